This is an optimization exercise on Yosys and OpenROAD, whose aim is small area, not a production implementation.
Where RTL was checked, it was by simulation tests only, not by an equivalence proof against the original.
Order is by start time. A run may have started before the one above it ended, and the first run may already hold edits.
Not every run is shown, and edits may drop behaviour that the tests do not exercise.
The RTL of runs 3 to 5 and 11 was laid out without a check of its function.
Power is estimated from default activity; no workload was simulated.

`config.mk`:
```
export PLATFORM = sky130hd
export DESIGN_NAME = pio_req_unit
export DESIGN_NICKNAME = pio_req_unit
export VERILOG_FILES = /design/flow/design.v
export SDC_FILE = /design/flow/constraint.sdc
export NUM_CORES = 4
export LEC_CHECK = 0
export CAP_MARGIN = 20
export CORE_MARGIN = 2
export CORE_UTILIZATION = 40
export SLEW_MARGIN = 20
```
`constraint.sdc`:
```
create_clock -name core_clock -period 5.0 [get_ports {clk}]
set_input_delay 1.0000 -clock core_clock [delete_from_list [all_inputs] [get_ports {clk}]]
set_output_delay 1.0000 -clock core_clock [all_outputs]
set_load 0.01 [all_outputs]
```
`design.v`:
```
`default_nettype none
package pio_pkg;
   typedef struct packed {
      logic [5-1:0]  thr_id;
      logic [2-1:0]  buf_id;
      logic [3-1:0] size;
      logic [40-1:0] addr;
      logic [64-1:0] data;
   } ucb_req_t;
   typedef struct packed {
      logic [64-43-1:0] pad;
      logic [43-1:0]             map_addr;
   } pio_hdr_t;
   typedef union packed {
      pio_hdr_t                hdr;
      logic [64-1:0]  raw;
   } pio_payload_u;
   typedef struct packed {
      logic                   is_data;
      logic                   rw;         
      logic [1:0]             dest;
      logic [5-1:0]  thr_id;
      logic [2-1:0]  buf_id;
      logic [3-1:0] size;
      logic                   dword;      
      logic                   word_sel;   
      pio_payload_u           payload;
   } queue_word_t;
   typedef struct packed {
      logic                   rw;
      logic [1:0]             dest;
      logic [15:0]            be;
      logic [64-1:0] ad;
      logic [5-1:0]  thr_id;
      logic [2-1:0]  buf_id;
   } pio_out_t;
   typedef struct packed {
      logic [16-1:0] addr;
      logic [32-1:0]      data;
   } csr_wr_t;
endpackage
`default_nettype wire
`timescale 1ns/1ps
`default_nettype none
module pio_accept (
   input  wire logic                       clk,
   input  wire logic                       rst,
   input  wire logic                       rd_vld,
   input  wire logic                       wr_vld,
   input  pio_pkg::ucb_req_t                   req,
   input  wire logic                       q_full,
   output logic                            req_accepted,
   output logic                            csr_wr,
   output pio_pkg::csr_wr_t                         csr_wr_bus,
   output logic [16-1:0]      csr_rd_addr,
   output logic                            csr_rd_ack,
   output logic [5-1:0]           csr_ack_thr,
   output logic [2-1:0]           csr_ack_buf,
   output logic                            push,
   output pio_pkg::queue_word_t                     push_word
);
   localparam logic [1:0] ST_IDLE = 2'd0;
   localparam logic [1:0] ST_HDR  = 2'd1;
   localparam logic [1:0] ST_DATA = 2'd2;
   logic [1:0]            state;
   logic [1:0]            state_nxt;
   logic                  req_vld;
   logic                  csr_hit;
   logic                  in_idle;
   logic [43-1:0] map_addr;
   logic [1:0]            dest;
   pio_pkg::pio_payload_u          payload;
   assign req_vld = rd_vld | wr_vld;
   assign in_idle = state == ST_IDLE;
   always_comb begin
      state_nxt = state;
      case (state)
         ST_IDLE: begin
            if (req_vld & ~csr_hit & ~q_full)
               state_nxt = ST_HDR;
         end
         ST_HDR: begin
            if (wr_vld)
               state_nxt = ST_DATA;
            else
               state_nxt = ST_IDLE;
         end
         ST_DATA: state_nxt = ST_IDLE;
         default: state_nxt = ST_IDLE;
      endcase
   end
   always_ff @(posedge clk) begin
      if (rst)
         state <= ST_IDLE;
      else
         state <= state_nxt;
   end
   assign req_accepted = (state == ST_HDR & ~wr_vld)
                       | (state == ST_DATA)
                       | (in_idle & req_vld & csr_hit);
   assign csr_hit = req.addr[39:24] == 16'h80_00;
   assign csr_wr          = in_idle & wr_vld & csr_hit;
   assign csr_wr_bus.addr = req.addr[16-1:0];
   assign csr_wr_bus.data = req.data[32-1:0];
   assign csr_rd_addr     = req.addr[16-1:0];
   assign csr_rd_ack  = in_idle & rd_vld & csr_hit;
   assign csr_ack_thr = req.thr_id;
   assign csr_ack_buf = req.buf_id;
   always_comb begin
      if (req.addr[39:32] == 8'h80) begin
         if (req.addr[31:28] == 4'h0) begin
            map_addr = {15'h4000, req.addr[27:0]};
            if (req.addr[27:24] == 4'hE)
               dest = 2'd2;
            else if (req.addr[27:24] == 4'hF)
               dest = 2'd3;
            else
               dest = 2'd1;
         end else begin
            map_addr = {11'h600, req.addr[31:0]};
            dest     = 2'd0;
         end
      end else begin
         map_addr = {3'h7, req.addr};
         if (req.addr[39:38] == 2'b11)
            dest = req.addr[37] ? 2'd3 : 2'd2;
         else
            dest = 2'd1;
      end
   end
   always_comb begin
      if (state == ST_DATA) begin
         payload.raw = req.data;
      end else begin
         payload.hdr.pad      = '0;
         payload.hdr.map_addr = map_addr;
      end
   end
   assign push = (state == ST_HDR) | (state == ST_DATA);
   assign push_word.is_data  = state == ST_DATA;
   assign push_word.rw       = rd_vld;
   assign push_word.dest     = dest;
   assign push_word.thr_id   = req.thr_id;
   assign push_word.buf_id   = req.buf_id;
   assign push_word.size     = req.size;
   assign push_word.dword    = req.size == 3'd4;
   assign push_word.word_sel = req.addr[3];
   assign push_word.payload  = payload;
endmodule
`default_nettype wire
`timescale 1ns/1ps
`default_nettype none
module pio_queue (
   input  wire logic        clk,
   input  wire logic        rst,
   input  wire logic        push,
   input  pio_pkg::queue_word_t push_word,
   input  wire logic        pop,
   output logic             full,
   output logic             head_vld,
   output pio_pkg::queue_word_t      head_word
);
   logic [4:0] wptr;
   logic [4:0] rptr;
   logic [4:0] wptr_d1;
   logic [4:0] level;
   logic [4:0] level_nxt;
   logic [79:0] mem [0:16-1];
   always_ff @(posedge clk) begin
      if (push)
         mem[wptr[4-1:0]] <= push_word;
   end
   assign head_word = mem[rptr[4-1:0]];
   always_ff @(posedge clk) begin
      if (rst) begin
         wptr    <= '0;
         rptr    <= '0;
         wptr_d1 <= '0;
      end else begin
         if (push)
            wptr <= wptr + 1'b1;
         if (pop)
            rptr <= rptr + 1'b1;
         wptr_d1 <= wptr;
      end
   end
   assign head_vld = rptr != wptr_d1;
   always_comb begin
      case ({push, pop})
         2'b10:   level_nxt = level + 1'b1;
         2'b01:   level_nxt = level - 1'b1;
         default: level_nxt = level;
      endcase
   end
   always_ff @(posedge clk) begin
      if (rst)
         level <= '0;
      else
         level <= level_nxt;
   end
   assign full = level >= (4+1)'(15);
endmodule
`default_nettype wire
`timescale 1ns/1ps
`default_nettype none
module pio_issue (
   input  wire logic        clk,
   input  wire logic        rst,
   input  wire logic [3:0]  max_pio,
   input  wire logic        head_vld,
   input  pio_pkg::queue_word_t head_word,
   input  wire logic        pio_pop,
   input  wire logic        rd_done,
   output logic             pop,
   output logic             pio_req,
   output logic             pio_data_vld,
   output pio_pkg::pio_out_t         pio_out
);
   logic                   hdr_vld;
   logic                   stall_rd;
   logic                   rd_inc;
   logic [5-1:0] pend_cnt;
   logic [5-1:0] pend_nxt;
   logic [7:0]             pre_be;
   logic [7:0]             shift_be;
   logic [15:0]            be;
   assign hdr_vld      = head_vld & ~head_word.is_data;
   assign pio_data_vld = head_vld & head_word.is_data;
   assign pio_req = hdr_vld & ~(head_word.rw & stall_rd);
   assign pop = pio_pop & head_vld;
   assign rd_inc   = pop & hdr_vld & head_word.rw;
   assign stall_rd = pend_cnt > {1'b0, max_pio};
   always_comb begin
      pend_nxt = pend_cnt;
      if (rd_inc & ~rd_done)
         pend_nxt = pend_cnt + 1'b1;
      else if (~rd_inc & rd_done & (pend_cnt != '0))
         pend_nxt = pend_cnt - 1'b1;
   end
   always_ff @(posedge clk) begin
      if (rst)
         pend_cnt <= '0;
      else
         pend_cnt <= pend_nxt;
   end
   always_comb begin
      case (head_word.size)
         3'd0: pre_be = 8'h01;
         3'd1: pre_be = 8'h03;
         3'd2: pre_be = 8'h0f;
         3'd3: pre_be = 8'hff;
         default:      pre_be = 8'hff;
      endcase
   end
   assign shift_be = pre_be << head_word.payload.hdr.map_addr[2:0];
   always_comb begin
      if (head_word.dword)
         be = 16'hffff;
      else if (head_word.word_sel)
         be = {shift_be, 8'h00};
      else
         be = {8'h00, shift_be};
   end
   assign pio_out.rw     = head_word.rw;
   assign pio_out.dest   = head_word.dest;
   assign pio_out.be     = be;
   assign pio_out.ad     = head_word.payload.raw;
   assign pio_out.thr_id = head_word.thr_id;
   assign pio_out.buf_id = head_word.buf_id;
endmodule
`default_nettype wire
`timescale 1ns/1ps
`default_nettype none
module pio_req_top (
   input  wire logic                  clk,
   input  wire logic                  rst,
   input  wire logic [3:0]            max_pio,
   input  wire logic                  rd_vld,
   input  wire logic                  wr_vld,
   input  pio_pkg::ucb_req_t              req,
   output logic                       req_accepted,
   output logic                       csr_wr,
   output pio_pkg::csr_wr_t                    csr_wr_bus,
   output logic [16-1:0] csr_rd_addr,
   output logic                       csr_rd_ack,
   output logic [5-1:0]      csr_ack_thr,
   output logic [2-1:0]      csr_ack_buf,
   input  wire logic                  pio_pop,
   input  wire logic                  rd_done,
   output logic                       pio_req,
   output logic                       pio_data_vld,
   output pio_pkg::pio_out_t                   pio_out
);
   logic        q_full;
   logic        push;
   pio_pkg::queue_word_t push_word;
   logic        pop;
   logic        head_vld;
   pio_pkg::queue_word_t head_word;
   pio_accept pio_accept_inst (
      .clk          (clk),
      .rst          (rst),
      .rd_vld       (rd_vld),
      .wr_vld       (wr_vld),
      .req          (req),
      .q_full       (q_full),
      .req_accepted (req_accepted),
      .csr_wr       (csr_wr),
      .csr_wr_bus   (csr_wr_bus),
      .csr_rd_addr  (csr_rd_addr),
      .csr_rd_ack   (csr_rd_ack),
      .csr_ack_thr  (csr_ack_thr),
      .csr_ack_buf  (csr_ack_buf),
      .push         (push),
      .push_word    (push_word)
   );
   pio_queue pio_queue_inst (
      .clk       (clk),
      .rst       (rst),
      .push      (push),
      .push_word (push_word),
      .pop       (pop),
      .full      (q_full),
      .head_vld  (head_vld),
      .head_word (head_word)
   );
   pio_issue pio_issue_inst (
      .clk          (clk),
      .rst          (rst),
      .max_pio      (max_pio),
      .head_vld     (head_vld),
      .head_word    (head_word),
      .pio_pop      (pio_pop),
      .rd_done      (rd_done),
      .pop          (pop),
      .pio_req      (pio_req),
      .pio_data_vld (pio_data_vld),
      .pio_out      (pio_out)
   );
endmodule
`default_nettype wire
`timescale 1ns/1ps
`default_nettype none
module pio_req_unit (
   input  wire logic        clk,
   input  wire logic        rst,
   input  wire logic [3:0]  max_pio,
   input  wire logic        rd_vld,
   input  wire logic        wr_vld,
   input  wire logic [4:0]  req_thr_id,
   input  wire logic [1:0]  req_buf_id,
   input  wire logic [2:0]  req_size,
   input  wire logic [39:0] req_addr,
   input  wire logic [63:0] req_data,
   output logic             req_accepted,
   output logic             csr_wr,
   output logic [15:0]      csr_wr_addr,
   output logic [31:0]      csr_wr_data,
   output logic [15:0]      csr_rd_addr,
   output logic             csr_rd_ack,
   output logic [4:0]       csr_ack_thr,
   output logic [1:0]       csr_ack_buf,
   input  wire logic        pio_pop,
   input  wire logic        rd_done,
   output logic             pio_req,
   output logic             pio_data_vld,
   output logic             pio_out_rw,
   output logic [1:0]       pio_out_dest,
   output logic [15:0]      pio_out_be,
   output logic [63:0]      pio_out_ad,
   output logic [4:0]       pio_out_thr_id,
   output logic [1:0]       pio_out_buf_id
);
   pio_pkg::ucb_req_t req;
   pio_pkg::csr_wr_t  csr_wr_bus;
   pio_pkg::pio_out_t pio_out;
   assign req.thr_id = req_thr_id;
   assign req.buf_id = req_buf_id;
   assign req.size   = req_size;
   assign req.addr   = req_addr;
   assign req.data   = req_data;
   pio_req_top pio_req_top_inst (
      .clk          (clk),
      .rst          (rst),
      .max_pio      (max_pio),
      .rd_vld       (rd_vld),
      .wr_vld       (wr_vld),
      .req          (req),
      .req_accepted (req_accepted),
      .csr_wr       (csr_wr),
      .csr_wr_bus   (csr_wr_bus),
      .csr_rd_addr  (csr_rd_addr),
      .csr_rd_ack   (csr_rd_ack),
      .csr_ack_thr  (csr_ack_thr),
      .csr_ack_buf  (csr_ack_buf),
      .pio_pop      (pio_pop),
      .rd_done      (rd_done),
      .pio_req      (pio_req),
      .pio_data_vld (pio_data_vld),
      .pio_out      (pio_out)
   );
   assign csr_wr_addr    = csr_wr_bus.addr;
   assign csr_wr_data    = csr_wr_bus.data;
   assign pio_out_rw     = pio_out.rw;
   assign pio_out_dest   = pio_out.dest;
   assign pio_out_be     = pio_out.be;
   assign pio_out_ad     = pio_out.ad;
   assign pio_out_thr_id = pio_out.thr_id;
   assign pio_out_buf_id = pio_out.buf_id;
endmodule
`default_nettype wire
```
`run.sh`:
```
#!/bin/bash
# synth_recipe.tcl (not shown) runs the flow's synth.tcl, then flattens the netlist and writes it again
# the make line also repeats each setting of config.mk as NAME=value (left out here)
make -C /OpenROAD-flow-scripts/flow DESIGN_CONFIG=/design/flow/config.mk WORK_HOME=/design/flow/orfs CLKGATE_MAP_FILE= SYNTH_SCRIPT=/design/flow/synth_recipe.tcl finish
```
==> impl_results.md, run 1 <==
- Status: complete, no violations
- Area fraction in compound gates after synthesis: 0.978%
- Xor/xnor share of the synthesized area: less than 1%
- Proportion of synthesized area in mux cells: 18.2%
- Pwr dens: around 430 nW/um^2
- Hold Crit Class: reg2reg
- Syn Nets: approximately 2400
- TritonRoute pass-1 iters: 5
- Die H: about 360 um
- Syn Std Cell Area: between 50000 and 60000 um^2
- Seq cells post-synth: around 1300
- Hold Fails Final Rpt: 0
- Clock Tree Buf Depth: 3
- Seq/Total Area, Yosys: between 70 and 80%
- PortBufs: a little under 300
- Clk Latency, worst-skew pair: ~0.74 ns
- Initial antenna violation count: 4
- Post-synth EDFFs: between 1000 and 1500
- Initial Util: 40.2%
- Cts hold-fix bufs: 0
- PnR worst setup slack: 0.156 ns
- Slowest-stage cell, CP: clkdlybuf4s50_1
- Async SR Flop Fraction: 0%
- IO Count: 290
- Post-route ant nets: 0
- Simple-gate share of the synthesized area: between 1 and 1.5%
- Clock slew at reported path FFs: roughly 0.060 ns
- Final setup viols: 0
- Static leakage: roughly 19 nW
- Fraction of layout cells with a size suffix above 1: a little over a quarter
- First-pass GRT wire length: around 170000 um
- Final Cycle Share: 96.9%
- RSZ-0062 raised after global routing: false
- CORE AREA: about 130000 um^2
- Setup TNS: 0 ns
- Ys Warns: 3
- Post-DP HPWL: approximately 63000 um
- Worst Tran Pin Value: roughly 1.0 ns
- Share of the synthesized area in the top cell type: about three quarters
- Peak fanout along the critical path: 10
- Die span in x: ~360 um
- CP Cell Sequence: buf_4, mux4_2, a22o_1, nor2_2, nand2_1, and2_1, o31ai_1, clkdlybuf4s50_1
- Ranking of synthesized cells by area: edfxtp_1, mux4_2, dfxtp_1
- R2r setup slk: 1.06 ns
- Vias in the first global route: between 20000 and 30000
- Filler Cells Inserted: a little over 10000
- Largest family of logic cells by synthesized area: multiplexers
- Required @ worst endpoint: around 4.0 ns
- Max stage delay on crit path: approximately 0.60 ns
- Synthesized area per cell: between 20 and 25 um^2
- Most common flop cell mapped by yosys: edfxtp_1
- All-layer global routing usage: about 18%
- Register area: between 30000 and 40000 um^2
- Fmax: roughly 210 MHz
- Clock Tree Root: clkbuf_16
- Largest area contributor in the netlist: edfxtp_1
- Post-synthesis cell count: between 2000 and 2500
- Normalized max-slew margin: a little under a third
- Dpl ws: 0.649 ns
- Multi-input gate area: between 10000 and 15000 um^2
- Clk_skew: between 0.02 and 0.025 ns
- Crit path buf inv count: 2
- Final Instance Area: roughly 60000 um^2
- Core Util, Final: between 40% and 50%
- Cell Rows: 131
- Crit Path Category: reg2out
- Placed instance area: 56000 um^2
- Final WL: around 120000 um
- Netlist cell types: 53
- Via count: 23900
- Die ar.: 131000 um^2
- Final nets: 2675
- CP startpoint kind: register
- Area Overhead vs Synth: 18.0%
- Slew Viols, Final: 0
- Pin count of the biggest net entering global routing: ~80
- CTS Sinks: 1311
- DR vias/cell: 5.56
- H-tree depth: 4
- Critical Path Sink Type: output pin
- CTS buffer count: approximately 140
- Arr. time, crit path: roughly 3.8 ns
- Congestion Overflow GR: 0
- Total DRC errors in the routed layout: 0
- Max_cap viols: 0
- Post-synthesis adder-cell area fraction: 0.567%
- WHS: between 0.4 and 0.5 ns
- CP top delay family: simple AND/OR/NAND/NOR gates
- Crit path time final: around 4.8 ns
- Worst vdd ir: roughly 0.22 mV
- Iter 0 DRT Violations: 2333
- Gpl congestion: about 0.76
- Routed length per instance: around 28 um
- TritonCTS clock tree: done
-- cell families (layout without fill, tap and decap cells) --
| logic type | Yosys count | in the layout |
|---|---|---|
| AOI/OAI and AO/OA | 74 | 74 |
| DFF | 1311 | 1311 |
| buffers and inverters | 200 | 630 |
| other | 0 | 2 |
| muxes | 438 | 438 |
| xor gates and xnor gates | 18 | 18 |
| adders and majority gates | 22 | 22 |
| and+or+nand+nor | 144 | 144 |
-- placed cells by master (no fill, tap or decap), types with 24 or more instances in the layout --
master	count
edfxtp_1	1280
mux4_2	391
clkdlybuf4s50_1	288
clkbuf_16	139
buf_4	44
mux2_2	42
clkinv_1	36
nor2_1	33
dfxtp_1	27
inv_1	25
nand2_1	24
and2_1	24
clkinv_2	24
-- worst paths after layout --
check,startpoint,end,cells past startpoint
max,register,pio_out_be[12],8
min,pio_req_top_inst.pio_queue_inst.wptr[4],pio_req_top_inst.pio_queue_inst.wptr_d1[4],1
max reg2reg,register,pio_req_top_inst.pio_issue_inst.pend_cnt[4],12
min reg2reg,pio_req_top_inst.pio_queue_inst.wptr[4],pio_req_top_inst.pio_queue_inst.wptr_d1[4],1
-- state kept, by name, summed over array words and instances, names as in the netlist, named ones only --
signal                                    count
pio_req_top_inst.pio_queue_inst.level         5
pio_req_top_inst.pio_queue_inst.mem        1280
pio_req_top_inst.pio_issue_inst.pend_cnt      5
pio_req_top_inst.pio_queue_inst.wptr_d1       5
pio_req_top_inst.pio_queue_inst.rptr          5
pio_req_top_inst.pio_queue_inst.wptr          5
pio_req_top_inst.pio_accept_inst.state        2
-- layer usage --
metal	wire [um]	vias up	global-route usage (%)
li1	-	9951	-
met1	49800	13000	24.3
met2	61100	831	31.1
met3	6650	166	3.06
met4	2830	4	5.80
met5	25	-	0
-- cell usage after synthesis (20+ instances only) --
cell	n
mux4_2	391
edfxtp_1	1280
buf_2	34
inv_1	25
nand2_1	24
dfxtp_1	31
and2_1	40
o21ai_0	20
mux2_2	42
buf_4	73
nor2_1	33
clkbuf_1	63
ha_1	20
-- power by group --
part / switching (mW) / internal (mW)
Combinational: 1.82 / 2.00
Clock: 4.17 / 5.51
Sequential: 0.103 / 12.4
-- metrics by stage --
step / cells / total power, mW
after global placement: 4043 / 16.4
after detailed placement: 4043 / 16.5
after CTS: 4291 / 26.2
after floorplan: 2207 / 15.1
final: 4301 / 25.9
after global routing: 4299 / 26.9
-- cell type report --
class                      count  share of cell area [%]
inverter                      26                   0.170
sequential                  1311                    64.7
tap                         1662                    3.44
timing repair buffer         358                    6.20
antenna                        2                 0.00828
clock inverter                87                    1.25
multi-input combinational    696                    18.4
clock buffer                 159                    5.85
-- timing repair --
item                                    in CTS  in global routing
pin swaps                                    0                  0
gates resized for setup                      3                  3
cloned                                       0                  1
setup buffers                                2                  7
endpoints found under the setup margin      60                 20
==> inputs of run 2 (changes only) <==
==> design.v (replaced) <==
`default_nettype none
package pio_pkg;
   typedef struct packed {
      logic [5-1:0]  thr_id;
      logic [2-1:0]  buf_id;
      logic [3-1:0] size;
      logic [40-1:0] addr;
      logic [64-1:0] data;
   } ucb_req_t;
   typedef struct packed {
      logic [64-43-1:0] pad;
      logic [43-1:0]             map_addr;
   } pio_hdr_t;
   typedef union packed {
      pio_hdr_t                hdr;
      logic [64-1:0]  raw;
   } pio_payload_u;
   typedef struct packed {
      logic                   is_data;
      logic                   rw;         
      logic [1:0]             dest;
      logic [5-1:0]  thr_id;
      logic [2-1:0]  buf_id;
      logic [3-1:0] size;
      logic                   dword;      
      logic                   word_sel;   
      pio_payload_u           payload;
   } queue_word_t;
   typedef struct packed {
      logic                   rw;
      logic [1:0]             dest;
      logic [15:0]            be;
      logic [64-1:0] ad;
      logic [5-1:0]  thr_id;
      logic [2-1:0]  buf_id;
   } pio_out_t;
   typedef struct packed {
      logic [16-1:0] addr;
      logic [32-1:0]      data;
   } csr_wr_t;
endpackage
`default_nettype wire
`timescale 1ns/1ps
`default_nettype none
module pio_req_unit (
   input  wire logic        clk,
   input  wire logic        rst,
   input  wire logic [3:0]  max_pio,
   input  wire logic        rd_vld,
   input  wire logic        wr_vld,
   input  wire logic [4:0]  req_thr_id,
   input  wire logic [1:0]  req_buf_id,
   input  wire logic [2:0]  req_size,
   input  wire logic [39:0] req_addr,
   input  wire logic [63:0] req_data,
   output logic             req_accepted,
   output logic             csr_wr,
   output logic [15:0]      csr_wr_addr,
   output logic [31:0]      csr_wr_data,
   output logic [15:0]      csr_rd_addr,
   output logic             csr_rd_ack,
   output logic [4:0]       csr_ack_thr,
   output logic [1:0]       csr_ack_buf,
   input  wire logic        pio_pop,
   input  wire logic        rd_done,
   output logic             pio_req,
   output logic             pio_data_vld,
   output logic             pio_out_rw,
   output logic [1:0]       pio_out_dest,
   output logic [15:0]      pio_out_be,
   output logic [63:0]      pio_out_ad,
   output logic [4:0]       pio_out_thr_id,
   output logic [1:0]       pio_out_buf_id
);
   logic st_hdr;     
   logic st_data;    
   logic idle;
   logic req_vld;
   logic csr_hit;
   logic q_full;
   logic take;
   assign idle    = ~st_hdr & ~st_data;
   assign req_vld = rd_vld | wr_vld;
   assign csr_hit = req_addr[39:24] == 16'h8000;
   assign take    = idle & req_vld & ~csr_hit & ~q_full;
   always_ff @(posedge clk) begin
      if (rst) begin
         st_hdr  <= 1'b0;
         st_data <= 1'b0;
      end else begin
         st_hdr  <= take;
         st_data <= st_hdr & wr_vld;
      end
   end
   assign req_accepted = (st_hdr & ~wr_vld) | st_data | (idle & req_vld & csr_hit);
   assign csr_wr      = idle & wr_vld & csr_hit;
   assign csr_rd_ack  = idle & rd_vld & csr_hit;
   assign csr_wr_addr = req_addr[15:0];
   assign csr_wr_data = req_data[31:0];
   assign csr_rd_addr = req_addr[15:0];
   assign csr_ack_thr = req_thr_id;
   assign csr_ack_buf = req_buf_id;
   logic        push;
   logic [50:0] push_word;
   logic [4:0]  wptr;
   logic [4:0]  rptr;
   logic        push_d1;
   logic [4:0]  level;
   logic        head_vld;
   logic        pop;
   logic [50:0] mem [0:15];
   logic [50:0] hw;
   assign push      = st_hdr | st_data;
   assign push_word = st_data ? req_data[50:0]
                              : {req_size, req_buf_id, req_thr_id, ~wr_vld, req_addr};
   always_ff @(posedge clk) begin
      if (push)
         mem[wptr[3:0]] <= push_word;
   end
   assign hw = mem[rptr[3:0]];
   always_ff @(posedge clk) begin
      if (rst) begin
         wptr    <= '0;
         rptr    <= '0;
         push_d1 <= 1'b0;
      end else begin
         if (push)
            wptr <= wptr + 1'b1;
         if (pop)
            rptr <= rptr + 1'b1;
         push_d1 <= push;
      end
   end
   assign level    = wptr - rptr;
   assign head_vld = (level != 5'd0) & ~(push_d1 & (level == 5'd1));
   assign q_full   = level[4] | (level[3:0] == 4'hf);
   logic [2:0]  swptr;
   logic [2:0]  srptr;
   logic [12:0] smem [0:7];
   logic [12:0] sw;
   always_ff @(posedge clk) begin
      if (st_data)
         smem[swptr] <= req_data[63:51];
   end
   assign sw = smem[srptr];
   logic       hd;         
   logic       h_rw;
   logic       stall_rd;
   logic       rd_inc;
   logic [4:0] pend_cnt;
   assign h_rw = hw[40];
   assign pop  = pio_pop & head_vld;
   always_ff @(posedge clk) begin
      if (rst) begin
         hd    <= 1'b0;
         swptr <= '0;
         srptr <= '0;
      end else begin
         if (pop)
            hd <= ~hd & ~h_rw;
         if (st_data)
            swptr <= swptr + 1'b1;
         if (pop & hd)
            srptr <= srptr + 1'b1;
      end
   end
   assign pio_data_vld = head_vld & hd;
   assign pio_req      = head_vld & ~hd & ~(h_rw & stall_rd);
   assign rd_inc   = pop & ~hd & h_rw;
   assign stall_rd = pend_cnt > {1'b0, max_pio};
   always_ff @(posedge clk) begin
      if (rst)
         pend_cnt <= '0;
      else if (rd_inc & ~rd_done)
         pend_cnt <= pend_cnt + 1'b1;
      else if (~rd_inc & rd_done & (pend_cnt != '0))
         pend_cnt <= pend_cnt - 1'b1;
   end
   logic [39:0] ha;
   logic        r_hi80;    
   logic        r_a;       
   logic        r_c;       
   logic [1:0]  dest;
   assign ha     = hw[39:0];
   assign r_hi80 = ha[39:32] == 8'h80;
   assign r_a    = r_hi80 & (ha[31:28] == 4'h0);
   assign r_c    = ~r_hi80;
   always_comb begin
      if (r_a)
         dest = (ha[27:24] == 4'hE) ? 2'd2 : (ha[27:24] == 4'hF) ? 2'd3 : 2'd1;
      else if (r_c)
         dest = (ha[39:38] == 2'b11) ? (ha[37] ? 2'd3 : 2'd2) : 2'd1;
      else
         dest = 2'd0;
   end
   logic [2:0]  h_size;
   logic [7:0]  pre_be;
   logic [7:0]  shift_be;
   assign h_size = hw[50:48];
   always_comb begin
      case (h_size)
         3'd0:    pre_be = 8'h01;
         3'd1:    pre_be = 8'h03;
         3'd2:    pre_be = 8'h0f;
         default: pre_be = 8'hff;
      endcase
   end
   assign shift_be = pre_be << ha[2:0];
   always_comb begin
      if (h_size == 3'd4)
         pio_out_be = 16'hffff;
      else if (ha[3])
         pio_out_be = {shift_be, 8'h00};
      else
         pio_out_be = {8'h00, shift_be};
   end
   assign pio_out_rw     = h_rw;
   assign pio_out_dest   = dest;
   assign pio_out_thr_id = hw[45:41];
   assign pio_out_buf_id = hw[47:46];
   assign pio_out_ad[31:0]  = hw[31:0];
   assign pio_out_ad[39:32] = hw[39:32] & {8{hd | r_c}};
   assign pio_out_ad[40]    = hd ? hw[40] : r_c;
   assign pio_out_ad[41]    = hd ? hw[41] : ~r_a;
   assign pio_out_ad[42]    = hd ? hw[42] : 1'b1;
   assign pio_out_ad[50:43] = hw[50:43] & {8{hd}};
   assign pio_out_ad[63:51] = sw & {13{hd}};
endmodule
`default_nettype wire
==> run 2 against run 1 <==
Net effect: still clean; area after synthesis shrank 26%; maximum frequency fell by 1.5%; clock power is 28% lower; worst setup slack got worse by 0.073 ns; first-iteration DRC count is 27% lower; clock-buffer cell count down 54; highest routed layer is now met4.
==> impl_results.md, run 2 <==
- Status: complete, no violations
- Inst Count DP: 3215
- Most common flop cell mapped by yosys: edfxtp_1
- TritonRoute pass-1 iters: 5
- Die span in x: between 300 and 400 um
- Synthesized area per cell: roughly 22 um^2
- Initial Util: 40.2%
- Seq/Total Area, Yosys: between 70% and 80%
- Most common cell after layout, fill and taps aside: edfxtp_1
- Reg2reg path depth: 12
- Syn Std Cell Area: 38100 um^2
- Crit path time final: just under 5 ns
- Initial antenna violation count: 4
- Fmax: a little over 200 MHz
- Routed length per instance: ~26 um
- CTS Sinks: approximately 950
- Layout Cells excl Fill: about 3400
- Max stage delay on crit path: ~0.61 ns
- First-pass GRT wire length: between 100000 and 150000 um
- Most frequent cells in the layout: edfxtp_1, clkdlybuf4s50_1, mux4_2, clkbuf_16, buf_4
- Hold Crit Class: reg2reg
- Congestion Overflow GR: 0
- CP Depth: 9
- CP top delay family: buffers and inverters
- WHS: around 0.51 ns
- Crit Path Category: reg2out
- Async SR Flop Fraction: 0%
- Peak fanout along the critical path: 31
- PortBufs: 289
- Hold Fails Final Rpt: 0
- Final WL: roughly 90000 um
- Clock slew at reported path FFs: around 0.06 ns
- Top-count cell post-synth: edfxtp_1
- Hold Crit Depth: 2
- Fraction of layout cells with a size suffix above 1: about 27%
- Die H: around 310 um
- Normalized max-slew margin: approximately 24%
- IO Count: 290
- CP Cell Sequence: buf_12, mux4_2, a22oi_1, nand2_1, nand4b_1, o221a_2, and4b_1, a21oi_1, clkdlybuf4s50_1
- PnR Total Power: between 20 and 25 mW
- Area Overhead vs Synth: 19.5%
- Slew Viols, Final: 0
- Static leakage: about 14 nW
- Ranking of synthesized cells by area: edfxtp_1, mux4_2, dfxtp_1
- Ys Warns: 1
- Max_cap viols: 0
- Iter 0 DRT Violations: ~1700
- Number of flip-flops under the largest register name: between 800 and 900
- Cell Rows: roughly 110
- TritonCTS clock tree: done
- Post-synth EDFFs: roughly 900
- Pwr dens: 477 nW/um^2
- Arr. time, crit path: 3.92 ns
- CP startpoint kind: register
- CORE AREA: 94700 um^2
- Vias in the first global route: a little under 20000
- Clk Latency, worst-skew pair: 0.66 ns
- Crit path buf inv count: 2
- H-tree depth: 3
- RSZ-0062 raised after global routing: true
- Clock Tree Root: clkbuf_16
- Pin count of the biggest net entering global routing: 60
- Required @ worst endpoint: about 4.0 ns
- Hold Crit Start: st_hdr
- Largest area contributor in the netlist: edfxtp_1
- Worst vdd ir: approximately 0.28 mV
- Syn Nets: roughly 1900
- Final Instance Area: 45500 um^2
- Final Cycle Share: 98.4%
- Post-DP HPWL: a little over 50000 um
- Placed instance area: approximately 42000 um^2
- Setup TNS: 0 ns
- Share of the synthesized area in the top cell type: just over 70%
- Worst Tran Pin Value: between 1 and 1.5 ns
- Netlist cell types: 55
- Die ar.: slightly below 100000 um^2
- Gpl congestion: between 0.8 and 0.9
- Seq cells post-synth: between 900 and 1000
- All-layer global routing usage: a little under a fifth
- Clk_skew: about 0.041 ns
- Final nets: between 2000 and 2500
- Final setup viols: 0
- Slowest-stage cell, CP: clkdlybuf4s50_1
- Via count: approximately 18000
- DR vias/cell: ~5.4
- Commonest cells post-synth: edfxtp_1, mux4_2, buf_4
- Filler Cells Inserted: between 7000 and 8000
- Post-synthesis cell count: approximately 1800
- Post-route ant nets: 0
- Total DRC errors in the routed layout: 0
- CTS buffer count: between 90 and 100
- Critical Path Sink Type: output pin
- Clock Tree Buf Depth: 3
run 2: cell count changes after synthesis, sizes merged, moves of 10 or more:
cell and delta:
and2 -26, edfxtp -360, nand2 +10, nor2b +15, mux2i +14, mux4 -119
clkbuf -26, mux2 +12, nor2 +18, inv -11
run 2: worst reg2reg max path, cell delays in order (launching register included):
cell       delay [ns]
dfxtp_4          0.70
buf_12           0.30
mux4_2           0.35
a22o_1           0.22
a221oi_1         0.45
buf_4            0.26
nor2_1           0.07
nand4b_1         0.25
ha_1             0.32
a21o_1           0.20
a21oi_1          0.19
a2bb2oi_1        0.22
mux2_2           0.35
run 2: logic make-up (layout without fill, tap and decap cells):
family / after synthesis / in the layout / synth area share [%]
AOI/OAI and AO/OA: 73 / 73 / 1.24
buffers and inverters: 171 / 548 / 2.74
and+or+nand+nor: 179 / 179 / 2.45
adders and majority gates: 20 / 20 / 0.697
other: 0 / 1 / 0
muxes: 345 / 345 / 18.3
DFF: 952 / 952 / 74.3
xor gates and xnor gates: 15 / 15 / 0.345
run 2: power breakdown:
group	internal, mW	switching, mW
Combinational	2.75	2.66
Clock	3.99	2.95
Sequential	9.17	0.185
Total	15.9	5.79
run 2: per-layer routing:
metal	share of wire, %	track usage (%)
met2	52	31.6
met5	0	0
met3	5.2	2.63
met1	42	24.1
met4	1.5	4.30
run 2: metrics by stage:
step                util [%]  setup WS (ns)
global route            48.0        -0.0253
floorplan                  -         0.0322
finish                  48.0         0.0822
global placement        44.6          0.289
detailed placement      44.6          0.306
CTS                     47.8        -0.0213
run 2: worst paths after layout:
check	endpoint	slack, ns
worst max-delay path	pio_out_be[6]	0.08
worst max register to register	pend_cnt[4]	1.02
worst min-delay path	st_data	0.51
worst min register to register	st_data	0.51
run 2: cell type report:
type / instances / area, um^2 / area share (%)
timing repair buffer: 363 / 3600 / 7.91
clock inverter: 66 / 636 / 1.40
inverter: 14 / 52.6 / 0.116
sequential: 952 / 28300 / 62.2
tap: 1265 / 1580 / 3.48
multi-input combinational: 632 / 8920 / 19.6
clock buffer: 105 / 2400 / 5.28
antenna: 1 / 2.50 / 0.00550
run 2: repair_timing:
action	CTS	global route
resized for setup	5	8
pin swaps	0	1
setup endpoints to repair	19	11
gates cloned	0	2
hold buffers	0	0
setup buffers	1	8
==> inputs of run 3 (changes only) <==
--- a/design.v
+++ b/design.v
@@ -40,4 +40,21 @@
    } csr_wr_t;
 endpackage
+`default_nettype wire
+`timescale 1ns/1ps
+`default_nettype none
+module pio_rdmux #(
+   parameter int N = 16,
+   parameter int W = 51
+) (
+   input  wire logic [N-1:0] sel,
+   input  wire logic [N*W-1:0] din,
+   output logic      [W-1:0] dout
+);
+   always_comb begin
+      dout = '0;
+      for (int i = 0; i < N; i++)
+         dout = dout | (din[i*W +: W] & {W{sel[i]}});
+   end
+endmodule
 `default_nettype wire
 `timescale 1ns/1ps
@@ -118,5 +135,14 @@
          mem[wptr[3:0]] <= push_word;
    end
-   assign hw = mem[rptr[3:0]];
+   logic [15:0] rsel;
+   always_comb begin
+      rsel = '0;
+      rsel[rptr[3:0]] = 1'b1;
+   end
+   logic [16*51-1:0] mem_flat;
+   always_comb
+      for (int i = 0; i < 16; i++)
+         mem_flat[i*51 +: 51] = mem[i];
+   pio_rdmux #(.N(16), .W(51)) rdmux_q (.sel(rsel), .din(mem_flat), .dout(hw));
    always_ff @(posedge clk) begin
       if (rst) begin
@@ -143,5 +169,14 @@
          smem[swptr] <= req_data[63:51];
    end
-   assign sw = smem[srptr];
+   logic [7:0] ssel;
+   always_comb begin
+      ssel = '0;
+      ssel[srptr] = 1'b1;
+   end
+   logic [8*13-1:0] smem_flat;
+   always_comb
+      for (int i = 0; i < 8; i++)
+         smem_flat[i*13 +: 13] = smem[i];
+   pio_rdmux #(.N(8), .W(13)) rdmux_s (.sel(ssel), .din(smem_flat), .dout(sw));
    logic       hd;         
    logic       h_rw;
--- a/config.mk
+++ b/config.mk
@@ -8,4 +8,8 @@
 export CAP_MARGIN = 20
 export CORE_MARGIN = 2
-export CORE_UTILIZATION = 40
+export CORE_UTILIZATION = 65
+export CTS_BUF_LIST = sky130_fd_sc_hd__clkbuf_8 sky130_fd_sc_hd__clkbuf_16
+export CTS_CLUSTER_DIAMETER = 60
+export CTS_CLUSTER_SIZE = 40
 export SLEW_MARGIN = 20
+export SYNTH_HIERARCHICAL = 1
==> run 3 against run 2 <==
Net effect: now fails the layout checks on negative setup slack; via count up 16%; critical path depth up 9; combinational power up 55%; sequential power down 1%; highest routed layer unchanged; largest power group unchanged.
==> impl_results.md, run 3 <==
- Diode count: 0
- Reg2reg path depth: 21
- Initial Util: ~65%
- Cell Rows: 87
- Ranking of synthesized cells by area: edfxtp_1, a22o_1, a221oi_1
- Most common flop cell mapped by yosys: edfxtp_1
- Congestion Overflow GR: 0
- Clk Latency, worst-skew pair: between 0.6 and 0.7 ns
- CP startpoint kind: register
- PnR Total Power: around 22 mW
- Hold Crit Start: rptr[4]
- First-pass GRT wire length: about 130000 um
- Total DRC errors in the routed layout: 0
- Iter 0 DRT Violations: 2554
- WHS: 0.524 ns
- CP Depth: 18
- CP Cell Sequence: nor2_4, xnor2_2, nor2_1, a21oi_4, buf_6, nor2_4, buf_12, a22o_1, a221oi_1, nand4_1, buf_4, buf_4, buf_4, o21ai_0, a21oi_1, nor2_1, o21ai_0, clkdlybuf4s50_1
- IO Count: 290
- Die H: approximately 240 um
- Crit path buf inv count: 6
- RR Startpoint: rptr[3]
- Fraction of layout cells with a size suffix above 1: between 10% and 20%
- Final nets: 2534
- Share of the synthesized area in the top cell type: approximately 75%
- Pwr dens: between 500 and 600 nW/um^2
- Slowest-stage cell, CP: clkdlybuf4s50_1
- R2r setup slk: 0.31 ns
- Synthesized area per cell: between 15 and 20 um^2
- Die ar.: a little under 60000 um^2
- Gpl congestion: roughly 0.82
- Critical Path Sink Type: output pin
- Peak fanout along the critical path: 31
- Syn Nets: around 2200
- Worst reg2reg endpoint: pend_cnt[4]
- Required @ worst endpoint: 4.00 ns
- Hold Crit Class: reg2reg
- Arr. time, crit path: about 4 ns
- Post-route ant nets: 0
- Static leakage: about 14 nW
- CTS buffer count: 47
- Largest area contributor in the netlist: edfxtp_1
- Crit path time final: 5.12 ns
- Max_cap viols: 0
- Pin count of the biggest net entering global routing: 60
- Status: complete, but fails checks
- PortBufs: slightly below 300
- Routed length per instance: slightly below 30 um
- Clock slew at reported path FFs: 0.11 ns
- Commonest cells post-synth: edfxtp_1, a22o_1, a221oi_1
- Area Overhead vs Synth: 17.4%
- Post-DP HPWL: between 50000 and 60000 um
- PnR worst setup slack: -0.121 ns
- Number of flip-flops under the largest register name: approximately 820
- Max stage delay on crit path: 0.49 ns
- Async SR Flop Fraction: 0%
- Worst Tran Pin Value: about 1.1 ns
- Ys Warns: 9
- Initial antenna violation count: 0
- Seq cells post-synth: between 900 and 1000
- Netlist cell types: between 50 and 60
- Normalized max-slew margin: between 20% and 30%
- TritonCTS clock tree: done
- Layout violations: negative setup slack
- Most frequent cells in the layout: edfxtp_1, clkdlybuf4s50_1, a22o_1, a221oi_1, buf_4
- Post-synth EDFFs: 920
- Cts hold-fix bufs: 0
- Post-synthesis cell count: between 2000 and 2500
- Final setup viols: 4
- DR vias/cell: 6.75
- Hold Fails Final Rpt: 0
- Final WL: ~92000 um
- Clock Tree Buf Depth: 3
- CP top delay family: buffers and inverters
- H-tree depth: 2
- TritonRoute pass-1 iters: 7
- Die span in x: between 200 and 250 um
- Clock Tree Root: clkbuf_16
- CP most frequent cell: buf_4
- Worst vdd ir: about 0.65 mV
- RSZ-0062 raised after global routing: true
- Most common cell after layout, fill and taps aside: edfxtp_1
- Seq/Total Area, Yosys: approximately 77%
- Vias in the first global route: 20400
- All-layer global routing usage: a little under a third
- Slew Viols, Final: 0
- Via count: roughly 21000
- Clk_skew: ~0.046 ns
- Final Cycle Share: 102%
- CTS Sinks: 945
- CORE AREA: roughly 56000 um^2
- Worst Hold End: rptr[4]
- Syn Std Cell Area: between 30000 and 40000 um^2
- Fmax: a little under 200 MHz
- Hold Crit Depth: 2
- Crit Path Category: reg2out
- Top-count cell post-synth: edfxtp_1
==> run 3: cells by family after synthesis <==
group,share of synthesized area (%)
compound gates,12.0
flops,76.8
buf+inv,4.18
simple gates,3.83
fa+ha+maj,0.929
xor+xnor,0.355
mux,1.90
==> run 3: final cells by class <==
class	instances	area (um^2)
clock buffers	49	1230
clock inverters	37	519
fillers	3161	13100
inverters	20	82.6
multi-input cells	906	7660
flip-flops and latches	945	28100
well taps	756	946
repair buffers	464	4430
==> run 3: per-stage QoR <==
step / area (um^2) / instances / setup TNS, ns / util [%] / setup WS, ns
4_1_cts: 42600 / 3151 / -0.660 / 76.0 / -0.143
6_report: 43000 / 3177 / -0.401 / 76.7 / -0.121
3_5_place_dp: 40300 / 3026 / -0.964 / 71.8 / -0.256
3_3_place_gp: 40200 / 3023 / -1.21 / 71.7 / -0.281
2_1_floorplan: 36600 / 2071 / 0 / - / 0.0329
5_1_grt: 43000 / 3177 / -1.56 / 76.7 / -0.300
==> run 3: per-layer routing <==
layer  up-vias  global-route usage, %  routed length, um
met4         0                   8.36               2270
met5         -                      0                  0
met2      1222                   51.4              45500
li1       9140                      -                  -
met3       167                   6.28               9130
met1     10900                   43.0              35300
==> run 3: tightest hold or removal path, stage by stage, from the launching register on <==
cell	delay [ns]
dfxtp_1	0.34
o21ai_0	0.08
a21oi_1	0.06
==> run 3: what timing repair did <==
action / CTS / global route
setup endpoints to repair: 55 / 22
resized for setup: 80 / 64
gates cloned: 6 / 2
setup buffers: 34 / 24
pin swaps: 22 / 24
==> run 3: worst max path at each step <==
stage | start | end
after detailed placement | rptr[0] | pio_out_ad[40]
after global placement | rptr[0] | pio_out_ad[40]
after floorplan | st_data | mem[3][0]
final | rptr[0] | pio_out_be[15]
after CTS | rptr[0] | pio_out_ad[39]
after global routing | rptr[0] | pio_out_be[15]
==> run 3: report_power, final <==
group / total, mW / switching [mW] / leakage, nW / internal [mW]
sequential: 9.22 / 0.130 / 8.49 / 9.09
clock: 4.77 / 2.75 / 0.841 / 2.02
combinational: 8.39 / 4.45 / 4.56 / 3.94
total: 22.4 / 7.33 / 13.9 / 15.0
==> inputs of run 4 (changes only) <==
--- a/design.v
+++ b/design.v
@@ -43,17 +43,23 @@
 `timescale 1ns/1ps
 `default_nettype none
+module pio_tnext (
+   input  wire logic q,
+   input  wire logic col,
+   input  wire logic frc,
+   output logic      d
+);
+   assign d = ~((col & frc) | q);
+endmodule
+`default_nettype wire
+`timescale 1ns/1ps
+`default_nettype none
 module pio_rdmux #(
-   parameter int N = 16,
-   parameter int W = 51
+   parameter int N = 16
 ) (
    input  wire logic [N-1:0] sel,
-   input  wire logic [N*W-1:0] din,
-   output logic      [W-1:0] dout
+   input  wire logic [N-1:0] din,
+   output logic              dout
 );
-   always_comb begin
-      dout = '0;
-      for (int i = 0; i < N; i++)
-         dout = dout | (din[i*W +: W] & {W{sel[i]}});
-   end
+   assign dout = |(sel & din);
 endmodule
 `default_nettype wire
@@ -119,5 +125,4 @@
    assign csr_ack_buf = req_buf_id;
    logic        push;
-   logic [50:0] push_word;
    logic [4:0]  wptr;
    logic [4:0]  rptr;
@@ -126,23 +131,33 @@
    logic        head_vld;
    logic        pop;
+   logic        ph;
+   logic [50:0] hdr_word;
+   logic [50:0] col [0:1];
+   logic [15:0] frc;
    logic [50:0] mem [0:15];
    logic [50:0] hw;
-   assign push      = st_hdr | st_data;
-   assign push_word = st_data ? req_data[50:0]
-                              : {req_size, req_buf_id, req_thr_id, ~wr_vld, req_addr};
-   always_ff @(posedge clk) begin
-      if (push)
-         mem[wptr[3:0]] <= push_word;
-   end
-   logic [15:0] rsel;
-   always_comb begin
-      rsel = '0;
-      rsel[rptr[3:0]] = 1'b1;
-   end
-   logic [16*51-1:0] mem_flat;
-   always_comb
+   logic        f_cur;     
+   logic        f_nxt;     
+   assign push     = st_hdr | st_data;
+   assign hdr_word = {req_size, req_buf_id, req_thr_id, ~wr_vld, req_addr};
+   assign f_cur    = take | st_hdr | st_data;
+   assign f_nxt    = st_hdr & wr_vld;
+   always_comb begin
+      for (int b = 0; b < 2; b++)
+         col[b] = (((wptr[0] == b[0]) & ~st_data) ? hdr_word : req_data[50:0]) ^ {51{ph}};
+      frc = '0;
+      frc[wptr[3:0]]        = f_cur;
+      frc[wptr[3:0] + 4'd1] = f_nxt;
+   end
+   logic [50:0] mem_d [0:15];
+   for (genvar i = 0; i < 16; i++) begin : g_row
+      for (genvar j = 0; j < 51; j++) begin : g_bit
+         pio_tnext tnext (.q(mem[i][j]), .col(col[i % 2][j]), .frc(frc[i]), .d(mem_d[i][j]));
+      end
+   end
+   always_ff @(posedge clk) begin
       for (int i = 0; i < 16; i++)
-         mem_flat[i*51 +: 51] = mem[i];
-   pio_rdmux #(.N(16), .W(51)) rdmux_q (.sel(rsel), .din(mem_flat), .dout(hw));
+         mem[i] <= mem_d[i];
+   end
    always_ff @(posedge clk) begin
       if (rst) begin
@@ -150,4 +165,5 @@
          rptr    <= '0;
          push_d1 <= 1'b0;
+         ph      <= 1'b0;
       end else begin
          if (push)
@@ -156,27 +172,58 @@
             rptr <= rptr + 1'b1;
          push_d1 <= push;
-      end
-   end
+         ph      <= ~ph;
+      end
+   end
+   logic [15:0]      rsel;
+   logic [50:0]      hw_raw;
+   always_comb begin
+      rsel = '0;
+      rsel[rptr[3:0]] = 1'b1;
+   end
+   for (genvar j = 0; j < 51; j++) begin : g_rd
+      logic [15:0] bits;
+      for (genvar i = 0; i < 16; i++)
+         assign bits[i] = mem[i][j];
+      pio_rdmux #(.N(16)) rdmux (.sel(rsel), .din(bits), .dout(hw_raw[j]));
+   end
+   assign hw = hw_raw ^ {51{ph}};
    assign level    = wptr - rptr;
    assign head_vld = (level != 5'd0) & ~(push_d1 & (level == 5'd1));
    assign q_full   = level[4] | (level[3:0] == 4'hf);
-   logic [2:0]  swptr;
-   logic [2:0]  srptr;
-   logic [12:0] smem [0:7];
-   logic [12:0] sw;
-   always_ff @(posedge clk) begin
-      if (st_data)
-         smem[swptr] <= req_data[63:51];
-   end
-   logic [7:0] ssel;
+   logic [2:0]      swptr;
+   logic [2:0]      srptr;
+   logic [12:0]     scol;
+   logic            sfrc;
+   logic [12:0]     smem [0:7];
+   logic [7:0]      ssel;
+   logic [12:0]     sw_raw;
+   logic [12:0]     sw;
+   assign scol = req_data[63:51] ^ {13{ph}};
+   assign sfrc = f_nxt | st_data;
+   logic [12:0] smem_d [0:7];
+   logic [7:0]  sfrow;
+   always_comb
+      for (int i = 0; i < 8; i++)
+         sfrow[i] = sfrc & (swptr == 3'(i));
+   for (genvar i = 0; i < 8; i++) begin : g_srow
+      for (genvar j = 0; j < 13; j++) begin : g_bit
+         pio_tnext tnext (.q(smem[i][j]), .col(scol[j]), .frc(sfrow[i]), .d(smem_d[i][j]));
+      end
+   end
+   always_ff @(posedge clk) begin
+      for (int i = 0; i < 8; i++)
+         smem[i] <= smem_d[i];
+   end
    always_comb begin
       ssel = '0;
       ssel[srptr] = 1'b1;
    end
-   logic [8*13-1:0] smem_flat;
-   always_comb
-      for (int i = 0; i < 8; i++)
-         smem_flat[i*13 +: 13] = smem[i];
-   pio_rdmux #(.N(8), .W(13)) rdmux_s (.sel(ssel), .din(smem_flat), .dout(sw));
+   for (genvar j = 0; j < 13; j++) begin : g_srd
+      logic [7:0] bits;
+      for (genvar i = 0; i < 8; i++)
+         assign bits[i] = smem[i][j];
+      pio_rdmux #(.N(8)) rdmux (.sel(ssel), .din(bits), .dout(sw_raw[j]));
+   end
+   assign sw = sw_raw ^ {13{ph}};
    logic       hd;         
    logic       h_rw;
==> flow/run.sh (new file) <==
#!/bin/bash
# Standard layout with three changes: combinational cells start at their
# smallest drive strength after floorplan (repair then upsizes where timing,
# slew or load needs it), ports are buffered with buf_1, and CTS inserts no
# dummy loads.
set -e
F=$(cd "$(dirname "${BASH_SOURCE[0]}")" && pwd)
export POST_FLOORPLAN_TCL=$F/downsize.tcl
export BUFFER_PORTS_ARGS="-buffer_cell sky130_fd_sc_hd__buf_1"
export CTS_ARGS="-sink_clustering_enable -repair_clock_nets -dont_use_dummy_load"
cp standard.sh standard_sh.log
bash standard.sh > standard.log 2>&1
==> flow/downsize.tcl (new file) <==
# Swap every cell to the smallest-area drive variant of the same function
# (same base name and pins); later repair upsizes where needed.
set db [ord::get_db]
set block [ord::get_db_block]
set dont_use {}
if { [info exists ::env(DONT_USE_CELLS)] } { set dont_use $::env(DONT_USE_CELLS) }
set variants [dict create]
foreach lib [$db getLibs] {
  foreach m [$lib getMasters] {
    set n [$m getName]
    if { [regexp {^(sky130_fd_sc_hd__[a-z0-9]+)_([0-9]+)$} $n -> base drv] } {
      if { [lsearch -exact $dont_use $n] >= 0 } { continue }
      if { [get_lib_cells -quiet */$n] eq "" } { continue }
      dict lappend variants $base $m
    }
  }
}
set swapped 0
set saved 0.0
foreach inst [$block getInsts] {
  set m [$inst getMaster]
  set n [$m getName]
  if { ![regexp {^(sky130_fd_sc_hd__[a-z0-9]+)_([0-9]+)$} $n -> base drv] } { continue }
  if { ![dict exists $variants $base] } { continue }
  set best $m
  set best_area [expr { [$m getWidth] * [$m getHeight] }]
  foreach c [dict get $variants $base] {
    set a [expr { [$c getWidth] * [$c getHeight] }]
    if { $a < $best_area } {
      set same 1
      set pins {}
      foreach t [$m getMTerms] { lappend pins [$t getName] }
      set cpins {}
      foreach t [$c getMTerms] { lappend cpins [$t getName] }
      if { [lsort $pins] ne [lsort $cpins] } { continue }
      set best $c
      set best_area $a
    }
  }
  if { $best ne $m } {
    set saved [expr { $saved + ([$m getWidth] * [$m getHeight] - $best_area) / 1e6 }]
    replace_cell [$inst getName] [$best getName]
    incr swapped
  }
}
puts "downsize: swapped $swapped cells, saved [format %.1f $saved] um2"
==> standard.sh (new file) <==
#!/bin/bash
# synth_recipe.tcl (not shown) runs the flow's synth.tcl, then flattens the netlist and writes it again
# the make line also repeats each setting of config.mk as NAME=value (left out here)
make -C /OpenROAD-flow-scripts/flow DESIGN_CONFIG=/design/flow/config.mk WORK_HOME=/design/flow/orfs CLKGATE_MAP_FILE= SYNTH_SCRIPT=/design/flow/synth_recipe.tcl "${@:-finish}"
--- a/config.mk
+++ b/config.mk
@@ -8,8 +8,5 @@
 export CAP_MARGIN = 20
 export CORE_MARGIN = 2
-export CORE_UTILIZATION = 65
-export CTS_BUF_LIST = sky130_fd_sc_hd__clkbuf_8 sky130_fd_sc_hd__clkbuf_16
-export CTS_CLUSTER_DIAMETER = 60
-export CTS_CLUSTER_SIZE = 40
+export CORE_UTILIZATION = 40
 export SLEW_MARGIN = 20
 export SYNTH_HIERARCHICAL = 1
removed: run.sh
==> run 4 against run 3 <==
Net effect: the layout still fails its checks (negative setup slack); sequential power increased by 23%; die area increased by 70%; combinational power increased by 32%; cell count increased by 56%; utilization decreased by 34 points; critical path depth unchanged; sequential share of layout area decreased by 19 points; largest cell class unchanged.
==> impl_results.md, run 4 <==
- Status: complete, but fails checks
- Layout violations: negative setup slack
- Hold Crit Class: reg2reg
- Seq/Total Area, Yosys: around 49%
- Final Instance Area: approximately 41000 um^2
- Initial antenna violation count: 2
- Clk Latency, worst-skew pair: approximately 0.67 ns
- All-layer global routing usage: a little under a quarter
- Ranking of synthesized cells by area: dfxtp_1, a21oi_2, a221oi_2
- TritonRoute pass-1 iters: 7
- Met3 wire len: ~9100 um
- Wl on met1: 52800 um
- Required @ worst endpoint: 4.00 ns
- CP startpoint kind: register
- Die H: about 320 um
- Crit path from: rptr[1]
- PnR worst setup slack: -0.00827 ns
- Synthesized area per cell: about 12 um^2
- Crit path to: pio_out_dest[0]
- Clock slew at reported path FFs: about 0.060 ns
- Gpl congestion: between 0.8 and 0.9
- Netlist cell types: about 60
- Worst reg2reg endpoint: pend_cnt[4]
- Post-synth EDFFs: 0
- Top Layer Used: met5
- Number of flip-flops under the largest register name: around 800
- Syn Std Cell Area: roughly 39000 um^2
- DR vias/cell: around 5.8
- Syn Nets: about 3400
- Hold Fails Final Rpt: 0
- R2r setup slk: about 0.5 ns
- Most common flop cell mapped by yosys: dfxtp_1
- Share of the synthesized area in the top cell type: around half
- Worst vdd ir: 0.764 mV
- Final nets: about 3800
- Critical Path Sink Type: output pin
- Met2 wire len: around 52000 um
- Max_cap viols: 0
- Reg2reg path depth: 20
- Post-route ant nets: 0
- Most common cell after layout, fill and taps aside: a21oi_1
- Final Cycle Share: 100%
- RR Startpoint: rptr[2]
- Post-synthesis cell count: between 3000 and 4000
- Cell Rows: about 110
- Initial Util: roughly two fifths
- Ys Warns: 15
- PnR Total Power: ~29 mW
- Worst Tran Pin Value: between 1 and 1.5 ns
- Total DRC errors in the routed layout: 0
- Diode count: 0
- Die ar.: approximately 100000 um^2
- Fmax: 200 MHz
- IO Count: just under 300
- Final WL: 118000 um
- Congestion Overflow GR: 0
- Via count: roughly 29000
- Setup TNS: -0.00827 ns
- Normalized max-slew margin: between 20% and 30%
- Iter 0 DRT Violations: approximately 2500
- Async SR Flop Fraction: 0%
- Clk_skew: about 0.11 ns
- Peak fanout along the critical path: 14
- H-tree depth: 3
- Most frequent cells in the layout: a21oi_1, dfxtp_1, buf_1, a22o_1, a221oi_1
- First-pass GRT wire length: about 170000 um
- Cts hold-fix bufs: 0
- Fraction of layout cells with a size suffix above 1: 11.4%
- Hold Crit Depth: 1
- Vias in the first global route: about 27000
- WHS: 0.404 ns
- CTS buffer count: 97
- Seq cells post-synth: around 950
- Crit Path Category: reg2out
- Clock Tree Buf Depth: 3
- CORE AREA: between 90000 and 100000 um^2
- Post-DP HPWL: about 72000 um
- Pwr dens: 694 nW/um^2
- Area Overhead vs Synth: 6.19%
- Routed length per instance: between 20 and 25 um
- Arr. time, crit path: 4.01 ns
- Largest area contributor in the netlist: dfxtp_1
- Placed instance area: ~37000 um^2
- Top-count cell post-synth: dfxtp_1
- Final setup viols: 1
- Clock Tree Root: clkbuf_16
- Commonest cells post-synth: dfxtp_1, a21oi_2, a221oi_2, a22o_1, xnor2_1
- Pin count of the biggest net entering global routing: 52
- RSZ-0062 raised after global routing: true
- Die span in x: approximately 320 um
- TritonCTS clock tree: done
- Crit path time final: 5.01 ns
- CTS Sinks: between 900 and 1000
- PortBufs: roughly 290
- Static leakage: ~16 nW
- Slew Viols, Final: 0
[run 4: timing repair]
| item | 4_1_cts | 5_1_grt |
|---|---|---|
| setup buffers | 25 | 28 |
| pin swaps | 15 | 36 |
| setup endpoints to repair | 24 | 23 |
| gates resized for setup | 42 | 122 |
| cloned | 1 | 4 |
[run 4: power breakdown]
part	switching, mW	internal (mW)
Sequential	1.33	9.98
Combinational	6.90	4.21
Clock	2.75	3.38
[run 4: Yosys stat by module, one instance, submodules excluded, excerpt]
module	copies in the design	area, um^2
pio_req_unit	1	25000
pio_tnext	920	8.76
[run 4: per-layer routing]
layer,GRT usage [%],vias up
li1,-,13200
met1,31.8,13900
met2,35.2,1276
met3,3.73,247
met4,7.50,2
met5,0,-
[run 4: kinds of logic (layout without fill, tap and decap cells)]
family	after synthesis	after routing	share of synthesized area [%]
adder cells (fa/ha/maj)	31	31	1.04
buffers and inverters	154	595	2.28
XOR/XNOR	202	202	4.62
AO/OA/AOI/OAI	1504	1504	36.4
AND/OR/NAND/NOR	279	279	3.83
flip-flops	946	946	48.9
multiplexers	112	112	2.95
[run 4: worst max-delay path: stages (launching register included)]
cell	delay, ns
dfxtp_4	0.38
inv_6	0.07
ha_4	0.16
buf_6	0.13
nor3_2	0.05
a21oi_1	0.14
buf_4	0.18
nor2b_4	0.05
buf_4	0.15
buf_12	0.16
buf_6	0.14
a221oi_2	0.27
nand4_1	0.16
or4_4	0.53
o21ai_4	0.18
buf_6	0.13
o21ai_0	0.10
a21oi_1	0.21
buf_4	0.19
[run 4: worst min path at each step]
stage / start / to / slack [ns]
after floorplan: mem[0][0] / mem[0][0] / 0.40
after global placement: mem[11][31] / mem[11][31] / 0.40
after detailed placement: mem[6][13] / mem[6][13] / 0.40
after CTS: mem[14][5] / mem[14][5] / 0.41
after global routing: mem[6][26] / mem[6][26] / 0.41
final: mem[2][8] / mem[2][8] / 0.40
[run 4: layout make-up]
cell class / instances / area [um^2]
repair buffers: 471 / 3070
well taps: 1276 / 1600
clock buffers: 97 / 2430
fillers: 9197 / 55100
multi-input cells: 2128 / 15000
flip-flops and latches: 946 / 19000
inverters: 27 / 109
[run 4: through the flow]
| step | utilization, % | setup WS [ns] | cells |
|---|---|---|---|
| global route | 42.7 | -0.122 | 4945 |
| floorplan | - | -0.776 | 3228 |
| detailed placement | 38.9 | -0.192 | 4790 |
| CTS | 41.9 | -0.0590 | 4913 |
| finish | 42.7 | -0.00827 | 4945 |
| global placement | 38.9 | -0.135 | 4790 |
==> inputs of run 5 (changes only) <==
--- a/flow/run.sh
+++ b/flow/run.sh
@@ -8,5 +8,5 @@
 export POST_FLOORPLAN_TCL=$F/downsize.tcl
 export BUFFER_PORTS_ARGS="-buffer_cell sky130_fd_sc_hd__buf_1"
-export CTS_ARGS="-sink_clustering_enable -repair_clock_nets -dont_use_dummy_load"
+export CTS_ARGS="-sink_clustering_enable -repair_clock_nets -dont_use_dummy_load -sink_clustering_size 30 -sink_clustering_max_diameter 80"
 cp standard.sh standard_sh.log
 bash standard.sh > standard.log 2>&1
--- a/config.mk
+++ b/config.mk
@@ -9,4 +9,5 @@
 export CORE_MARGIN = 2
 export CORE_UTILIZATION = 40
+export SETUP_SLACK_MARGIN = 0.15
 export SLEW_MARGIN = 20
 export SYNTH_HIERARCHICAL = 1
==> run 5 against run 4 <==
Net effect: now clean on timing, DRC and antenna; sequential share of layout area grew 1.3 points; clock skew decreased by 0.0017 ns; utilization fell by 1.2 points; critical path type unchanged.
==> impl_results.md, run 5 <==
- Status: complete, no violations
- Gpl congestion: just over 0.8
- Post-synthesis cell count: 3228
- Peak fanout along the critical path: 25
- Clock Tree Root: clkbuf_16
- Hold Crit Class: reg2reg
- Via count: 28400
- Final nets: 3768
- Most frequent cells in the layout: dfxtp_1, a21oi_1, buf_1, a22o_1, a221oi_1
- Worst vdd ir: around 0.73 mV
- Seq/Total Area, Yosys: between 40% and 50%
- H-tree depth: 2
- Pin count of the biggest net entering global routing: between 80 and 90
- TritonRoute pass-1 iters: 6
- Max_cap viols: 0
- Critical Path Sink Type: output pin
- CP Cell Sequence: nor2_4, xnor2_2, and2_4, inv_1, o21ai_2, buf_4, and2_4, buf_16, a221oi_4, nand4_1, or3b_4, nor3_4, a31oi_4, nor3_4, buf_6, a21oi_2, buf_2
- PortBufs: ~290
- CTS Sinks: roughly 950
- Netlist cell types: around 60
- Final Instance Area: ~40000 um^2
- Ranking of synthesized cells by area: dfxtp_1, a21oi_2, a221oi_2
- NetSw: around 11 mW
- Async SR Flop Fraction: 0%
- Slowest-stage cell, CP: or3b_4
- Required @ worst endpoint: 4.00 ns
- Initial Util: roughly 40%
- Vias in the first global route: 26600
- Iter 0 DRT Violations: about 2500
- Worst Tran Pin Value: ~1.1 ns
- Post-route ant nets: 0
- DR vias/cell: 5.80
- Cts hold-fix bufs: 0
- Setup TNS: 0 ns
- Normalized max-slew margin: ~23%
- Number of flip-flops under the largest register name: roughly 800
- Syn Nets: ~3400
- Most common cell after layout, fill and taps aside: dfxtp_1
- Slew Viols, Final: 0
- Fmax: 202 MHz
- Largest area contributor in the netlist: dfxtp_1
- Crit Path Category: reg2out
- Share of the synthesized area in the top cell type: between 40 and 50%
- Post-synth EDFFs: 0
- Die H: 315 um
- Die ar.: just under 100000 um^2
- Static leakage: around 15 nW
- Cell Rows: between 100 and 150
- Initial antenna violation count: 2
- All-layer global routing usage: approximately 23%
- RSZ-0062 raised after global routing: true
- Syn Std Cell Area: approximately 39000 um^2
- Congestion Overflow GR: 0
- Top-count cell post-synth: dfxtp_1
- Wl on met1: between 50000 and 60000 um
- Clk Latency, worst-skew pair: 0.65 ns
- Crit path time final: approximately 5.0 ns
- Pwr dens: roughly 660 nW/um^2
- Register share of total power: 42.7%
- Fraction of layout cells with a size suffix above 1: roughly a tenth
- Routed length per instance: 24.3 um
- Ys Warns: 15
- TritonCTS clock tree: done
- Final WL: between 100000 and 150000 um
- CP top delay family: simple AND/OR/NAND/NOR gates
- Clock power frac: 14.4%
- Layout Cells excl Fill: roughly 4900
- Total DRC errors in the routed layout: 0
- Clock slew at reported path FFs: 0.09 ns
- IO Count: 290
- Combinational fraction of design power: 42.9%
- Met3 wire len: 8010 um
- Final setup viols: 0
- Hold Fails Final Rpt: 0
- CP startpoint kind: register
- Switching Fraction: 40.3%
- Inst Count DP: between 4000 and 5000
- Clock Tree Buf Depth: 3
- Post-DP HPWL: 68300 um
- Met2 wire len: between 50000 and 60000 um
- Diode count: 0
- Most common flop cell mapped by yosys: dfxtp_1
- Clk_skew: approximately 0.11 ns
- Placed instance area: between 30000 and 40000 um^2
- CTS buffer count: between 40 and 50
- First-pass GRT wire length: approximately 170000 um
- Internal: about 16 mW
- CORE AREA: just under 100000 um^2
- Final Cycle Share: 99.1%
- Max stage delay on crit path: about 0.47 ns
- Filler Cells Inserted: 9284
- Die span in x: roughly 320 um
- Arr. time, crit path: 3.96 ns
- Crit path buf inv count: 5
- Core Util, Final: approximately two fifths
- Seq cells post-synth: between 900 and 1000
- Synthesized area per cell: ~12 um^2
- Top Layer Used: met5
- Commonest cells post-synth: dfxtp_1, a21oi_2, a221oi_2, a22o_1, xnor2_1
- Area Overhead vs Synth: 3.31%
## run 5: worst paths after layout
kind,startpoint,to,slack [ns],cells after the start
setup / recovery,rptr[1],pio_out_ad[40],0.04,17
hold reg to reg,mem[5][20],mem[5][20],0.41,1
hold / removal,mem[5][20],mem[5][20],0.41,1
setup reg to reg,rptr[1],pend_cnt[4],0.52,20
## run 5: routing by layer
| metal | GRT usage [%] | vias to the layer above |
|---|---|---|
| li1 | - | 13000 |
| met1 | 32.3 | 14000 |
| met2 | 35.8 | 1111 |
| met3 | 2.49 | 199 |
| met4 | 7.36 | 2 |
| met5 | 0 | - |
## run 5: power by group through the flow
stage / clock [mW] / sequential (mW) / combinational, mW
global route: 4.08 / 11.5 / 12.1
finish: 3.79 / 11.3 / 11.3
CTS: 3.84 / 11.2 / 10.6
detailed placement: 0 / 11.3 / 9.97
global placement: 0 / 11.3 / 9.88
floorplan: 0 / 11.6 / 8.30
## run 5: per-module statistics from Yosys (local to each module, per instance), excerpt
module        cells inside  cell area (um^2)  times used
pio_req_unit          1784             25000           1
pio_tnext                1              8.76         920
## run 5: kinds of logic after synthesis
family	synth area share, %
AOI/OAI and AO/OA	36.4
xor gates and xnor gates	4.62
adders and majority gates	1.04
buffers and inverters	2.28
DFF	48.9
muxes	2.95
and+or+nand+nor	3.83
## run 5: repair_timing
item                                    CTS  global route
cloned                                    8             7
endpoints found under the setup margin   30            24
setup buffers                            35            26
pin swaps                                36            35
resized for setup                        95            92
## run 5: through the flow
step                      total power [mW]  hold WS (ns)  worst slack (ns)
after floorplan                       19.9         0.399            -0.751
after global placement                21.2         0.397           -0.0149
after detailed placement              21.3         0.399           -0.0251
after CTS                             25.6         0.410             0.148
after global routing                  27.7         0.420           -0.0551
final                                 26.4         0.411            0.0449
## run 5: cell type report
type,count,area (um^2),share of cell area [%]
inverter,27,110,0.275
tap,1276,1600,3.99
timing repair buffer,469,3300,8.24
sequential,946,19000,47.4
clock buffer,41,1030,2.56
multi-input combinational,2128,15000,37.6
## run 5: worst register-to-register path: stages, from the launching register on
cell and delay [ns]:
dfxtp_4 0.40, nor2_4 0.04, xnor2_2 0.14, and2_4 0.15, a21oi_2 0.14, buf_6 0.14, nor2b_4 0.08, buf_12 0.15
buf_4 0.14, clkbuf_16 0.17, a22o_1 0.25, a221oi_1 0.21, nand4_1 0.30, xnor2_2 0.27, nor3_1 0.17, o211ai_1 0.24
fa_1 0.49, a21o_1 0.17, a21oi_1 0.17, a2bb2oi_1 0.19, mux2_2 0.34
==> inputs of run 6 (changes only) <==
--- a/design.v
+++ b/design.v
@@ -125,6 +125,5 @@
    assign csr_ack_buf = req_buf_id;
    logic        push;
-   logic [4:0]  wptr;
-   logic [4:0]  rptr;
+   logic [3:0]  wptr;
    logic        push_d1;
    logic [4:0]  level;
@@ -147,6 +146,6 @@
          col[b] = (((wptr[0] == b[0]) & ~st_data) ? hdr_word : req_data[50:0]) ^ {51{ph}};
       frc = '0;
-      frc[wptr[3:0]]        = f_cur;
-      frc[wptr[3:0] + 4'd1] = f_nxt;
+      frc[wptr]        = f_cur;
+      frc[wptr + 4'd1] = f_nxt;
    end
    logic [50:0] mem_d [0:15];
@@ -163,5 +162,5 @@
       if (rst) begin
          wptr    <= '0;
-         rptr    <= '0;
+         level   <= '0;
          push_d1 <= 1'b0;
          ph      <= 1'b0;
@@ -169,6 +168,5 @@
          if (push)
             wptr <= wptr + 1'b1;
-         if (pop)
-            rptr <= rptr + 1'b1;
+         level   <= level + 5'(push) - 5'(pop);
          push_d1 <= push;
          ph      <= ~ph;
@@ -177,7 +175,9 @@
    logic [15:0]      rsel;
    logic [50:0]      hw_raw;
-   always_comb begin
-      rsel = '0;
-      rsel[rptr[3:0]] = 1'b1;
+   always_ff @(posedge clk) begin
+      if (rst)
+         rsel <= 16'd1;
+      else if (pop)
+         rsel <= {rsel[14:0], rsel[15]};
    end
    for (genvar j = 0; j < 51; j++) begin : g_rd
@@ -188,5 +188,4 @@
    end
    assign hw = hw_raw ^ {51{ph}};
-   assign level    = wptr - rptr;
    assign head_vld = (level != 5'd0) & ~(push_d1 & (level == 5'd1));
    assign q_full   = level[4] | (level[3:0] == 4'hf);
==> run 6 against run 5 <==
Net effect: clock power about the same; sequential cell count rose by 15; non-clock buffer count fell by 113; combinational power decreased by 42%; first-iteration DRC count fell by 3.5%; clock skew is 0.023 ns lower; critical endpoint is now pio_out_dest[0]; largest cell class unchanged; largest power group unchanged.
==> impl_results.md, run 6 <==
- Critical Path Sink Type: output pin
- Die H: roughly 320 um
- Syn Std Cell Area: around 40000 um^2
- Congestion Overflow GR: 0
- Most frequent cells in the layout: a21oi_1, dfxtp_1, buf_1, a221oi_1, a22o_1
- Gpl congestion: 0.794
- Inst Count DP: 4740
- Peak fanout along the critical path: 33
- PnR worst setup slack: 0.352 ns
- RR Startpoint: rsel[13]
- Pin count of the biggest net entering global routing: 54
- Top-count cell post-synth: dfxtp_1
- Synthesized area per cell: approximately 12 um^2
- Ranking of synthesized cells by area: dfxtp_1, a21oi_2, a221oi_2
- Most common cell after layout, fill and taps aside: a21oi_1
- Seq cells post-synth: around 960
- Fmax: 215 MHz
- Ys Warns: 15
- PortBufs: about 290
- Max stage delay on crit path: 0.56 ns
- TritonCTS clock tree: done
- Post-DP HPWL: 67000 um
- Via count: 27100
- IO Count: 290
- Final nets: between 3000 and 4000
- All-layer global routing usage: 20.1%
- Initial antenna violation count: 2
- Largest area contributor in the netlist: dfxtp_1
- CORE AREA: 96700 um^2
- Final setup viols: 0
- Worst vdd ir: ~0.25 mV
- CTS buffer count: 41
- Initial Util: about two fifths
- Normalized max-slew margin: 25.0%
- CTS Sinks: just under 1000
- Worst Tran Pin Value: ~1.1 ns
- Crit path from: rsel[2]
- Crit path buf inv count: 2
- Area Overhead vs Synth: -2.55%
- Status: complete, no violations
- Hold Fails Final Rpt: 0
- Crit path time final: ~4.6 ns
- CP Cell Sequence: buf_4, a22o_1, a221oi_1, nand4_1, or4_1, mux2i_1, nand2_1, o31ai_1, buf_1
- Required @ worst endpoint: around 4 ns
- Met2 wire len: slightly below 50000 um
- Top Layer Used: met5
- Crit Path Category: reg2out
- Layout Cells excl Fill: around 4800
- Pwr dens: roughly 580 nW/um^2
- Async SR Flop Fraction: 0%
- CP startpoint kind: register
- Met3 wire len: ~5800 um
- Share of the synthesized area in the top cell type: roughly half
- Iter 0 DRT Violations: between 2000 and 2500
- Hold Crit Start: mem[8][40]
- Fraction of layout cells with a size suffix above 1: 4.49%
- Netlist cell types: just over 70
- Final WL: approximately 110000 um
- Most common flop cell mapped by yosys: dfxtp_1
- Slowest-stage cell, CP: or4_1
- First-pass GRT wire length: between 150000 and 200000 um
- Number of flip-flops under the largest register name: 816
- Commonest cells post-synth: dfxtp_1, a21oi_2, a22o_1
- Die span in x: ~320 um
- Cts repair resizes: 0
- Dpl ws: roughly 0.82 ns
- Final Cycle Share: 93.0%
- Diode count: 0
- Clock Tree Buf Depth: 3
- Filler Cells Inserted: ~9600
- Static leakage: 14.1 nW
- Post-synth EDFFs: 0
- Post-synthesis cell count: approximately 3300
- Routed length per instance: approximately 22 um
- Core Util, Final: around 39%
- WHS: 0.407 ns
- Vias in the first global route: about 26000
- Clk Latency, worst-skew pair: 0.64 ns
- Arr. time, crit path: ~3.7 ns
- RSZ-0062 raised after global routing: false
- Die ar.: around 100000 um^2
- Post-route ant nets: 0
- Clk_skew: 0.0850 ns
- Seq/Total Area, Yosys: between 40% and 50%
- Clock Tree Root: clkbuf_16
- PnR Total Power: roughly 22 mW
- Hold Crit Class: reg2reg
- Cell Rows: approximately 110
- Wl on met1: ~49000 um
- CP top delay family: simple AND/OR/NAND/NOR gates
- Slew Viols, Final: 0
- Clock slew at reported path FFs: 0.11 ns
- DR vias/cell: 5.65
- H-tree depth: 2
- Total DRC errors in the routed layout: 0
- TritonRoute pass-1 iters: 5
- Syn Nets: about 3400
- Max_cap viols: 0
==> run 6: cell types whose count changed in the layout (fill, tap and decap cells not counted), sizes merged, moves of 4 or more <==
cell / delta
clkbuf: -8
buf: -101
o31ai: +5
nor2b: -14
nand3: -7
bufbuf: -4
o21ai: -16
dfxtp: +15
nor2: -7
nor3: -10
o2111ai: -4
a21oi: +10
nand2: +39
==> run 6: what timing repair did <==
action | in CTS | in global routing
setup endpoints to repair | 1 | 15
setup buffers | 0 | 14
cloned | 0 | 0
hold buffers | 0 | 0
pin swaps | 1 | 5
==> run 6: modules after synthesis (local to each module, per instance), a selection <==
module        times used  area, um^2  flops+latches  cells
pio_req_unit           1       25400            961   1811
pio_tnext            920        8.76              0      1
==> run 6: layer usage <==
metal | global-route usage (%) | vias to the layer above
met3 | 2.00 | 115
met1 | 28.7 | 13200
met5 | 0 | -
met2 | 32.9 | 846
met4 | 4.36 | 2
li1 | - | 12900
==> run 6: worst register-to-register path: cells and delay by family, from the launching register on <==
kind,cells,cell delay (ns)
xor+xnor,1,0.18
compound gates,5,1.12
buf+inv,2,0.54
flops,1,0.51
fa+ha+maj,1,0.42
simple gates,5,0.99
==> run 6: per-stage QoR <==
| stage | TNS [ns] | area, um^2 |
|---|---|---|
| 6_report | 0 | 38100 |
| 5_1_grt | 0 | 38100 |
| 4_1_cts | 0 | 38000 |
| 3_5_place_dp | 0 | 36900 |
| 3_3_place_gp | 0 | 36900 |
| 2_1_floorplan | -106.18 | 39100 |
==> run 6: logic make-up (layout without fill, tap and decap cells) <==
| logic type | count (synthesis) | count (layout) | share of synthesized area [%] |
|---|---|---|---|
| XOR/XNOR | 197 | 197 | 4.46 |
| AND/OR/NAND/NOR | 281 | 281 | 3.72 |
| adder cells (fa/ha/maj) | 31 | 31 | 1.03 |
| multiplexers | 111 | 111 | 2.87 |
| buffers and inverters | 161 | 425 | 2.41 |
| flip-flops | 961 | 961 | 49.2 |
| AO/OA/AOI/OAI | 1513 | 1513 | 36.3 |
==> run 6: cell type report <==
class	instances	area (um^2)	share of cell area (%)
Sequential cell	961	19300	50.7
Inverter	28	105	0.276
Timing Repair Buffer	356	1710	4.49
Multi-Input combinational cell	2133	14300	37.7
Tap cell	1276	1600	4.19
Clock buffer	41	1030	2.69
==> run 6: power breakdown <==
group	leakage, nW	total, mW	internal, mW	switching, mW
Combinational	5.12	6.50	2.46	4.04
Clock	0.505	3.80	1.48	2.32
Sequential	8.52	11.9	10.4	1.51
==> run 6: worst paths after layout <==
| check | to | slack (ns) | cells after the start |
|---|---|---|---|
| worst max-delay path | pio_out_dest[0] | 0.35 | 9 |
| worst min-delay path | mem[8][40] | 0.41 | 1 |
| worst max register to register | pend_cnt[4] | 1.10 | 14 |
| worst min register to register | mem[8][40] | 0.41 | 1 |
==> inputs of run 7 (changes only) <==
--- a/config.mk
+++ b/config.mk
@@ -6,8 +6,8 @@
 export NUM_CORES = 4
 export LEC_CHECK = 0
-export CAP_MARGIN = 20
+export CAP_MARGIN = 0
 export CORE_MARGIN = 2
-export CORE_UTILIZATION = 40
-export SETUP_SLACK_MARGIN = 0.15
-export SLEW_MARGIN = 20
+export CORE_UTILIZATION = 55
+export SETUP_SLACK_MARGIN = 0.05
+export SLEW_MARGIN = 0
 export SYNTH_HIERARCHICAL = 1
==> run 7 against run 6 <==
Net effect: wire length rose by 3.8%; clock power rose by 2%; sequential power barely moved; largest cell class unchanged; highest routed layer is now met4; die area fell by 27%; total power rose by 0.79%.
==> impl_results.md, run 7 <==
- Status: complete, no violations
- Filler Cells Inserted: around 6300
- Die span in x: between 200 and 300 um
- TritonRoute pass-1 iters: 6
- DR vias/cell: 6.33
- Final Cycle Share: ~97%
- All-layer global routing usage: 28.4%
- Post-synth EDFFs: 0
- Final WL: between 100000 and 150000 um
- Slew Viols, Final: 0
- Most common flop cell mapped by yosys: dfxtp_1
- Hold Fails Final Rpt: 0
- Crit path from: rsel[14]
- RR Startpoint: wptr[1]
- Share of the synthesized area in the top cell type: 49.2%
- Static leakage: between 10 and 15 nW
- Peak fanout along the critical path: 32
- CTS Sinks: a little under 1000
- Max_cap viols: 0
- Worst Tran Pin Value: between 1 and 1.5 ns
- Gpl congestion: between 0.8 and 0.9
- Clk_skew: roughly 0.076 ns
- RSZ-0062 raised after global routing: false
- CP startpoint kind: register
- Fraction of layout cells with a size suffix above 1: around 4.8%
- Final nets: around 3700
- H-tree depth: 2
- Syn Nets: between 3000 and 4000
- Diode count: 0
- CTS buffer count: 43
- CORE AREA: between 70000 and 80000 um^2
- Synthesized area per cell: between 10 and 15 um^2
- Initial antenna violation count: 0
- First-pass GRT wire length: between 150000 and 200000 um
- Async SR Flop Fraction: 0%
- PortBufs: roughly 290
- Cell Rows: 97
- Die H: between 200 and 300 um
- Post-route ant nets: 0
- Ys Warns: 15
- Pwr dens: 596 nW/um^2
- Crit Path Category: reg2out
- TritonCTS clock tree: done
- Pin count of the biggest net entering global routing: a little under 60
- Initial Util: between 50% and 60%
- Via count: ~28000
- Hold Crit Start: mem[0][25]
- Crit path time final: 4.83 ns
- Die ar.: roughly 73000 um^2
- Cts hold-fix bufs: 0
- Required @ worst endpoint: roughly 4.0 ns
- Iter 0 DRT Violations: about 2500
- Most frequent cells in the layout: a21oi_1, dfxtp_1, buf_1, a221oi_1, a22o_1
- Clock Tree Buf Depth: 3
- Routed length per instance: 24.4 um
- Clk Latency, worst-skew pair: ~0.64 ns
- Hold Crit Class: reg2reg
- Commonest cells post-synth: dfxtp_1, a21oi_2, a22o_1
- Syn Std Cell Area: between 30000 and 40000 um^2
- Vias in the first global route: 27400
- Arr. time, crit path: around 3.8 ns
- Fmax: 207 MHz
- Seq cells post-synth: just under 1000
- Layout Cells excl Fill: about 4500
- Inst Count DP: about 4400
- Clock Tree Root: clkbuf_16
- Area Overhead vs Synth: -3.73%
- PnR Total Power: 22.4 mW
- Post-synthesis cell count: approximately 3300
- Core Util, Final: 53.6%
- Seq/Total Area, Yosys: between 40% and 50%
- Clock slew at reported path FFs: 0.11 ns
- Total DRC errors in the routed layout: 0
- Top-count cell post-synth: dfxtp_1
- Ranking of synthesized cells by area: dfxtp_1, a21oi_2, a221oi_2
- Worst vdd ir: around 0.32 mV
- IO Count: 290
- Number of flip-flops under the largest register name: 816
- Most common cell after layout, fill and taps aside: a21oi_1
- Congestion Overflow GR: 0
- Post-DP HPWL: ~69000 um
- Normalized max-slew margin: between 10% and 20%
- Final setup viols: 0
- Critical Path Sink Type: output pin
- Largest area contributor in the netlist: dfxtp_1
- Netlist cell types: roughly 70
run 7: metrics by stage:
step	instance area (um^2)	hold slack (ns)	setup WS, ns	TNS [ns]
after global placement	36500	0.396	0.567	0
after CTS	37500	0.410	0.0718	0
after detailed placement	36500	0.399	0.586	0
after floorplan	39100	0.399	-0.626	-106.18
after global routing	37600	0.414	0.0828	0
final	37600	0.409	0.169	0
run 7: power by group:
part,internal (mW),switching [mW],total [mW]
clock network,1.55,2.32,3.87
registers,10.4,1.53,12.0
logic,2.41,4.16,6.58
run 7: area by class of cell:
| class | instances | area, um^2 | share of cell area, % |
|---|---|---|---|
| multi-input combinational | 2133 | 14300 | 38.1 |
| timing repair buffer | 364 | 1650 | 4.38 |
| inverter | 28 | 105 | 0.279 |
| tap | 940 | 1180 | 3.13 |
| clock buffer | 43 | 1080 | 2.86 |
| sequential | 961 | 19300 | 51.2 |
run 7: worst paths after layout:
check	end	slack, ns	depth (start not counted)
max	pio_out_ad[41]	0.17	9
min	mem[0][25]	0.41	1
max reg2reg	mem[10][38]	1.18	7
min reg2reg	mem[0][25]	0.41	1
run 7: kinds of logic after synthesis:
kind of cell | share of synthesized area (%)
adder cells (fa/ha/maj) | 1.03
buffers and inverters | 2.41
XOR/XNOR | 4.46
multiplexers | 2.87
flip-flops | 49.2
AND/OR/NAND/NOR | 3.72
AO/OA/AOI/OAI | 36.3
run 7: per-module statistics from Yosys (local to each module, per instance), a selection:
module	cell area [um^2]	copies in the design	cells
pio_req_unit	25400	1	1811
pio_tnext	8.76	920	1
run 7: routing by layer:
layer / vias up / wire [um] / GRT usage, %
met4: 0 / 3390 / 8.94
li1: 12900 / - / -
met3: 210 / 6320 / 2.57
met2: 1133 / 52800 / 48.9
met1: 14100 / 46800 / 37.8
met5: - / 0 / 0
run 7: worst max-delay path: stages, from the launching register on:
cell and delay (ns):
dfxtp_2 1.07, a221oi_1 0.24, nand4_1 0.33, or4b_1 0.47, o22ai_1 0.14, nand2_1 0.25
nor3_2 0.35, buf_4 0.19, nor2_1 0.04, buf_1 0.13
run 7: timing repair:
item,4_1_cts,5_1_grt
setup buffers,0,9
setup endpoints to repair,1,10
resized for setup,2,2
pin swaps,0,4
==> inputs of run 8 (changes only) <==
--- a/design.v
+++ b/design.v
@@ -54,4 +54,11 @@
 `timescale 1ns/1ps
 `default_nettype none
+module pio_aoi222 (
+   input  wire logic [2:0] s,
+   input  wire logic [2:0] a,
+   output logic            y
+);
+   assign y = ~|(s & a);
+endmodule
 module pio_rdmux #(
    parameter int N = 16
@@ -61,5 +68,17 @@
    output logic              dout
 );
-   assign dout = |(sel & din);
+   localparam int G = N / 3;
+   localparam int R = N - 3 * G;
+   logic [G-1:0] yn;
+   logic         rn;
+   for (genvar g = 0; g < G; g++) begin : g_grp
+      pio_aoi222 aoi (.s(sel[3*g +: 3]), .a(din[3*g +: 3]), .y(yn[g]));
+   end
+   if (R == 0) begin : g_r0
+      assign rn = 1'b1;
+   end else begin : g_rn
+      assign rn = ~|(sel[N-1 -: R] & din[N-1 -: R]);
+   end
+   assign dout = ~&{yn, rn};
 endmodule
 `default_nettype wire
--- a/config.mk
+++ b/config.mk
@@ -6,8 +6,8 @@
 export NUM_CORES = 4
 export LEC_CHECK = 0
-export CAP_MARGIN = 0
+export CAP_MARGIN = 20
 export CORE_MARGIN = 2
-export CORE_UTILIZATION = 55
-export SETUP_SLACK_MARGIN = 0.05
-export SLEW_MARGIN = 0
+export CORE_UTILIZATION = 40
+export SETUP_SLACK_MARGIN = 0.15
+export SLEW_MARGIN = 20
 export SYNTH_HIERARCHICAL = 1
==> run 8 against run 7 <==
Net effect: sequential share of layout area fell by 0.11 points; total power increased by 0.18%; first-iteration DRC count is 39% higher; critical endpoint is now pio_out_dest[1]; critical path depth unchanged; final area rose by 0.25%; die area increased by 31%; still clean on timing, DRC and antenna; sequential power hardly changed; clock-buffer cell count fell by 1.
==> impl_results.md, run 8 <==
- Status: complete, no violations
- Initial Util: between 40% and 50%
- Internal: around 14 mW
- Final setup viols: 0
- Arr. time, crit path: around 3.7 ns
- Crit Path Category: reg2out
- Register share of total power: approximately 53%
- PortBufs: between 200 and 300
- Clk Latency, worst-skew pair: about 0.64 ns
- Top-count cell post-synth: dfxtp_1
- TritonRoute pass-1 iters: 8
- Hold Fails Final Rpt: 0
- Multi-input gate area: roughly 14000 um^2
- Netlist cell types: approximately 70
- Vias in the first global route: 26100
- Die ar.: about 96000 um^2
- Switching Fraction: between 30% and 40%
- Clock Tree Root: clkbuf_16
- Via count: about 27000
- Syn Std Cell Area: 37200 um^2
- Cts hold-fix bufs: 0
- WHS: between 0.4 and 0.5 ns
- Cell Rows: around 110
- Fmax: 212 MHz
- Ys Warns: 15
- Gpl congestion: slightly above 0.8
- Seq cells post-synth: ~960
- All-layer global routing usage: between 20 and 25%
- Slew Viols, Final: 0
- Post-synthesis cell count: approximately 3200
- Peak fanout along the critical path: 31
- Most frequent cells in the layout: a21oi_1, dfxtp_1, buf_1, a222oi_1, xnor2_1
- CTS Sinks: ~960
- Commonest cells post-synth: dfxtp_1, a21oi_2, a222oi_1
- PnR worst setup slack: 0.275 ns
- Critical Path Sink Type: output pin
- CTS buffer count: 42
- Routed length per instance: roughly 23 um
- Syn Nets: 3346
- Iter 0 DRT Violations: 3480
- Synthesized area per cell: ~12 um^2
- Most common flop cell mapped by yosys: dfxtp_1
- CORE AREA: ~92000 um^2
- Required @ worst endpoint: 4.00 ns
- Final nets: 3628
- Fraction of layout cells with a size suffix above 1: 5.13%
- Clock power frac: approximately 17%
- Congestion Overflow GR: 0
- Most common cell after layout, fill and taps aside: a21oi_1
- Async SR Flop Fraction: 0%
- DR vias/cell: between 5 and 6
- Met1 Usage GRT: approximately a third
- Pwr dens: between 500 and 600 nW/um^2
- Total DRC errors in the routed layout: 0
- Normalized max-slew margin: between 20 and 25%
- Filler Cells Inserted: just over 9000
- IO Count: 290
- M3 GR Usage: ~2.8%
- Die span in x: just over 300 um
- Post-route ant nets: 0
- Area Overhead vs Synth: 1.26%
- NetSw: roughly 8.0 mW
- Dpl ws: around 0.81 ns
- Max_cap viols: 0
- Static leakage: 13.9 nW
- Ranking of synthesized cells by area: dfxtp_1, a21oi_2, a222oi_1
- RSZ-0062 raised after global routing: false
- Clock slew at reported path FFs: about 0.11 ns
- Combinational fraction of design power: 29.8%
- First-pass GRT wire length: roughly 160000 um
- Top Usage Layer GRT: met2
- Largest area contributor in the netlist: dfxtp_1
- Seq/Total Area, Yosys: about half
- Crit path time final: approximately 4.7 ns
- Register area: 19300 um^2
- Worst vdd ir: roughly 0.27 mV
- CP startpoint kind: register
- Clk_skew: roughly 0.096 ns
- Initial antenna violation count: 2
- Post-DP HPWL: approximately 70000 um
- Number of flip-flops under the largest register name: 816
- Final WL: ~110000 um
- H-tree depth: 2
- Post-synth EDFFs: 0
- Worst Tran Pin Value: approximately 1.2 ns
- Die H: 309 um
- Pin count of the biggest net entering global routing: 58
- Share of the synthesized area in the top cell type: about 52%
- Clock Tree Buf Depth: 3
- TritonCTS clock tree: done
- Final Cycle Share: 94.5%
- Hold Crit Class: reg2reg
- GRT met2 Usage: 35.3%
-- run 8: cell types whose count changed in the layout (fill, tap and decap cells not counted), sizes merged, moves of 13 or more --
cell,previous run,this run
a222oi,0,281
a22oi,52,13
nand3,7,20
nand2,63,114
and3,7,58
nand4,71,58
a221oi,206,2
a22o,207,3
-- run 8: per-layer routing --
metal | wire length (um) | share of wire (%)
met5 | 22 | 0.020
met4 | 1900 | 1.7
met3 | 8900 | 8.1
met2 | 49400 | 45
met1 | 49800 | 45
-- run 8: what timing repair did --
action | CTS | global route
pin swaps | 1 | 2
resized for setup | 0 | 6
setup buffers | 5 | 11
endpoints found under the setup margin | 4 | 18
-- run 8: cells by family (layout without fill, tap and decap cells) --
kind of cell | Yosys count | after routing | synth area share, %
AO/OA/AOI/OAI | 1347 | 1347 | 31.8
XOR/XNOR | 197 | 197 | 4.68
adder cells (fa/ha/maj) | 31 | 31 | 1.08
buffers and inverters | 161 | 441 | 2.53
flip-flops | 961 | 961 | 51.7
multiplexers | 111 | 111 | 3.01
other | 0 | 1 | 0
AND/OR/NAND/NOR | 383 | 383 | 5.23
-- run 8: worst paths after layout --
kind               start               to  slack, ns  cells after the start
max              rsel[9]  pio_out_dest[1]       0.28                      9
min          mem[15][45]      mem[15][45]       0.41                      1
min reg2reg  mem[15][45]      mem[15][45]       0.41                      1
max reg2reg      rsel[5]      pend_cnt[4]       1.16                     13
-- run 8: critical path, stage by stage, from the launching register on --
cell      delay [ns]
dfxtp_2         0.96
buf_12          0.28
a222oi_1        0.12
and3_1          0.25
nand4_1         0.21
or4b_1          0.46
o22ai_1         0.13
nand2_1         0.18
o31ai_1         0.32
buf_1           0.19
-- run 8: power by group through the flow --
stage               Combinational, mW  Clock (mW)  Sequential (mW)
floorplan                        5.46           0             12.1
global placement                 6.39           0             12.1
detailed placement               6.56           0             12.0
CTS                              6.59        3.92             11.9
global route                     7.36        4.16             12.2
finish                           6.68        3.85             11.9
-- run 8: through the flow --
step / util, % / area (um^2) / std cells / TNS [ns] / power, mW
2_1_floorplan: - / 37300 / 3191 / -106.18 / 17.6
3_3_place_gp: 39.7 / 36500 / 4656 / 0 / 18.4
3_5_place_dp: 39.7 / 36500 / 4656 / 0 / 18.6
4_1_cts: 40.9 / 37600 / 4703 / 0 / 22.4
5_1_grt: 41.0 / 37700 / 4714 / 0 / 23.8
6_report: 41.0 / 37700 / 4715 / 0 / 22.4
-- run 8: area by class of cell --
type	count	share of cell area, %
sequential	961	51.1
multi-input combinational	2069	36.6
timing repair buffer	371	5.08
tap	1243	4.12
clock buffer	42	2.79
inverter	28	0.279
antenna	1	0.00664
-- run 8: Yosys stat by module, one instance, submodules excluded, a selection --
module	times used	cell area, um^2	cells inside	flip-flops and latches
pio_aoi222	281	10.0	1	0
pio_tnext	920	8.76	1	0
pio_req_unit	1	25400	1811	961
==> inputs of run 9 (changes only) <==
--- a/config.mk
+++ b/config.mk
@@ -8,5 +8,6 @@
 export CAP_MARGIN = 20
 export CORE_MARGIN = 2
-export CORE_UTILIZATION = 40
+export CORE_UTILIZATION = 60
+export PLACE_DENSITY = 0.75
 export SETUP_SLACK_MARGIN = 0.15
 export SLEW_MARGIN = 20
==> run 9 against run 8 <==
Net effect: still clean on timing, DRC and antenna; die area fell by 33%; sequential power barely moved; largest power group unchanged; hold slack improved by 0.0044 ns; clock skew fell by 0.039 ns; worst setup slack improved by 0.049 ns; cell count fell by 9.8%; total power fell by 1.6%; area after synthesis did not move.
==> impl_results.md, run 9 <==
- Status: complete, no violations
- Arr. time, crit path: between 3 and 4 ns
- Die span in x: 253 um
- Vias in the first global route: around 26000
- Top-count cell post-synth: dfxtp_1
- DR vias/cell: around 6.6
- Slew Viols, Final: 0
- Syn Std Cell Area: around 37000 um^2
- Most common flop cell mapped by yosys: dfxtp_1
- Largest family of logic cells by synthesized area: compound AO/OA/AOI/OAI gates
- Pwr dens: between 500 and 600 nW/um^2
- Die ar.: around 64000 um^2
- Final nets: roughly 3600
- Internal: between 10 and 15 mW
- Most common cell after layout, fill and taps aside: a21oi_1
- Static leakage: 13.7 nW
- Hold Crit Start: mem[15][22]
- H-tree depth: 2
- Commonest cells post-synth: dfxtp_1, a21oi_2, a222oi_1
- TritonCTS clock tree: done
- CORE AREA: approximately 60000 um^2
- Crit Path Category: reg2out
- Combinational fraction of design power: between 20% and 30%
- Crit path buf inv count: 2
- Reg2reg path depth: 13
- CTS buffer count: 39
- Worst Hold End: mem[15][22]
- Syn Nets: 3346
- Clock Tree Buf Depth: 3
- Slowest-stage cell, CP: dfxtp_2
- Hold Fails Final Rpt: 0
- Clock Tree Root: clkbuf_16
- Max stage delay on crit path: 0.94 ns
- Fmax: 214 MHz
- Initial antenna violation count: 1
- Final Cycle Share: 93.5%
- Hold Crit Depth: 1
- Hold Crit Class: reg2reg
- Share of the synthesized area in the top cell type: 51.7%
- Total DRC errors in the routed layout: 0
- Initial Util: about three fifths
- Worst vdd ir: 0.344 mV
- Register share of total power: a little over half
- Critical Path Sink Type: output pin
- Crit path time final: about 4.7 ns
- Final WL: a little over 100000 um
- Cts hold-fix bufs: 0
- Routed length per instance: 23.7 um
- Netlist cell types: between 70 and 80
- Via count: 28100
- Largest area contributor in the netlist: dfxtp_1
- NetSw: about 7.8 mW
- R2r setup slk: about 0.89 ns
- Clk Latency, worst-skew pair: approximately 0.63 ns
- CTS Sinks: 961
- Number of flip-flops under the largest register name: 816
- Switching Fraction: about a third
- Post-DP HPWL: approximately 63000 um
- All-layer global routing usage: ~30%
- IO Count: 290
- CP startpoint kind: register
- Most frequent cells in the layout: a21oi_1, dfxtp_1, buf_1, a222oi_1, xnor2_1
- WHS: roughly 0.41 ns
- PnR Total Power: approximately 22 mW
- Pin count of the biggest net entering global routing: 60
- Die H: 253 um
- Simple-gate share of the synthesized area: approximately 5.2%
- Clock power frac: around 17%
- Ys Warns: 15
- Post-synth EDFFs: 0
- RSZ-0062 raised after global routing: false
- Worst Tran Pin Value: approximately 1.2 ns
- Post-synthesis adder-cell area fraction: 1.08%
- Seq/Total Area, Yosys: 51.7%
- Cell Rows: just over 90
- Area fraction in compound gates after synthesis: 31.8%
- Gpl congestion: 0.867
- Proportion of synthesized area in mux cells: under 10%
- Synthesized area per cell: 11.7 um^2
- Final setup viols: 0
- CP top delay family: flip-flops
- PortBufs: about 290
- Xor/xnor share of the synthesized area: 4.68%
- TritonRoute pass-1 iters: 8
- First-pass GRT wire length: 152000 um
- Clock slew at reported path FFs: around 0.11 ns
- Normalized max-slew margin: between 20% and 30%
- Layout Cells excl Fill: roughly 4300
- Post-route ant nets: 0
- Async SR Flop Fraction: 0%
- Max_cap viols: 0
- Post-synthesis cell count: between 3000 and 4000
- Inst Count DP: 4200
- Congestion Overflow GR: 0
- Clk_skew: approximately 0.057 ns
- Area Overhead vs Synth: -1.00%
- Seq cells post-synth: 961
- Worst reg2reg endpoint: pend_cnt[4]
- Peak fanout along the critical path: 32
- Iter 0 DRT Violations: ~4300
- Ranking of synthesized cells by area: dfxtp_1, a21oi_2, a222oi_1
- RR Startpoint: rsel[0]
- Setup TNS: 0 ns
- CP Cell Sequence: buf_4, a222oi_1, and3_1, nand4_1, xor2_1, nand3_1, o31ai_1, buf_1
- Required @ worst endpoint: approximately 4.0 ns
- Fraction of layout cells with a size suffix above 1: 4.82%
run 9: cell counts after synthesis:
No cell type changed its count.
run 9: final cells by class:
cell class / instances / area [um^2]
well taps: 790 / 988
fillers: 5175 / 24600
clock buffers: 39 / 976
flip-flops and latches: 961 / 19300
multi-input cells: 2069 / 13800
inverters: 28 / 105
repair buffers: 365 / 1760
diodes: 1 / 2.50
run 9: power by group through the flow:
| stage | logic, mW | registers (mW) | clock network [mW] |
|---|---|---|---|
| after floorplan | 5.46 | 12.1 | 0 |
| after global placement | 6.12 | 12.0 | 0 |
| after detailed placement | 6.31 | 12.0 | 0 |
| after CTS | 6.33 | 11.9 | 3.70 |
| after global routing | 7.08 | 12.2 | 3.97 |
| final | 6.50 | 11.9 | 3.67 |
run 9: worst max-delay path by stage:
stage | startpoint | end | slack, ns | depth (start not counted)
2_1_floorplan | wptr[0] | mem[1][0] | -0.63 | 9
3_3_place_gp | rsel[0] | pio_out_be[2] | 0.95 | 10
3_5_place_dp | rsel[9] | pio_out_be[12] | 0.89 | 9
4_1_cts | rsel[9] | pio_out_be[12] | 0.23 | 9
5_1_grt | rsel[0] | pio_out_ad[40] | 0.17 | 10
6_report | rsel[13] | pio_out_dest[1] | 0.32 | 8
run 9: per-stage QoR:
stage	instance area (um^2)	utilization, %	setup WS [ns]
finish	36900	60.0	0.324
global route	36900	59.9	0.174
CTS	36800	59.8	0.228
detailed placement	35800	58.2	0.890
global placement	35800	58.2	0.948
floorplan	37300	-	-0.626
run 9: layer usage:
metal	global-route usage, %	share of wire [%]	vias up
met4	11.1	3.5	2
met5	0	0.013	-
met2	48.7	46	1609
met1	41.5	41	13500
li1	-	-	12700
met3	3.53	9.9	235
run 9: logic make-up (layout without fill, tap and decap cells):
group,count (synthesis),in the layout
simple gates,383,383
flops,961,961
buf+inv,161,432
mux,111,111
xor+xnor,197,197
other cells,0,1
compound gates,1347,1347
fa+ha+maj,31,31
run 9: Yosys stat by module, one instance, submodules excluded, a selection:
module,cells,flops+latches,copies in the design
pio_req_unit,1811,961,1
pio_aoi222,1,0,281
pio_tnext,1,0,920
run 9: timing repair:
action                                  CTS  global route
setup buffers                             3            10
pin swaps                                 1             2
gates resized for setup                   0             2
endpoints found under the setup margin    2            11
==> inputs of run 10 (changes only) <==
--- a/design.v
+++ b/design.v
@@ -151,4 +151,6 @@
    logic        ph;
    logic [50:0] hdr_word;
+   logic [50:0] wcol;      
+   logic [1:0]  clr;       
    logic [50:0] col [0:1];
    logic [15:0] frc;
@@ -162,6 +164,9 @@
    assign f_nxt    = st_hdr & wr_vld;
    always_comb begin
-      for (int b = 0; b < 2; b++)
-         col[b] = (((wptr[0] == b[0]) & ~st_data) ? hdr_word : req_data[50:0]) ^ {51{ph}};
+      wcol = (st_data ? req_data[50:0] : hdr_word) ^ {51{ph}};
+      for (int b = 0; b < 2; b++) begin
+         clr[b] = f_nxt & (wptr[0] != b[0]);
+         col[b] = wcol | {51{clr[b]}};
+      end
       frc = '0;
       frc[wptr]        = f_cur;
==> run 10 against run 9 <==
Net effect: utilization is 0.097 points higher; maximum frequency is 1.2% lower; worst setup slack worse by 0.055 ns; critical path type unchanged.
==> impl_results.md, run 10 <==
- Die span in x: 251 um
- Proportion of synthesized area in mux cells: roughly 1.6%
- Setup Fix Bufs, Post-CTS: 0
- Cts repair resizes: 0
- Normalized max-slew margin: between 30% and 40%
- Hold Crit Class: reg2reg
- Congestion Overflow GR: 0
- Pwr dens: ~550 nW/um^2
- CTS buffer count: 39
- Inst Count DP: 4186
- Max stage delay on crit path: 0.57 ns
- Area Overhead vs Synth: -0.990%
- Post-route ant nets: 0
- Vias in the first global route: around 26000
- Static leakage: 13.3 nW
- Layout Cells excl Fill: roughly 4200
- Clock Tree Root: clkbuf_16
- Die H: approximately 250 um
- CP Cell Sequence: buf_12, a222oi_1, and3_1, nand4_1, xor2_1, or4_1, a21oi_1, nand2_1, o221ai_1, buf_1
- Slowest-stage cell, CP: or4_1
- All-layer global routing usage: a little under a third
- Routed length per instance: 24.5 um
- Clock slew at reported path FFs: between 0.1 and 0.15 ns
- Ys Warns: 15
- Fmax: about 210 MHz
- Syn Std Cell Area: 36500 um^2
- Post-synthesis cell count: roughly 3200
- Slew Viols, Final: 0
- DR vias/cell: ~6.6
- Crit path from: rsel[10]
- Initial antenna violation count: 1
- Filler Cells Inserted: around 5000
- Cell Rows: 90
- Number of flip-flops under the largest register name: 816
- Seq cells post-synth: just under 1000
- Largest area contributor in the netlist: dfxtp_1
- CTS Sinks: between 900 and 1000
- Share of the synthesized area in the top cell type: between 50% and 60%
- Via count: about 28000
- WHS: 0.408 ns
- Worst Tran Pin Value: 1.03 ns
- Diode count: 0
- Cts hold-fix bufs: 0
- First-pass GRT wire length: between 150000 and 200000 um
- Critical Path Sink Type: output pin
- Die ar.: around 63000 um^2
- Crit path time final: between 4 and 5 ns
- Xor/xnor share of the synthesized area: 3.50%
- Fraction of layout cells with a size suffix above 1: under 10%
- Post-synthesis adder-cell area fraction: around 1.1%
- Most frequent cells in the layout: a21oi_1, dfxtp_1, buf_1, a222oi_1, nand2_1
- IO Count: 290
- Post-synth EDFFs: 0
- Most common cell after layout, fill and taps aside: a21oi_1
- Final nets: 3600
- TritonCTS clock tree: done
- Clk Latency, worst-skew pair: 0.63 ns
- Seq/Total Area, Yosys: a little over half
- Commonest cells post-synth: dfxtp_1, a21oi_2, a222oi_1
- Async SR Flop Fraction: 0%
- H-tree depth: 2
- Clock Tree Buf Depth: 3
- Synthesized area per cell: 11.5 um^2
- Largest family of logic cells by synthesized area: compound AO/OA/AOI/OAI gates
- CP startpoint kind: register
- Area fraction in compound gates after synthesis: 32.1%
- Total DRC errors in the routed layout: 0
- Simple-gate share of the synthesized area: 6.58%
- Worst vdd ir: between 0.4 and 0.5 mV
- Peak fanout along the critical path: 33
- Pin count of the biggest net entering global routing: 66
- Status: complete, no violations
- Syn Nets: ~3300
- Hold Crit Start: mem[3][13]
- Top-count cell post-synth: dfxtp_1
- Clk_skew: ~0.09 ns
- Final WL: ~100000 um
- Crit Path Category: reg2out
- Final Cycle Share: 94.6%
- PortBufs: slightly below 300
- Most common flop cell mapped by yosys: dfxtp_1
- TritonRoute pass-1 iters: 14
- RR Startpoint: rsel[2]
- RSZ-0062 raised after global routing: true
- Final setup viols: 0
- Arr. time, crit path: about 3.7 ns
- Initial Util: 60.7%
- Hold Fails Final Rpt: 0
- Iter 0 DRT Violations: approximately 4600
- Required @ worst endpoint: 4.00 ns
- Netlist cell types: roughly 60
- Gpl congestion: about 0.85
- Ranking of synthesized cells by area: dfxtp_1, a21oi_2, a222oi_1
- Max_cap viols: 0
- Post-DP HPWL: between 60000 and 70000 um
- CORE AREA: between 60000 and 70000 um^2
run 10: changes by cell type after synthesis, sizes merged, moves of 7 or more:
cell / change
buf: -12
clkbuf: +12
mux2i: -52
nand2: +95
nand3: +8
nor2: -10
nor4: +7
xnor2: -101
xor2: +49
run 10: worst max-delay path, delay by kind of cell, from the launching register on:
family,cells,cell delay (ns)
and+or+nand+nor,4,1.09
xor gates and xnor gates,1,0.22
DFF,1,0.54
AOI/OAI and AO/OA,3,0.76
buffers and inverters,2,0.47
run 10: area by class of cell:
| cell class | count | area (um^2) | area share [%] |
|---|---|---|---|
| repair buffers | 356 | 1680 | 4.63 |
| multi-input cells | 2059 | 13200 | 36.3 |
| inverters | 28 | 105 | 0.291 |
| well taps | 782 | 978 | 2.70 |
| clock buffers | 39 | 976 | 2.70 |
| flip-flops and latches | 961 | 19300 | 53.3 |
run 10: per-layer routing:
metal | track usage [%] | routed length [um] | up-vias
met5 | 0 | 11 | -
met4 | 12.9 | 4040 | 2
met3 | 6.19 | 12400 | 282
met2 | 49.0 | 45700 | 1891
met1 | 43.4 | 41400 | 13200
li1 | - | - | 12600
run 10: kinds of logic after synthesis:
| kind of cell | Yosys count |
|---|---|
| mux | 57 |
| fa+ha+maj | 31 |
| buf+inv | 161 |
| compound gates | 1333 |
| flops | 961 |
| simple gates | 493 |
| xor+xnor | 145 |
run 10: metrics by stage:
| stage | util [%] | setup TNS [ns] | area [um^2] | worst slack (ns) | total power, mW |
|---|---|---|---|---|---|
| 5_1_grt | 60.0 | 0 | 36200 | 0.109 | 21.0 |
| 4_1_cts | 60.0 | 0 | 36200 | 0.182 | 19.9 |
| 3_3_place_gp | 58.4 | 0 | 35200 | 0.940 | 16.2 |
| 2_1_floorplan | - | -166.32 | 36600 | -0.675 | 15.4 |
| 3_5_place_dp | 58.4 | 0 | 35200 | 0.854 | 16.3 |
| 6_report | 60.0 | 0 | 36200 | 0.269 | 20.0 |
run 10: report_power, final:
part           internal, mW  switching [mW]  total, mW
Sequential             9.69            1.18       10.9
Clock                  1.41            2.27       3.68
Combinational          1.98            3.50       5.48
run 10: Yosys stat by module, one instance, submodules excluded, a selection:
module        copies in the design  flops+latches  cells inside
pio_req_unit                     1            961          1801
pio_aoi222                     281              0             1
pio_tnext                      920              0             1
run 10: worst paths after layout:
path                                        end  slack, ns  cells past startpoint
worst max-delay path            pio_out_dest[1]       0.27                     10
worst min-delay path                 mem[3][13]       0.41                      1
worst max register to register      pend_cnt[4]       1.15                     13
worst min register to register       mem[3][13]       0.41                      1
==> inputs of run 11 (changes only) <==
--- a/design.v
+++ b/design.v
@@ -171,5 +171,5 @@
       frc = '0;
       frc[wptr]        = f_cur;
-      frc[wptr + 4'd1] = f_nxt;
+      frc[wptr_inc]    = f_nxt;
    end
    logic [50:0] mem_d [0:15];
@@ -191,6 +191,6 @@
       end else begin
          if (push)
-            wptr <= wptr + 1'b1;
-         level   <= level + 5'(push) - 5'(pop);
+            wptr <= wptr_inc;
+         level   <= level_nxt;
          push_d1 <= push;
          ph      <= ~ph;
@@ -265,7 +265,7 @@
             hd <= ~hd & ~h_rw;
          if (st_data)
-            swptr <= swptr + 1'b1;
+            swptr <= swptr_inc;
          if (pop & hd)
-            srptr <= srptr + 1'b1;
+            srptr <= srptr_inc;
       end
    end
@@ -277,8 +277,42 @@
       if (rst)
          pend_cnt <= '0;
-      else if (rd_inc & ~rd_done)
-         pend_cnt <= pend_cnt + 1'b1;
-      else if (~rd_inc & rd_done & (pend_cnt != '0))
-         pend_cnt <= pend_cnt - 1'b1;
+      else
+         pend_cnt <= pend_nxt;
+   end
+   logic [3:0] wptr_inc;
+   logic [4:0] level_nxt;
+   logic [2:0] swptr_inc;
+   logic [2:0] srptr_inc;
+   logic [4:0] pend_nxt;
+   always_comb begin
+      logic t;
+      logic up;
+      t = 1'b1;
+      for (int i = 0; i < 4; i++) begin
+         wptr_inc[i] = wptr[i] ^ t;
+         t = t & wptr[i];
+      end
+      up = push;
+      t  = push ^ pop;
+      for (int i = 0; i < 5; i++) begin
+         level_nxt[i] = level[i] ^ t;
+         t = t & (level[i] ~^ up);
+      end
+      t = 1'b1;
+      for (int i = 0; i < 3; i++) begin
+         swptr_inc[i] = swptr[i] ^ t;
+         t = t & swptr[i];
+      end
+      t = 1'b1;
+      for (int i = 0; i < 3; i++) begin
+         srptr_inc[i] = srptr[i] ^ t;
+         t = t & srptr[i];
+      end
+      up = rd_inc;
+      t  = (rd_inc & ~rd_done) | (~rd_inc & rd_done & (pend_cnt != '0));
+      for (int i = 0; i < 5; i++) begin
+         pend_nxt[i] = pend_cnt[i] ^ t;
+         t = t & (pend_cnt[i] ~^ up);
+      end
    end
    logic [39:0] ha;
--- a/config.mk
+++ b/config.mk
@@ -8,6 +8,6 @@
 export CAP_MARGIN = 20
 export CORE_MARGIN = 2
-export CORE_UTILIZATION = 60
-export PLACE_DENSITY = 0.75
+export CORE_UTILIZATION = 55
+export PLACE_DENSITY = 0.7
 export SETUP_SLACK_MARGIN = 0.15
 export SLEW_MARGIN = 20
==> run 11 against run 10 <==
Net effect: register-to-register slack gained 0.04 ns; worst setup slack improved by 0.098 ns; global-route usage shrank 2.9 points; cell count increased by 2.8%; critical endpoint is now pio_out_be[6].
==> impl_results.md, run 11 <==
- Hold Crit Class: reg2reg
- Initial Util: 55.5%
- Gpl congestion: 0.863
- Top-count cell post-synth: dfxtp_1
- Dpl ws: slightly below 0.6 ns
- Core Util, Final: 55.3%
- Inst Count DP: between 4000 and 5000
- WHS: about 0.41 ns
- Vias in the first global route: ~26000
- PnR Total Power: between 20 and 25 mW
- Slew Viols, Final: 0
- Clk_skew: roughly 0.085 ns
- Netlist cell types: 54
- PortBufs: 289
- Hold Fails Final Rpt: 0
- Post-route ant nets: 0
- Die ar.: between 60000 and 70000 um^2
- Crit path time final: between 4 and 5 ns
- Layout Cells excl Fill: about 4300
- Status: complete, no violations
- CTS buffer count: 40
- Total DRC errors in the routed layout: 0
- RSZ-0062 raised after global routing: false
- Worst Tran Pin Value: about 1 ns
- DR vias/cell: around 6.4
- Most frequent cells in the layout: a21oi_1, dfxtp_1, buf_1, a222oi_1, nand2_1
- Clk Latency, worst-skew pair: between 0.6 and 0.7 ns
- Initial antenna violation count: 0
- Arr. time, crit path: ~3.6 ns
- Setup TNS: 0 ns
- Max_cap viols: 0
- Pin count of the biggest net entering global routing: a little under 70
- Placed instance area: ~35000 um^2
- Multi-input gate area: 13100 um^2
- IO Count: 290
- Register area: slightly below 20000 um^2
- First-pass GRT wire length: 154000 um
- Post-DP HPWL: 61000 um
- Worst vdd ir: roughly 0.64 mV
- Largest area contributor in the netlist: dfxtp_1
- Cts hold-fix bufs: 0
- Commonest cells post-synth: dfxtp_1, a21oi_2, a222oi_1
- Final Instance Area: 36400 um^2
- Ranking of synthesized cells by area: dfxtp_1, a21oi_2, a222oi_1
- CTS Sinks: just under 1000
- Fraction of layout cells with a size suffix above 1: under 10%
- Max stage delay on crit path: 0.51 ns
- Slowest-stage cell, CP: xnor2_1
- Iter 0 DRT Violations: roughly 4000
- Area Overhead vs Synth: -0.298%
- Async SR Flop Fraction: 0%
- Diode count: 0
- Final WL: ~100000 um
- All-layer global routing usage: 28.7%
- Peak fanout along the critical path: 22
- Normalized max-slew margin: 32.0%
- Fmax: between 200 and 250 MHz
- Die span in x: about 260 um
- PnR worst setup slack: around 0.37 ns
- Congestion Overflow GR: 0
- Critical Path Sink Type: output pin
- Number of flip-flops under the largest register name: roughly 820
- Clock Tree Buf Depth: 3
- CP Cell Sequence: buf_4, a222oi_1, and3_1, nand4_1, xnor2_1, inv_1, o311ai_0, buf_1
- Final setup viols: 0
- Seq/Total Area, Yosys: between 50% and 60%
- Static leakage: 13.3 nW
- Syn Std Cell Area: approximately 36000 um^2
- Most common flop cell mapped by yosys: dfxtp_1
- Share of the synthesized area in the top cell type: 52.8%
- Post-synth EDFFs: 0
- Filler Cells Inserted: between 5000 and 6000
- TritonCTS clock tree: done
- Seq cells post-synth: roughly 960
- Routed length per instance: 23.5 um
- Pwr dens: about 620 nW/um^2
- Syn Nets: 3340
- CP top delay family: compound AO/OA/AOI/OAI gates
- TritonRoute pass-1 iters: 8
- Post-synthesis cell count: approximately 3200
- Final nets: 3626
- Crit Path Category: reg2out
- Most common cell after layout, fill and taps aside: a21oi_1
- H-tree depth: 2
- Via count: approximately 28000
- CORE AREA: between 60000 and 70000 um^2
- Ys Warns: 15
- CP startpoint kind: register
- Clock slew at reported path FFs: between 0.1 and 0.15 ns
- Required @ worst endpoint: 4.00 ns
- Crit path buf inv count: 3
- Clock Tree Root: clkbuf_16
- Synthesized area per cell: between 10 and 15 um^2
- Die H: 262 um
- Cell Rows: 94
- Final Cycle Share: between 90% and 100%
-- run 11: cell count changes after synthesis, sizes merged, moves of 8 or more --
| cell | previous run | this run |
|---|---|---|
| xor2 | 112 | 62 |
| a21o | 6 | 14 |
| xnor2 | 33 | 82 |
| and2 | 21 | 13 |
| ha | 29 | 19 |
| nand2 | 209 | 226 |
| o21ai | 33 | 47 |
| nor2 | 56 | 68 |
-- run 11: cell families after synthesis --
kind of cell             Yosys count  synth area share (%)
AO/OA/AOI/OAI                   1357                  32.5
XOR/XNOR                         144                  3.46
multiplexers                      57                  1.57
AND/OR/NAND/NOR                  508                  6.64
adder cells (fa/ha/maj)           19                 0.652
flip-flops                       961                  52.8
buffers and inverters            151                  2.44
-- run 11: per-module statistics from Yosys, one instance, submodules excluded, excerpt --
module / cells / copies in the design
pio_req_unit: 1817 / 1
pio_aoi222: 1 / 281
pio_tnext: 1 / 920
-- run 11: cell type report --
type / count / area share, %
flip-flops and latches: 961 / 53.0
multi-input cells: 2085 / 36.1
repair buffers: 375 / 4.97
well taps: 864 / 2.97
clock buffers: 40 / 2.75
inverters: 20 / 0.213
-- run 11: routing by layer --
| layer | global-route usage (%) | routed length (um) | up-vias |
|---|---|---|---|
| met2 | 43.9 | 44400 | 1675 |
| met3 | 4.67 | 10800 | 190 |
| met4 | 9.14 | 2900 | 0 |
| met1 | 41.5 | 43900 | 13300 |
| li1 | - | - | 12700 |
| met5 | 0 | 0 | - |
-- run 11: power breakdown --
group	internal (mW)	switching (mW)
Sequential	10.7	1.76
Clock	1.45	2.25
Combinational	2.53	4.03
-- run 11: timing repair --
action,in CTS,in global routing
pin swaps,2,4
resized for setup,1,4
setup endpoints to repair,16,22
setup buffers,7,12
-- run 11: path summary, 6_finish.rpt --
| path | start | to | slack (ns) | cells after the start |
|---|---|---|---|---|
| setup reg to reg | wptr[0] | mem[3][34] | 1.19 | 9 |
| hold reg to reg | smem[1][10] | smem[1][10] | 0.41 | 1 |
| hold / removal | smem[1][10] | smem[1][10] | 0.41 | 1 |
| setup / recovery | rsel[11] | pio_out_be[6] | 0.37 | 8 |
==> inputs of run 12 (changes only) <==
--- a/design.v
+++ b/design.v
@@ -171,5 +171,5 @@
       frc = '0;
       frc[wptr]        = f_cur;
-      frc[wptr_inc]    = f_nxt;
+      frc[wptr + 4'd1] = f_nxt;
    end
    logic [50:0] mem_d [0:15];
@@ -191,6 +191,6 @@
       end else begin
          if (push)
-            wptr <= wptr_inc;
-         level   <= level_nxt;
+            wptr <= wptr + 1'b1;
+         level   <= level + 5'(push) - 5'(pop);
          push_d1 <= push;
          ph      <= ~ph;
@@ -265,7 +265,7 @@
             hd <= ~hd & ~h_rw;
          if (st_data)
-            swptr <= swptr_inc;
+            swptr <= swptr + 1'b1;
          if (pop & hd)
-            srptr <= srptr_inc;
+            srptr <= srptr + 1'b1;
       end
    end
@@ -277,42 +277,8 @@
       if (rst)
          pend_cnt <= '0;
-      else
-         pend_cnt <= pend_nxt;
-   end
-   logic [3:0] wptr_inc;
-   logic [4:0] level_nxt;
-   logic [2:0] swptr_inc;
-   logic [2:0] srptr_inc;
-   logic [4:0] pend_nxt;
-   always_comb begin
-      logic t;
-      logic up;
-      t = 1'b1;
-      for (int i = 0; i < 4; i++) begin
-         wptr_inc[i] = wptr[i] ^ t;
-         t = t & wptr[i];
-      end
-      up = push;
-      t  = push ^ pop;
-      for (int i = 0; i < 5; i++) begin
-         level_nxt[i] = level[i] ^ t;
-         t = t & (level[i] ~^ up);
-      end
-      t = 1'b1;
-      for (int i = 0; i < 3; i++) begin
-         swptr_inc[i] = swptr[i] ^ t;
-         t = t & swptr[i];
-      end
-      t = 1'b1;
-      for (int i = 0; i < 3; i++) begin
-         srptr_inc[i] = srptr[i] ^ t;
-         t = t & srptr[i];
-      end
-      up = rd_inc;
-      t  = (rd_inc & ~rd_done) | (~rd_inc & rd_done & (pend_cnt != '0));
-      for (int i = 0; i < 5; i++) begin
-         pend_nxt[i] = pend_cnt[i] ^ t;
-         t = t & (pend_cnt[i] ~^ up);
-      end
+      else if (rd_inc & ~rd_done)
+         pend_cnt <= pend_cnt + 1'b1;
+      else if (~rd_inc & rd_done & (pend_cnt != '0))
+         pend_cnt <= pend_cnt - 1'b1;
    end
    logic [39:0] ha;
--- a/config.mk
+++ b/config.mk
@@ -8,7 +8,7 @@
 export CAP_MARGIN = 20
 export CORE_MARGIN = 2
-export CORE_UTILIZATION = 55
-export PLACE_DENSITY = 0.7
-export SETUP_SLACK_MARGIN = 0.15
+export CORE_UTILIZATION = 58
+export PLACE_DENSITY = 0.72
+export SETUP_SLACK_MARGIN = 0.05
 export SLEW_MARGIN = 20
 export SYNTH_HIERARCHICAL = 1
==> run 12 against run 11 <==
Net effect: clock-buffer cell count fell by 1; combinational power is 15% lower; sequential power down 12%; sequential share of layout area about the same; synthesized cell count decreased by 0.50%; critical path type unchanged; critical endpoint is now pio_out_dest[0]; largest power group unchanged.
==> impl_results.md, run 12 <==
- Status: complete, no violations
- Die ar.: about 65000 um^2
- Number of flip-flops under the largest register name: ~820
- Simple-gate share of the synthesized area: between 6 and 7%
- TritonRoute pass-1 iters: 9
- Fraction of layout cells with a size suffix above 1: 4.97%
- Top-count cell post-synth: dfxtp_1
- TritonCTS clock tree: done
- Pwr dens: around 550 nW/um^2
- Most frequent cells in the layout: a21oi_1, dfxtp_1, buf_1, a222oi_1, nand2_1
- Clock slew at reported path FFs: between 0.1 and 0.15 ns
- First-pass GRT wire length: 159000 um
- Wl on met1: about 43000 um
- H-tree depth: 2
- Peak fanout along the critical path: 31
- Total DRC errors in the routed layout: 0
- Met3 wire len: ~12000 um
- CORE AREA: around 63000 um^2
- Placed instance area: between 30000 and 40000 um^2
- Crit Path Category: reg2out
- Final WL: between 100000 and 150000 um
- Worst Tran Pin Value: 1.12 ns
- Congestion Overflow GR: 0
- Via count: ~28000
- Routed length per instance: between 20 and 25 um
- Initial Util: 58.3%
- RR Startpoint: rsel[9]
- Most common cell after layout, fill and taps aside: a21oi_1
- Post-route ant nets: 0
- Largest family of logic cells by synthesized area: compound AO/OA/AOI/OAI gates
- Pin count of the biggest net entering global routing: between 50 and 60
- Clk Latency, worst-skew pair: around 0.63 ns
- Hold Crit Depth: 1
- Synthesized area per cell: about 11 um^2
- Clock Tree Root: clkbuf_16
- Hold Crit Class: reg2reg
- CTS buffer count: 39
- Critical Path Sink Type: output pin
- Crit path time final: 4.85 ns
- Final Instance Area: approximately 36000 um^2
- PortBufs: approximately 290
- Max_cap viols: 0
- Hold Fails Final Rpt: 0
- Xor/xnor share of the synthesized area: between 3 and 4%
- Arr. time, crit path: between 3 and 4 ns
- PnR Total Power: 20.2 mW
- Initial antenna violation count: 1
- Post-DP HPWL: about 64000 um
- Clk_skew: ~0.082 ns
- Worst Hold End: smem[1][0]
- IO Count: between 200 and 300
- Fmax: slightly above 200 MHz
- Ranking of synthesized cells by area: dfxtp_1, a21oi_2, a222oi_1
- Required @ worst endpoint: around 4.0 ns
- Post-synthesis adder-cell area fraction: roughly 1.1%
- Commonest cells post-synth: dfxtp_1, a21oi_2, a222oi_1
- Die span in x: about 250 um
- Share of the synthesized area in the top cell type: between 50% and 60%
- Die H: between 200 and 300 um
- Proportion of synthesized area in mux cells: roughly 1.6%
- Hold Crit Start: smem[1][0]
- Slew Viols, Final: 0
- Netlist cell types: 59
- Post-synth EDFFs: 0
- Area fraction in compound gates after synthesis: between 30% and 40%
- Clock Tree Buf Depth: 3
- Ys Warns: 15
- Met2 wire len: between 40000 and 50000 um
- Seq/Total Area, Yosys: 52.7%
- Post-synthesis cell count: between 3000 and 4000
- Vias in the first global route: 26200
- Area Overhead vs Synth: -0.421%
- Async SR Flop Fraction: 0%
- Top Layer Used: met5
- RSZ-0062 raised after global routing: false
- Iter 0 DRT Violations: 4386
- Worst reg2reg endpoint: pend_cnt[4]
- All-layer global routing usage: 31.5%
- Worst vdd ir: around 0.38 mV
- Filler Cells Inserted: around 5500
- Cell Rows: 92
- Final setup viols: 0
- Static leakage: around 13 nW
- Largest area contributor in the netlist: dfxtp_1
- DR vias/cell: ~6.5
- Seq cells post-synth: approximately 960
- Syn Nets: roughly 3300
- Gpl congestion: approximately 0.9
- Reg2reg path depth: 13
- Dpl ws: 0.823 ns
- Crit path from: rsel[10]
- Syn Std Cell Area: ~37000 um^2
- CP startpoint kind: register
- PnR worst setup slack: about 0.15 ns
- Final Cycle Share: 97.1%
- Final nets: 3617
- Cts hold-fix bufs: 0
- CTS Sinks: 961
- Normalized max-slew margin: between 20% and 30%
- R2r setup slk: roughly 0.85 ns
- Most common flop cell mapped by yosys: dfxtp_1
run 12: stage by stage:
step / instances / setup TNS, ns / utilization, % / hold WS (ns)
floorplan: 3181 / -166.32 / - / 0.398
global placement: 4259 / 0 / 56.4 / 0.396
detailed placement: 4259 / 0 / 56.4 / 0.398
CTS: 4298 / 0 / 58.0 / 0.413
global route: 4306 / 0 / 58.1 / 0.421
finish: 4307 / 0 / 58.1 / 0.412
run 12: report_power, final:
group / total [mW] / internal, mW / switching [mW]
sequential: 10.9 / 9.69 / 1.22
clock: 3.69 / 1.41 / 2.27
combinational: 5.56 / 2.03 / 3.53
total: 20.2 / 13.1 / 7.02
run 12: logic make-up after synthesis:
family,Yosys count
and+or+nand+nor,493
AOI/OAI and AO/OA,1333
DFF,961
adders and majority gates,31
xor gates and xnor gates,145
muxes,57
buffers and inverters,161
run 12: worst max path at each step:
stage	endpoint	slack (ns)	depth (start not counted)
2_1_floorplan	mem[14][0]	-0.67	7
3_3_place_gp	pio_out_be[5]	0.90	10
3_5_place_dp	pio_out_be[12]	0.82	8
4_1_cts	pio_out_be[12]	0.13	8
5_1_grt	pio_out_ad[39]	0.05	10
6_report	pio_out_dest[0]	0.15	9
run 12: critical path, stage by stage (launching register included):
cell and delay, ns:
dfxtp_2 0.57, buf_12 0.30, a222oi_1 0.24, and3_1 0.21
nand4_1 0.19, or4_1 0.56, o21ai_1 0.32, o21ai_0 0.15
a221oi_1 0.50, buf_1 0.21
run 12: per-module statistics from Yosys, one instance, submodules excluded, excerpt:
module        cells inside  flip-flops and latches  copies in the design
pio_aoi222               1                       0                   281
pio_req_unit          1801                     961                     1
pio_tnext                1                       0                   920
run 12: cell type report:
type | count | area [um^2] | share of cell area (%)
Tap cell | 846 | 1060 | 2.91
Clock buffer | 39 | 976 | 2.68
Sequential cell | 961 | 19300 | 53.0
Inverter | 28 | 105 | 0.289
Timing Repair Buffer | 373 | 1820 | 4.99
Multi-Input combinational cell | 2059 | 13100 | 36.1
Antenna cell | 1 | 2.50 | 0.00688
run 12: metal layers:
metal	global-route usage, %	vias to the layer above
li1	-	12700
met1	43.6	13300
met2	49.3	1876
met3	5.21	284
met4	12.6	4
met5	0.451	-
run 12: what timing repair did:
item | 4_1_cts | 5_1_grt
setup endpoints to repair | 0 | 11
setup buffers | 0 | 8
gates resized for setup | 0 | 1

==> separate check: timing with driven ports <==
How much do the figures lean on ideal ports? The routed layouts below were timed once more, with nothing changed but the port constraints. Step 1 assumes that a clkbuf_16 drives the clock port and a buf_2 every other input. Step 2, shift: input delay + t, output delay - t, t = (earliest + latest rising clock arrival at the registers) / 2. This alone moves slack from input paths to output paths. Three values: no drivers, after step 1, after step 2; two values: the first two.
run | shift t [ns] | setup WS [ns] | worst setup path after step 2 | worst register clock-pin slew, ns | worst data-port slew with drivers (ns)
run 1 | 0.802 | 0.156 / 0.083 / 0.708 | input to output | 0.06 / 0.06 | 0.12
run 2 | 0.699 | 0.082 / 0.019 / 0.521 | input to output | 0.06 / 0.06 | 0.07
run 3 | 0.686 | -0.121 / -0.186 / 0.308 | register to register | 0.12 / 0.12 | 0.07
run 4 | 0.693 | -0.008 / -0.078 / 0.506 | register to register | 0.06 / 0.06 | 0.13
run 5 | 0.667 | 0.045 / -0.030 / 0.516 | register to register | 0.12 / 0.12 | 0.09
run 6 | 0.663 | 0.352 / 0.281 / 0.940 | input to register | 0.11 / 0.11 | 0.12
run 7 | 0.666 | 0.169 / 0.102 / 0.762 | input to register | 0.12 / 0.12 | 0.08
run 8 | 0.656 | 0.275 / 0.203 / 0.859 | register to output | 0.11 / 0.11 | 0.12
run 9 | 0.649 | 0.324 / 0.261 / 0.892 | register to register | 0.11 / 0.11 | 0.07
run 10 | 0.652 | 0.269 / 0.202 / 0.854 | register to output | 0.12 / 0.12 | 0.05
run 11 | 0.654 | 0.367 / 0.303 / 0.957 | register to output | 0.11 / 0.11 | 0.04
run 12 | 0.651 | 0.147 / 0.083 / 0.734 | register to output | 0.11 / 0.11 | 0.05
